This design comes from an exercise in tuning for a short achievable clock period and few clock cycles on the open sky130 flow, not from production work.
Only simulation tests tie the RTL to the original design; equivalence was not proved.
The runs stand in the order in which they began. Some may have run side by side, so a run need not build on the results above it, and the first need not be the original design.
Some runs may be left out. An edit can pass the tests and still lose a function that they never use.
No activity file was given, so power comes from the tool's default toggle rates.

<file path="flow/constraint.sdc">
create_clock -name core_clock -period 7.0 [get_ports {clock}]
set_input_delay 1.4000 -clock core_clock [delete_from_list [all_inputs] [get_ports {clock}]]
set_output_delay 1.4000 -clock core_clock [all_outputs]
set_load 0.01 [all_outputs]
</file>
<file path="flow/design.v">
`timescale 1ns/10ps
package core_pkg;
    localparam int WORD_W    = 32;
    localparam int REG_IDX_W = 5;
    typedef logic [WORD_W-1:0]    word_t;
    typedef logic [REG_IDX_W-1:0] reg_idx_t;
    typedef logic [4:0]           opcode_t;
    typedef logic [4:0]           alu_op_t;
    localparam opcode_t OP_RTYPE = 5'd0;
    localparam opcode_t OP_J     = 5'd1;
    localparam opcode_t OP_BNE   = 5'd2;
    localparam opcode_t OP_ADDI  = 5'd5;
    localparam alu_op_t ALU_ADD = 5'd0;
    localparam alu_op_t ALU_SUB = 5'd1;
    localparam alu_op_t ALU_AND = 5'd2;
    localparam alu_op_t ALU_OR  = 5'd3;
    localparam int OPCODE_MSB = 31;
    localparam int OPCODE_LSB = 27;
    localparam int RD_MSB     = 26;
    localparam int RD_LSB     = 22;
    localparam int RS_MSB     = 21;
    localparam int RS_LSB     = 17;
    localparam int RT_MSB     = 16;
    localparam int RT_LSB     = 12;
    localparam int FUNC_MSB   = 6;
    localparam int FUNC_LSB   = 2;
    localparam int IMM_MSB    = 16;
    localparam int IMM_W      = 17;
    localparam int TARGET_MSB = 26;
    localparam word_t NOP_WORD = '0;
endpackage
`timescale 1ns/10ps
module alu
(
    input  core_pkg::word_t   operand_a,
    input  core_pkg::word_t   operand_b,
    input  core_pkg::alu_op_t op,
    output core_pkg::word_t   result,
    output logic    not_equal
);
    core_pkg::word_t diff;
    assign diff = operand_a - operand_b;
    always_comb begin
        case (op)
            core_pkg::ALU_ADD: result = operand_a + operand_b;
            core_pkg::ALU_SUB: result = diff;
            core_pkg::ALU_AND: result = operand_a & operand_b;
            core_pkg::ALU_OR:  result = operand_a | operand_b;
            default: result = '0;
        endcase
    end
    assign not_equal = |diff;
endmodule
`timescale 1ns/10ps
module fetch_unit
#(
    parameter core_pkg::word_t RESET_PC = '0
) (
    input  logic  clock,
    input  logic  rst_n,
    input  logic  redirect,
    input  core_pkg::word_t redirect_pc,
    output core_pkg::word_t imem_addr,
    input  core_pkg::word_t imem_data,
    output core_pkg::word_t fd_instr,
    output core_pkg::word_t fd_pc
);
    core_pkg::word_t pc;
    core_pkg::word_t pc_next;
    assign pc_next = redirect ? redirect_pc : pc + core_pkg::word_t'(1);
    always_ff @(posedge clock or negedge rst_n) begin
        if (!rst_n) begin
            pc <= RESET_PC;
        end else begin
            pc <= pc_next;
        end
    end
    assign imem_addr = pc;
    always_ff @(posedge clock or negedge rst_n) begin
        if (!rst_n) begin
            fd_instr <= core_pkg::NOP_WORD;
        end else if (redirect) begin
            fd_instr <= core_pkg::NOP_WORD;
        end else begin
            fd_instr <= imem_data;
        end
    end
    always_ff @(posedge clock) begin
        fd_pc <= pc;
    end
endmodule
`timescale 1ns/10ps
module reg_file
#(
    parameter int NUM_REGS = 32
) (
    input  logic     clock,
    input  logic     rst_n,
    input  core_pkg::reg_idx_t rd_addr_a,
    input  core_pkg::reg_idx_t rd_addr_b,
    output core_pkg::word_t    rd_data_a,
    output core_pkg::word_t    rd_data_b,
    input  logic     wr_en,
    input  core_pkg::reg_idx_t wr_reg,
    input  core_pkg::word_t    wr_data
);
    core_pkg::word_t regs [NUM_REGS];
    function automatic logic [31:0] read_port(logic [4:0] addr);
        if (wr_en && (wr_reg == addr) && (addr != '0)) begin
            read_port = wr_data;
        end else begin
            read_port = regs[addr];
        end
    endfunction
    assign rd_data_a = read_port(rd_addr_a);
    assign rd_data_b = read_port(rd_addr_b);
    always_ff @(posedge clock or negedge rst_n) begin
        if (!rst_n) begin
            for (int i = 0; i < NUM_REGS; i++) begin
                regs[i] <= '0;
            end
        end else if (wr_en && (wr_reg != '0)) begin
            regs[wr_reg] <= wr_data;
        end
    end
endmodule
`timescale 1ns/10ps
module exec_pipe
(
    input  logic     clock,
    input  logic     rst_n,
    input  core_pkg::word_t    fd_instr,
    input  core_pkg::word_t    fd_pc,
    output core_pkg::reg_idx_t rd_addr_a,
    input  core_pkg::word_t    rd_data_a,
    output core_pkg::reg_idx_t rd_addr_b,
    input  core_pkg::word_t    rd_data_b,
    output logic     redirect,
    output core_pkg::word_t    redirect_pc,
    output logic     wr_en,
    output core_pkg::reg_idx_t wr_reg,
    output core_pkg::word_t    wr_data
);
    core_pkg::opcode_t  d_op;
    core_pkg::reg_idx_t d_rd;
    core_pkg::reg_idx_t d_rt;
    core_pkg::word_t    x_instr;
    core_pkg::word_t    x_pc;
    core_pkg::word_t    x_a;
    core_pkg::word_t    x_b;
    core_pkg::opcode_t  x_op;
    core_pkg::reg_idx_t x_rd;
    core_pkg::reg_idx_t x_rs;
    core_pkg::reg_idx_t x_src_b;
    core_pkg::word_t    x_imm;
    core_pkg::word_t    x_target;
    core_pkg::word_t    fwd_a;
    core_pkg::word_t    fwd_b;
    core_pkg::word_t    alu_b;
    core_pkg::alu_op_t  alu_op;
    core_pkg::word_t    alu_result;
    logic     alu_ne;
    logic     x_wr;
    logic     m_wr;
    core_pkg::reg_idx_t m_rd;
    core_pkg::word_t    m_result;
    logic     w_wr;
    core_pkg::reg_idx_t w_rd;
    core_pkg::word_t    w_result;
    assign d_op = fd_instr[core_pkg::OPCODE_MSB:core_pkg::OPCODE_LSB];
    assign d_rd = fd_instr[core_pkg::RD_MSB:core_pkg::RD_LSB];
    assign d_rt = fd_instr[core_pkg::RT_MSB:core_pkg::RT_LSB];
    assign rd_addr_a = fd_instr[core_pkg::RS_MSB:core_pkg::RS_LSB];
    assign rd_addr_b = (d_op == core_pkg::OP_BNE) ? d_rd : d_rt;
    always_ff @(posedge clock or negedge rst_n) begin
        if (!rst_n) begin
            x_instr <= core_pkg::NOP_WORD;
        end else if (redirect) begin
            x_instr <= core_pkg::NOP_WORD;
        end else begin
            x_instr <= fd_instr;
        end
    end
    always_ff @(posedge clock) begin
        x_pc <= fd_pc;
        x_a  <= rd_data_a;
        x_b  <= rd_data_b;
    end
    assign x_op     = x_instr[core_pkg::OPCODE_MSB:core_pkg::OPCODE_LSB];
    assign x_rd     = x_instr[core_pkg::RD_MSB:core_pkg::RD_LSB];
    assign x_rs     = x_instr[core_pkg::RS_MSB:core_pkg::RS_LSB];
    assign x_src_b  = (x_op == core_pkg::OP_BNE) ? x_rd : x_instr[core_pkg::RT_MSB:core_pkg::RT_LSB];
    assign x_imm    = {{(core_pkg::WORD_W-core_pkg::IMM_W){x_instr[core_pkg::IMM_MSB]}}, x_instr[core_pkg::IMM_MSB:0]};
    assign x_target = {{(core_pkg::WORD_W-core_pkg::TARGET_MSB-1){1'b0}}, x_instr[core_pkg::TARGET_MSB:0]};
    function automatic logic [31:0] bypass(logic [4:0] src, logic [31:0] file_val);
        if (m_wr && (m_rd == src)) begin
            bypass = m_result;
        end else if (w_wr && (w_rd == src)) begin
            bypass = w_result;
        end else begin
            bypass = file_val;
        end
    endfunction
    assign fwd_a = bypass(x_rs, x_a);
    assign fwd_b = bypass(x_src_b, x_b);
    assign alu_b = (x_op == core_pkg::OP_ADDI) ? x_imm : fwd_b;
    always_comb begin
        case (x_op)
            core_pkg::OP_RTYPE: alu_op = x_instr[core_pkg::FUNC_MSB:core_pkg::FUNC_LSB];
            core_pkg::OP_BNE:   alu_op = core_pkg::ALU_SUB;
            default:  alu_op = core_pkg::ALU_ADD;
        endcase
    end
    alu u_alu (
        .operand_a (fwd_a),
        .operand_b (alu_b),
        .op        (alu_op),
        .result    (alu_result),
        .not_equal (alu_ne)
    );
    assign redirect    = (x_op == core_pkg::OP_J) || ((x_op == core_pkg::OP_BNE) && alu_ne);
    assign redirect_pc = (x_op == core_pkg::OP_J) ? x_target : x_pc + core_pkg::word_t'(1) + x_imm;
    assign x_wr = ((x_op == core_pkg::OP_RTYPE) || (x_op == core_pkg::OP_ADDI)) && (x_rd != '0);
    always_ff @(posedge clock or negedge rst_n) begin
        if (!rst_n) begin
            m_wr <= 1'b0;
            m_rd <= '0;
            w_wr <= 1'b0;
            w_rd <= '0;
        end else begin
            m_wr <= x_wr;
            m_rd <= x_rd;
            w_wr <= m_wr;
            w_rd <= m_rd;
        end
    end
    always_ff @(posedge clock) begin
        m_result <= alu_result;
        w_result <= m_result;
    end
    assign wr_en   = w_wr;
    assign wr_reg  = w_rd;
    assign wr_data = w_result;
endmodule
`timescale 1ns/10ps
module pipe_core
#(
    parameter core_pkg::word_t RESET_PC = '0,
    parameter int    NUM_REGS = 32
) (
    input  logic     clock,
    input  logic     rst_n,
    output core_pkg::word_t    imem_addr,
    input  core_pkg::word_t    imem_data,
    output logic     wb_en,
    output core_pkg::reg_idx_t wb_reg,
    output core_pkg::word_t    wb_data
);
    core_pkg::word_t    fd_instr;
    core_pkg::word_t    fd_pc;
    logic     redirect;
    core_pkg::word_t    redirect_pc;
    core_pkg::reg_idx_t rd_addr_a;
    core_pkg::reg_idx_t rd_addr_b;
    core_pkg::word_t    rd_data_a;
    core_pkg::word_t    rd_data_b;
    fetch_unit #(
        .RESET_PC (RESET_PC)
    ) u_fetch (
        .clock       (clock),
        .rst_n       (rst_n),
        .redirect    (redirect),
        .redirect_pc (redirect_pc),
        .imem_addr   (imem_addr),
        .imem_data   (imem_data),
        .fd_instr    (fd_instr),
        .fd_pc       (fd_pc)
    );
    reg_file #(
        .NUM_REGS (NUM_REGS)
    ) u_regs (
        .clock     (clock),
        .rst_n     (rst_n),
        .rd_addr_a (rd_addr_a),
        .rd_addr_b (rd_addr_b),
        .rd_data_a (rd_data_a),
        .rd_data_b (rd_data_b),
        .wr_en     (wb_en),
        .wr_reg    (wb_reg),
        .wr_data   (wb_data)
    );
    exec_pipe u_exec (
        .clock       (clock),
        .rst_n       (rst_n),
        .fd_instr    (fd_instr),
        .fd_pc       (fd_pc),
        .rd_addr_a   (rd_addr_a),
        .rd_data_a   (rd_data_a),
        .rd_addr_b   (rd_addr_b),
        .rd_data_b   (rd_data_b),
        .redirect    (redirect),
        .redirect_pc (redirect_pc),
        .wr_en       (wb_en),
        .wr_reg      (wb_reg),
        .wr_data     (wb_data)
    );
endmodule
</file>
<file path="flow/config.mk">
export PLATFORM = sky130hd
export DESIGN_NAME = pipe_core
export DESIGN_NICKNAME = pipe_core
export VERILOG_FILES = /design/flow/design.v
export SDC_FILE = /design/flow/constraint.sdc
export NUM_CORES = 4
export LEC_CHECK = 0
export CAP_MARGIN = 20
export CELL_PAD_IN_SITES_DETAIL_PLACEMENT = 1
export CORE_MARGIN = 2
export CORE_UTILIZATION = 25
export PLACE_DENSITY = 0.4
export SLEW_MARGIN = 20
</file>
<file path="flow/run.sh">
#!/bin/bash
# synth_recipe.tcl (not shown) runs the flow's synth.tcl, then flattens the netlist and writes it again
# the make line also repeats each setting of config.mk as NAME=value (left out here)
make -C /OpenROAD-flow-scripts/flow DESIGN_CONFIG=/design/flow/config.mk WORK_HOME=/design/flow/orfs CLKGATE_MAP_FILE= SYNTH_SCRIPT=/design/flow/synth_recipe.tcl finish
</file>
==> impl_metrics.csv, run 1 <==
group,metric,value,unit
timing,tightest_slew,1.25,ns
timing,slew_viol_final,0,
synthesis,syn_area,67000,um^2
clocking,clock_latency,0.84,ns
clocking,cts_setup_buffers,0,
synthesis,synth_comb_area_leader,"multiplexers",
synthesis,synthSimpleGateAreaFrac,8.19,%
worst_setup_path,critPathRequiredTime,7.70,ns
worst_setup_path,crit_fanout,31,
detailed_routing,dr.pass1.iters,8,
placement,dpl.cell_count,9382,
detailed_routing,num_vias,58000,
synthesis,synth_xor_area_share,1.74,%
worst_setup_path,rrSetupSlack,0.37,ns
timing,hold_viol,0,
timing,rsz0062_at_grt,"no",
synthesis,synth_edf_count,0,
global_routing,grt_start_max_net_pins,169,
timing,min_period_over_period,94.7,%
die,core.rowCount,190,
global_routing,grt_pass1_vias,58100,
layout,top_register,"u_regs.regs",
synthesis,synth_warnings,5,
detailed_routing,routed_wl,365000,um
synthesis,ys_ff_latch,1324,
layout,final_util,29.6,%
worst_setup_path,r2r_end,"u_fetch.pc[25]",
global_routing,track_usage,26.2,%
layout,final_cell_mix,"1,132 x dfrtp_1, 994 x mux2_2, 498 x a22oi_1",
pwr,power_density,309,nW/um^2
clocking,clk_path_buf_depth,3,
worst_setup_path,reg2reg_depth,25,
die,dieArea,272000,um^2
timing,hold_slack,0.317,ns
die,dieHeight,522,um
pwr,p_leak,34.2,nW
synthesis,synthArstFlopShare,85.5,%
pwr,peakVddDrop,265,uV
detailed_routing,drtAntennaViolNets,0,
worst_setup_path,reg2reg_from,"u_exec.x_instr[27]",
timing,min_period,6.63,ns
global_routing,grt_pass1_wl,500000,um
outcome,outcome,"timing/DRC/antenna clean",
timing,slew_headroom,16.7,%
timing,final.setup.tns,0,ns
synthesis,synth-compound-area-share,17.7,%
synthesis,postSynthAreaPerCell,11.2,um^2
layout,mostFrequentLayoutCell,"dfrtp_1",
global_routing,grt.overflow.total,0,
run,max_cap_viol_count,0,
worst_setup_path,criticalPathCategory,"reg -> reg",
synthesis,ys_seq_area_share,48.0,%
detailed_routing,drtIter0Drc,7717,
clocking,clock_sinks,1324,
synthesis,synthAdderAreaFrac,2.46,%
timing,setup_viol,0,
pwr,p_total,24.4,mW
clocking,cts_root_buffer,"clkbuf_16",
clocking,postCtsHoldBufs,0,
layout,final_layout_size_suffix_gt1_share,27.8,%
hold_path,worstHoldPathType,"reg -> reg",
detailed_routing,wl_per_cell,37.7,um
timing,skew,0.0367,ns
worst_setup_path,cp.arrival,7.33,ns
die,start_util,25.1,%
synthesis,synth_mux_area_share,18.0,%
hold_path,whs_path_depth,0,
worst_setup_path,worst_setup_path_end_kind,"flop",
clocking,h-tree-depth,4,
die,fp.dieW,522,um
clocking,cts_resized,0,
hold_path,worstHoldStart,"u_fetch.fd_pc[18]",
layout,largest_reg_flops,1024,
layout,synthToLayoutAreaGrowth,18.3,%
layout,finalNetCount,6154,
clocking,tritoncts,"done",
placement,place_congestion,0.902,
layout,fin_cells,9680,
synthesis,synth_cell_types,92,
timing,fmax,151,MHz
detailed_routing,vias_per_cell,6.00,
clocking,cts_made_buffers,157,
worst_setup_path,startpoint_type,"flop",
hold_path,hold_end,"u_exec.x_pc[18]",
placement,dp_hpwl,221000,um
synthesis,synth-main-ff-cell,"dfrtp_1",
clocking,clkTransAtPathRegs,0.06,ns
die,core_area,267000,um^2
die,io_pins,104,
placement,port-buffer-count,103,
synthesis,netlist_instances,5991,
global_routing,antenna_found_initial,28,
detailed_routing,drc,0,
[worst max path at each step]
stage	cells past startpoint	slack, ns	from	end
6_report	25	0.37	u_exec.x_instr[27]	u_fetch.pc[25]
5_1_grt	25	0.03	u_exec.x_instr[27]	u_fetch.pc[25]
4_1_cts	25	0.25	u_exec.x_instr[27]	u_fetch.pc[25]
3_5_place_dp	25	0.30	u_exec.x_instr[27]	u_fetch.pc[25]
3_3_place_gp	24	0.51	u_exec.x_instr[27]	u_fetch.pc[25]
2_1_floorplan	29	1.32	u_exec.x_instr[27]	u_fetch.pc[13]
[synthesized netlist by cell type, types with 23 or more instances]
cell,number,share of area [%]
dfrtp_1,1132,42
mux2_2,994,17
a22oi_1,498,5.6
clkbuf_1,445,2.5
nor2_1,274,1.5
nand2_1,250,1.4
nand4_1,220,2.1
a221oi_1,201,2.6
dfxtp_1,192,5.7
a22o_1,190,2.5
a21oi_1,156,1.2
o21ai_0,154,1.2
ha_1,127,2.4
inv_1,104,0.58
xnor2_1,91,1.2
and3_1,86,0.80
mux2i_1,85,1.3
buf_1,69,0.39
a222oi_1,66,0.99
nand3_1,59,0.44
o22ai_1,57,0.53
xor2_1,42,0.55
nand2b_1,39,0.36
nor3_1,38,0.28
a2111oi_0,36,0.47
a211oi_1,31,0.35
buf_2,30,0.22
nor2b_1,23,0.21
[logic make-up after synthesis]
group | Yosys count
flops | 1324
fa+ha+maj | 130
xor+xnor | 133
buf+inv | 667
mux | 1079
simple gates | 1088
compound gates | 1570
[metrics by stage]
step	worst slack (ns)	cell area (um^2)
CTS	0.248	79100
detailed placement	0.304	73800
global placement	0.512	73600
global route	0.0317	79200
finish	0.374	79200
floorplan	1.32	67000
[layer usage]
| metal | vias up | wire length [um] | track usage [%] |
|---|---|---|---|
| met5 | - | 61 | 0.0702 |
| met4 | 8 | 20600 | 13.6 |
| met3 | 986 | 31900 | 6.23 |
| met2 | 3410 | 161000 | 40.1 |
| met1 | 30800 | 151000 | 34.2 |
| li1 | 22800 | - | - |
[cell type report]
| class | instances | area [um^2] |
|---|---|---|
| Antenna cell | 11 | 27.5 |
| Clock buffer | 228 | 4610 |
| Clock inverter | 58 | 726 |
| Fill cell | 29300 | 188000 |
| Inverter | 110 | 413 |
| Multi-Input combinational cell | 4000 | 33100 |
| Sequential cell | 1324 | 32200 |
| Tap cell | 3552 | 4440 |
| Timing Repair Buffer | 397 | 3750 |
[worst max-delay path, stage by stage (launching register included)]
cell and delay [ns]:
dfrtp_1 0.41, nor4_1 0.44, nand2_2 0.24, mux2i_1 0.30, xnor2_1 0.12, nor4_1 0.28, and3_2 0.29, buf_12 0.26
mux2i_1 0.24, o21ai_0 0.09, nand2_1 0.08, nand2_1 0.10, ha_1 0.40, nand2b_1 0.20, a211o_1 0.33, a211oi_1 0.53
o31ai_1 0.17, buf_4 0.18, nand3_1 0.13, nor2_1 0.07, or2_1 0.22, nor4b_1 0.35, and4_4 0.37, buf_4 0.25
a211oi_1 0.11, a311o_1 0.34
[report_power, final]
| part | total, mW | internal [mW] | switching [mW] | leakage [nW] |
|---|---|---|---|---|
| registers | 9.51 | 8.56 | 0.942 | 17.1 |
| clock network | 8.63 | 5.00 | 3.63 | 2.61 |
| logic | 6.30 | 2.27 | 4.03 | 14.4 |
| total | 24.4 | 15.8 | 8.60 | 34.2 |
Testbench counts, summed over its fixed seeds: cycles 31,724.
==> run 2, diff against run 1 <==
==> flow/design.v (replaced) <==
`timescale 1ns/10ps
package core_pkg;
    localparam int WORD_W    = 32;
    localparam int REG_IDX_W = 5;
    typedef logic [WORD_W-1:0]    word_t;
    typedef logic [REG_IDX_W-1:0] reg_idx_t;
    typedef logic [4:0]           opcode_t;
    typedef logic [4:0]           alu_op_t;
    localparam opcode_t OP_RTYPE = 5'd0;
    localparam opcode_t OP_J     = 5'd1;
    localparam opcode_t OP_BNE   = 5'd2;
    localparam opcode_t OP_ADDI  = 5'd5;
    localparam alu_op_t ALU_ADD = 5'd0;
    localparam alu_op_t ALU_SUB = 5'd1;
    localparam alu_op_t ALU_AND = 5'd2;
    localparam alu_op_t ALU_OR  = 5'd3;
    localparam int OPCODE_MSB = 31;
    localparam int OPCODE_LSB = 27;
    localparam int RD_MSB     = 26;
    localparam int RD_LSB     = 22;
    localparam int RS_MSB     = 21;
    localparam int RS_LSB     = 17;
    localparam int RT_MSB     = 16;
    localparam int RT_LSB     = 12;
    localparam int FUNC_MSB   = 6;
    localparam int FUNC_LSB   = 2;
    localparam int IMM_MSB    = 16;
    localparam int IMM_W      = 17;
    localparam int TARGET_MSB = 26;
    localparam word_t NOP_WORD = '0;
endpackage
`timescale 1ns/10ps
module add_pg
#(
    parameter int W = 32
) (
    input  logic [W-1:0] a,
    input  logic [W-1:0] b,
    output logic [W-1:0] g,
    output logic [W-1:0] p
);
    assign g = a & b;
    assign p = a | b;
endmodule
module add_carry
#(
    parameter int W   = 32,
    parameter bit CIN = 1'b0
) (
    input  logic [W-1:0] g_in,
    input  logic [W-1:0] p_in,
    output logic [W:0]   c
);
    localparam int L = (W <= 2) ? 1 : (W <= 4) ? 2 : (W <= 8) ? 3 : (W <= 16) ? 4 : (W <= 32) ? 5 : 6;
    logic [W-1:0] g [L+1];
    logic [W-1:0] p [L+1];
    always_comb begin
        g[0] = g_in;
        p[0] = p_in;
        g[0][0] = g_in[0] | (p_in[0] & CIN);
    end
    for (genvar k = 0; k < L; k++) begin : g_lvl
        for (genvar i = 0; i < W; i++) begin : g_bit
            if (i >= (1 << k)) begin : g_comb
                assign g[k+1][i] = g[k][i] | (p[k][i] & g[k][i-(1<<k)]);
                assign p[k+1][i] = p[k][i] & p[k][i-(1<<k)];
            end else begin : g_pass
                assign g[k+1][i] = g[k][i];
                assign p[k+1][i] = p[k][i];
            end
        end
    end
    assign c[0] = CIN;
    assign c[W:1] = g[L];
endmodule
module add_sum
#(
    parameter int W = 32
) (
    input  logic [W-1:0] a,
    input  logic [W-1:0] b,
    input  logic [W-1:0] c,
    output logic [W-1:0] sum
);
    assign sum = a ^ b ^ c;
endmodule
module prefix_add
#(
    parameter int W   = 32,
    parameter bit CIN = 1'b0
) (
    input  logic [W-1:0] a,
    input  logic [W-1:0] b,
    output logic [W-1:0] sum,
    output logic         cout
);
    logic [W-1:0] g;
    logic [W-1:0] p;
    logic [W:0]   c;
    add_pg #(.W(W)) u_pg (.a(a), .b(b), .g(g), .p(p));
    add_carry #(.W(W), .CIN(CIN)) u_carry (.g_in(g), .p_in(p), .c(c));
    add_sum #(.W(W)) u_sum (.a(a), .b(b), .c(c[W-1:0]), .sum(sum));
    assign cout = c[W];
endmodule
module alu_bypass
(
    input  core_pkg::word_t x_a,
    input  core_pkg::word_t x_b,
    input  core_pkg::word_t res,
    input  logic            fwd_a,
    input  logic            fwd_b,
    output core_pkg::word_t operand_a,
    output core_pkg::word_t operand_b
);
    assign operand_a = fwd_a ? res : x_a;
    assign operand_b = fwd_b ? res : x_b;
endmodule
module alu_sums
(
    input  core_pkg::word_t x_a,
    input  core_pkg::word_t x_b,
    input  core_pkg::word_t res,
    output core_pkg::word_t sum_nn,
    output core_pkg::word_t sum_rn,
    output core_pkg::word_t sum_nr,
    output core_pkg::word_t diff_nn,
    output core_pkg::word_t diff_rn,
    output core_pkg::word_t diff_nr
);
    logic co [6];
    prefix_add #(.W(32), .CIN(1'b0)) u_add_nn (.a(x_a), .b(x_b), .sum(sum_nn), .cout(co[0]));
    prefix_add #(.W(32), .CIN(1'b0)) u_add_rn (.a(res), .b(x_b), .sum(sum_rn), .cout(co[1]));
    prefix_add #(.W(32), .CIN(1'b0)) u_add_nr (.a(x_a), .b(res), .sum(sum_nr), .cout(co[2]));
    prefix_add #(.W(32), .CIN(1'b1)) u_sub_nn (.a(x_a), .b(~x_b), .sum(diff_nn), .cout(co[3]));
    prefix_add #(.W(32), .CIN(1'b1)) u_sub_rn (.a(res), .b(~x_b), .sum(diff_rn), .cout(co[4]));
    prefix_add #(.W(32), .CIN(1'b1)) u_sub_nr (.a(x_a), .b(~res), .sum(diff_nr), .cout(co[5]));
endmodule
module alu_select
(
    input  core_pkg::word_t sum_nn,
    input  core_pkg::word_t sum_rn,
    input  core_pkg::word_t sum_nr,
    input  core_pkg::word_t sum_rr,
    input  core_pkg::word_t diff_nn,
    input  core_pkg::word_t diff_rn,
    input  core_pkg::word_t diff_nr,
    input  core_pkg::word_t logic_res,
    input  logic [6:0]      sel_arith,
    input  logic            sel_logic,
    output core_pkg::word_t result
);
    assign result = ({32{sel_arith[0]}} & sum_nn)
                  | ({32{sel_arith[1]}} & sum_rn)
                  | ({32{sel_arith[2]}} & sum_nr)
                  | ({32{sel_arith[3]}} & sum_rr)
                  | ({32{sel_arith[4]}} & diff_nn)
                  | ({32{sel_arith[5]}} & diff_rn)
                  | ({32{sel_arith[6]}} & diff_nr)
                  | ({32{sel_logic}}    & logic_res);
endmodule
module alu_logic
(
    input  core_pkg::word_t operand_a,
    input  core_pkg::word_t operand_b,
    input  logic            op_or,
    output core_pkg::word_t result
);
    assign result = op_or ? (operand_a | operand_b) : (operand_a & operand_b);
endmodule
module sum_zero
(
    input  core_pkg::word_t a,
    input  core_pkg::word_t b,
    output logic            sum_nz,
    output logic            differ
);
    core_pkg::word_t axb;
    core_pkg::word_t aob;
    assign axb    = a ^ b;
    assign aob    = a | b;
    assign differ = |axb;
    assign sum_nz = |(axb ^ {aob[30:0], 1'b0});
endmodule
module alu_flags
(
    input  core_pkg::word_t x_a,
    input  core_pkg::word_t x_b,
    input  core_pkg::word_t res,
    input  core_pkg::word_t logic_res,
    input  logic [3:0]      case_sel,
    input  logic            op_add,
    input  logic            op_sub,
    input  logic            op_logic,
    output logic            not_equal,
    output logic            nonzero
);
    logic snz_nn, snz_rn, snz_nr, snz_rr;
    logic ne_nn, ne_rn, ne_nr;
    logic unused_rr;
    logic sum_nz;
    sum_zero u_nn (.a(x_a), .b(x_b), .sum_nz(snz_nn), .differ(ne_nn));
    sum_zero u_rn (.a(res), .b(x_b), .sum_nz(snz_rn), .differ(ne_rn));
    sum_zero u_nr (.a(x_a), .b(res), .sum_nz(snz_nr), .differ(ne_nr));
    assign snz_rr = |res[30:0];
    assign not_equal = (case_sel[0] && ne_nn) || (case_sel[1] && ne_rn) || (case_sel[2] && ne_nr);
    assign sum_nz    = (case_sel[0] && snz_nn) || (case_sel[1] && snz_rn) ||
                       (case_sel[2] && snz_nr) || (case_sel[3] && snz_rr);
    assign nonzero = (op_add && sum_nz) || (op_sub && not_equal) || (op_logic && |logic_res);
endmodule
`timescale 1ns/10ps
module branch_target
#(
    parameter int SW = 8
) (
    input  logic [SW-1:0]  imm,
    input  core_pkg::word_t pc,
    input  logic [31-SW:0] hi_inc,
    input  logic [31-SW:0] hi_dec,
    output core_pkg::word_t target
);
    logic [SW-1:0]  lo_sum;
    logic           lo_co;
    logic [31-SW:0] hi_sel;
    prefix_add #(.W(SW), .CIN(1'b1)) u_lo (
        .a(pc[SW-1:0]), .b(imm), .sum(lo_sum), .cout(lo_co)
    );
    always_comb begin
        case ({imm[SW-1], lo_co})
            2'b01:   hi_sel = hi_inc;
            2'b10:   hi_sel = hi_dec;
            default: hi_sel = pc[31:SW];
        endcase
    end
    assign target = {hi_sel, lo_sum};
endmodule
module bne_predict
#(
    parameter int SW = 8
) (
    input  core_pkg::word_t    imem_data,
    input  logic [31:0]        rf_nonzero,
    input  logic               x_wr,
    input  core_pkg::reg_idx_t x_rd,
    input  logic               x_nonzero,
    output logic               pred_taken
);
    core_pkg::reg_idx_t rd;
    core_pkg::reg_idx_t rs;
    logic               short_off;
    logic               nz_rd;
    logic               nz_rs;
    assign rd = imem_data[core_pkg::RD_MSB:core_pkg::RD_LSB];
    assign rs = imem_data[core_pkg::RS_MSB:core_pkg::RS_LSB];
    assign short_off = (imem_data[core_pkg::IMM_MSB:SW-1] == '0) ||
                       (imem_data[core_pkg::IMM_MSB:SW-1] == '1);
    assign nz_rd = (x_wr && (x_rd == rd)) ? x_nonzero : rf_nonzero[rd];
    assign nz_rs = (x_wr && (x_rd == rs)) ? x_nonzero : rf_nonzero[rs];
    assign pred_taken = (imem_data[core_pkg::OPCODE_MSB:core_pkg::OPCODE_LSB] == core_pkg::OP_BNE) &&
                        short_off && (rd != rs) && (nz_rd || nz_rs);
endmodule
module fetch_next
#(
    parameter int SW = 8
) (
    input  core_pkg::word_t    imem_data,
    input  core_pkg::word_t    pc,
    input  core_pkg::word_t    pc_plus1,
    input  logic [31-SW:0]     hi_inc,
    input  logic [31-SW:0]     hi_dec,
    input  logic [31:0]        rf_nonzero,
    input  logic               x_wr,
    input  core_pkg::reg_idx_t x_rd,
    input  logic               x_nonzero,
    input  logic               redirect,
    input  core_pkg::word_t    redirect_pc,
    output core_pkg::word_t    pc_next,
    output logic               pred_taken
);
    logic            is_j;
    core_pkg::word_t br_target;
    core_pkg::word_t other_pc;
    assign is_j = (imem_data[core_pkg::OPCODE_MSB:core_pkg::OPCODE_LSB] == core_pkg::OP_J);
    branch_target #(.SW(SW)) u_target (
        .imm    (imem_data[SW-1:0]),
        .pc     (pc),
        .hi_inc (hi_inc),
        .hi_dec (hi_dec),
        .target (br_target)
    );
    bne_predict #(.SW(SW)) u_predict (
        .imem_data  (imem_data),
        .rf_nonzero (rf_nonzero),
        .x_wr       (x_wr),
        .x_rd       (x_rd),
        .x_nonzero  (x_nonzero),
        .pred_taken (pred_taken)
    );
    always_comb begin
        if (redirect) begin
            other_pc = redirect_pc;
        end else if (is_j) begin
            other_pc = {{(core_pkg::WORD_W-core_pkg::TARGET_MSB-1){1'b0}}, imem_data[core_pkg::TARGET_MSB:0]};
        end else begin
            other_pc = pc_plus1;
        end
    end
    assign pc_next = (pred_taken && !redirect) ? br_target : other_pc;
endmodule
module pc_port
#(
    parameter core_pkg::word_t RESET_PC = '0
) (
    input  logic            clock,
    input  logic            rst_n,
    input  core_pkg::word_t pc_next,
    output core_pkg::word_t imem_addr
);
    always_ff @(posedge clock or negedge rst_n) begin
        if (!rst_n) begin
            imem_addr <= RESET_PC;
        end else begin
            imem_addr <= pc_next;
        end
    end
endmodule
module fetch_unit
#(
    parameter core_pkg::word_t RESET_PC = '0
) (
    input  logic               clock,
    input  logic               rst_n,
    input  logic               redirect,
    input  core_pkg::word_t    redirect_pc,
    output core_pkg::word_t    imem_addr,
    input  core_pkg::word_t    imem_data,
    input  logic               x_wr,
    input  core_pkg::reg_idx_t x_rd,
    input  logic               x_nonzero,
    output core_pkg::word_t    pc_plus1,
    output logic               pred_taken
);
    localparam int SW = 8;    
    localparam int HW = core_pkg::WORD_W - SW;
    core_pkg::word_t pc;
    core_pkg::word_t pc_next;
    logic [HW-1:0]   hi_inc;
    logic [HW-1:0]   hi_dec;
    logic            co_unused [3];
    logic [31:0]     nz;
    prefix_add #(.W(32), .CIN(1'b1)) u_inc (
        .a(pc), .b('0), .sum(pc_plus1), .cout(co_unused[0])
    );
    prefix_add #(.W(HW), .CIN(1'b1)) u_hi_inc (
        .a(pc[31:SW]), .b('0), .sum(hi_inc), .cout(co_unused[1])
    );
    prefix_add #(.W(HW), .CIN(1'b0)) u_hi_dec (
        .a(pc[31:SW]), .b('1), .sum(hi_dec), .cout(co_unused[2])
    );
    fetch_next #(.SW(SW)) u_next (
        .imem_data  (imem_data),
        .pc         (pc),
        .pc_plus1   (pc_plus1),
        .hi_inc     (hi_inc),
        .hi_dec     (hi_dec),
        .rf_nonzero (nz),
        .x_wr       (x_wr),
        .x_rd       (x_rd),
        .x_nonzero   (x_nonzero),
        .redirect    (redirect),
        .redirect_pc (redirect_pc),
        .pc_next     (pc_next),
        .pred_taken  (pred_taken)
    );
    assign nz[0] = 1'b0;
    for (genvar i = 1; i < 32; i++) begin : g_nz
        always_ff @(posedge clock or negedge rst_n) begin
            if (!rst_n) begin
                nz[i] <= 1'b0;
            end else if (x_wr && (x_rd == core_pkg::reg_idx_t'(i))) begin
                nz[i] <= x_nonzero;
            end
        end
    end
    always_ff @(posedge clock or negedge rst_n) begin
        if (!rst_n) begin
            pc <= RESET_PC;
        end else begin
            pc <= pc_next;
        end
    end
    pc_port #(
        .RESET_PC (RESET_PC)
    ) u_port (
        .clock     (clock),
        .rst_n     (rst_n),
        .pc_next   (pc_next),
        .imem_addr (imem_addr)
    );
endmodule
`timescale 1ns/10ps
module rf_read
(
    input  core_pkg::reg_idx_t addr,
    input  logic [31*32-1:0]   vals,
    input  logic               wr_en,
    input  core_pkg::reg_idx_t wr_reg,
    input  core_pkg::word_t    wr_data,
    output core_pkg::word_t    data
);
    core_pkg::word_t stored;
    always_comb begin
        stored = '0;
        for (int j = 1; j < 32; j++) begin
            stored = stored | ({32{addr == 5'(j)}} & vals[(j-1)*32 +: 32]);
        end
    end
    assign data = (wr_en && (wr_reg == addr)) ? wr_data : stored;
endmodule
module rf_read_b
(
    input  core_pkg::word_t    instr,
    input  logic [31*32-1:0]   vals,
    input  logic               wr_en,
    input  core_pkg::reg_idx_t wr_reg,
    input  core_pkg::word_t    wr_data,
    output core_pkg::word_t    data
);
    core_pkg::opcode_t op;
    core_pkg::word_t   rt_val;
    core_pkg::word_t   rd_val;
    assign op = instr[core_pkg::OPCODE_MSB:core_pkg::OPCODE_LSB];
    rf_read u_rt (
        .addr (instr[core_pkg::RT_MSB:core_pkg::RT_LSB]),
        .vals (vals),
        .wr_en (wr_en),
        .wr_reg (wr_reg),
        .wr_data (wr_data),
        .data (rt_val)
    );
    rf_read u_rd (
        .addr (instr[core_pkg::RD_MSB:core_pkg::RD_LSB]),
        .vals (vals),
        .wr_en (wr_en),
        .wr_reg (wr_reg),
        .wr_data (wr_data),
        .data (rd_val)
    );
    always_comb begin
        if (op == core_pkg::OP_ADDI) begin
            data = {{(core_pkg::WORD_W-core_pkg::IMM_W){instr[core_pkg::IMM_MSB]}}, instr[core_pkg::IMM_MSB:0]};
        end else if (op == core_pkg::OP_BNE) begin
            data = rd_val;
        end else begin
            data = rt_val;
        end
    end
endmodule
module reg_file
#(
    parameter int NUM_REGS = 32
) (
    input  logic               clock,
    input  logic               rst_n,
    input  core_pkg::word_t    rd_instr,
    output core_pkg::word_t    rd_data_a,
    output core_pkg::word_t    rd_data_b,
    input  logic               wr_en,
    input  core_pkg::reg_idx_t wr_reg,
    input  core_pkg::word_t    wr_data
);
    core_pkg::word_t     regs [1:NUM_REGS-1];
    logic [31*32-1:0]    vals;
    for (genvar i = 1; i < NUM_REGS; i++) begin : g_reg
        logic hit;
        assign hit = wr_en && (wr_reg == core_pkg::reg_idx_t'(i));
        always_ff @(posedge clock or negedge rst_n) begin
            if (!rst_n) begin
                regs[i] <= '0;
            end else if (hit) begin
                regs[i] <= wr_data;
            end
        end
        assign vals[(i-1)*32 +: 32] = regs[i];
    end
    rf_read u_read_a (
        .addr (rd_instr[core_pkg::RS_MSB:core_pkg::RS_LSB]),
        .vals (vals),
        .wr_en (wr_en),
        .wr_reg (wr_reg),
        .wr_data (wr_data),
        .data (rd_data_a)
    );
    rf_read_b u_read_b (
        .instr (rd_instr),
        .vals  (vals),
        .wr_en (wr_en),
        .wr_reg (wr_reg),
        .wr_data (wr_data),
        .data  (rd_data_b)
    );
endmodule
`timescale 1ns/10ps
module wb_stage
(
    input  logic               clock,
    input  logic               rst_n,
    input  logic               x_wr,
    input  core_pkg::reg_idx_t x_rd,
    input  core_pkg::word_t    x_result,
    output logic               wr_en,
    output core_pkg::reg_idx_t wr_reg,
    output core_pkg::word_t    wr_data
);
    always_ff @(posedge clock or negedge rst_n) begin
        if (!rst_n) begin
            wr_en  <= 1'b0;
            wr_reg <= '0;
        end else begin
            wr_en  <= x_wr;
            wr_reg <= x_rd;
        end
    end
    always_ff @(posedge clock) begin
        wr_data <= x_result;
    end
endmodule
module exec_pipe
(
    input  logic               clock,
    input  logic               rst_n,
    input  core_pkg::word_t    f_instr,
    input  core_pkg::word_t    f_pc_plus1,
    input  logic               f_pred_taken,
    input  core_pkg::word_t    rd_data_a,
    input  core_pkg::word_t    rd_data_b,
    output logic               redirect,
    output core_pkg::word_t    redirect_pc,
    output logic               x_wr_out,
    output core_pkg::reg_idx_t x_rd_out,
    output logic               x_nonzero,
    output logic               wr_en,
    output core_pkg::reg_idx_t wr_reg,
    output core_pkg::word_t    wr_data
);
    core_pkg::opcode_t  f_op;
    core_pkg::reg_idx_t f_rd;
    core_pkg::reg_idx_t f_rs;
    core_pkg::reg_idx_t f_rt;
    core_pkg::reg_idx_t f_src_b;
    logic [4:0]         f_func;
    core_pkg::word_t    f_imm;
    logic               f_rtype;
    logic               f_addi;
    logic               f_bne;
    logic               f_wr;
    logic               f_fwd_a;
    logic               f_fwd_b;
    logic               f_add;
    logic               f_sub;
    logic               f_and;
    logic               f_or;
    core_pkg::word_t    x_a;
    core_pkg::word_t    x_b;
    logic               x_fwd_a;
    logic               x_fwd_b;
    logic [6:0]         x_sel_arith;
    logic               x_sel_logic;
    logic [3:0]         x_case;
    logic               x_add;
    logic               x_sub;
    logic               x_or;
    logic               x_wr;
    core_pkg::reg_idx_t x_rd;
    logic               x_bne;
    logic               x_pred;
    core_pkg::word_t    x_pc_plus1;
    core_pkg::word_t    x_imm;
    core_pkg::word_t    x_op_a;
    core_pkg::word_t    x_op_b;
    core_pkg::word_t    x_result;
    core_pkg::word_t    x_logic;
    core_pkg::word_t    x_sum_nn;
    core_pkg::word_t    x_sum_rn;
    core_pkg::word_t    x_sum_nr;
    core_pkg::word_t    x_diff_nn;
    core_pkg::word_t    x_diff_rn;
    core_pkg::word_t    x_diff_nr;
    logic               x_ne;
    logic               x_nz;
    core_pkg::word_t    x_target;
    logic               x_target_co;
    core_pkg::word_t    r1_result;
    assign f_op   = f_instr[core_pkg::OPCODE_MSB:core_pkg::OPCODE_LSB];
    assign f_rd   = f_instr[core_pkg::RD_MSB:core_pkg::RD_LSB];
    assign f_rs   = f_instr[core_pkg::RS_MSB:core_pkg::RS_LSB];
    assign f_rt   = f_instr[core_pkg::RT_MSB:core_pkg::RT_LSB];
    assign f_func = f_instr[core_pkg::FUNC_MSB:core_pkg::FUNC_LSB];
    assign f_imm  = {{(core_pkg::WORD_W-core_pkg::IMM_W){f_instr[core_pkg::IMM_MSB]}}, f_instr[core_pkg::IMM_MSB:0]};
    assign f_rtype = (f_op == core_pkg::OP_RTYPE);
    assign f_addi  = (f_op == core_pkg::OP_ADDI);
    assign f_bne   = (f_op == core_pkg::OP_BNE);
    assign f_wr    = (f_rtype || f_addi) && (f_rd != '0);
    assign f_src_b = f_bne ? f_rd : f_rt;
    assign f_fwd_a = x_wr && (x_rd == f_rs);
    assign f_fwd_b = !f_addi && x_wr && (x_rd == f_src_b);
    assign f_add = f_addi || (f_rtype && (f_func == core_pkg::ALU_ADD));
    assign f_sub = f_rtype && (f_func == core_pkg::ALU_SUB);
    assign f_and = f_rtype && (f_func == core_pkg::ALU_AND);
    assign f_or  = f_rtype && (f_func == core_pkg::ALU_OR);
    always_ff @(posedge clock or negedge rst_n) begin
        if (!rst_n) begin
            x_wr    <= 1'b0;
            x_bne   <= 1'b0;
        end else begin
            x_wr    <= !redirect && f_wr;
            x_bne   <= !redirect && f_bne;
        end
    end
    always_ff @(posedge clock) begin
        x_a        <= rd_data_a;
        x_b        <= rd_data_b;
        x_fwd_a    <= f_fwd_a;
        x_fwd_b    <= f_fwd_b;
        x_sel_arith[0] <= f_add && !f_fwd_a && !f_fwd_b;
        x_sel_arith[1] <= f_add &&  f_fwd_a && !f_fwd_b;
        x_sel_arith[2] <= f_add && !f_fwd_a &&  f_fwd_b;
        x_sel_arith[3] <= f_add &&  f_fwd_a &&  f_fwd_b;
        x_sel_arith[4] <= f_sub && !f_fwd_a && !f_fwd_b;
        x_sel_arith[5] <= f_sub &&  f_fwd_a && !f_fwd_b;
        x_sel_arith[6] <= f_sub && !f_fwd_a &&  f_fwd_b;
        x_sel_logic    <= f_and || f_or;
        x_case[0]  <= !f_fwd_a && !f_fwd_b;
        x_case[1]  <=  f_fwd_a && !f_fwd_b;
        x_case[2]  <= !f_fwd_a &&  f_fwd_b;
        x_case[3]  <=  f_fwd_a &&  f_fwd_b;
        x_add      <= f_add;
        x_sub      <= f_sub;
        x_or       <= f_or;
        x_rd       <= f_rd;
        x_pred     <= f_pred_taken;
        x_pc_plus1 <= f_pc_plus1;
        x_imm      <= f_imm;
    end
    alu_bypass u_bypass (
        .x_a       (x_a),
        .x_b       (x_b),
        .res       (r1_result),
        .fwd_a     (x_fwd_a),
        .fwd_b     (x_fwd_b),
        .operand_a (x_op_a),
        .operand_b (x_op_b)
    );
    alu_sums u_sums (
        .x_a     (x_a),
        .x_b     (x_b),
        .res     (r1_result),
        .sum_nn  (x_sum_nn),
        .sum_rn  (x_sum_rn),
        .sum_nr  (x_sum_nr),
        .diff_nn (x_diff_nn),
        .diff_rn (x_diff_rn),
        .diff_nr (x_diff_nr)
    );
    alu_logic u_logic (
        .operand_a (x_op_a),
        .operand_b (x_op_b),
        .op_or     (x_or),
        .result    (x_logic)
    );
    alu_select u_select (
        .sum_nn    (x_sum_nn),
        .sum_rn    (x_sum_rn),
        .sum_nr    (x_sum_nr),
        .sum_rr    ({r1_result[30:0], 1'b0}),
        .diff_nn   (x_diff_nn),
        .diff_rn   (x_diff_rn),
        .diff_nr   (x_diff_nr),
        .logic_res (x_logic),
        .sel_arith (x_sel_arith),
        .sel_logic (x_sel_logic),
        .result    (x_result)
    );
    alu_flags u_flags (
        .x_a       (x_a),
        .x_b       (x_b),
        .res       (r1_result),
        .logic_res (x_logic),
        .case_sel  (x_case),
        .op_add    (x_add),
        .op_sub    (x_sub),
        .op_logic  (x_sel_logic),
        .not_equal (x_ne),
        .nonzero   (x_nz)
    );
    assign redirect = x_bne && (x_ne != x_pred);
    prefix_add #(.W(32), .CIN(1'b0)) u_target (
        .a(x_pc_plus1), .b(x_imm), .sum(x_target), .cout(x_target_co)
    );
    assign redirect_pc = x_pred ? x_pc_plus1 : x_target;
    assign x_wr_out  = x_wr;
    assign x_rd_out  = x_rd;
    assign x_nonzero = x_nz;
    always_ff @(posedge clock) begin
        r1_result <= x_result;
    end
    wb_stage u_wb (
        .clock    (clock),
        .rst_n    (rst_n),
        .x_wr     (x_wr),
        .x_rd     (x_rd),
        .x_result (x_result),
        .wr_en    (wr_en),
        .wr_reg   (wr_reg),
        .wr_data  (wr_data)
    );
endmodule
`timescale 1ns/10ps
module pipe_core
#(
    parameter core_pkg::word_t RESET_PC = '0,
    parameter int    NUM_REGS = 32
) (
    input  logic     clock,
    input  logic     rst_n,
    output core_pkg::word_t    imem_addr,
    input  core_pkg::word_t    imem_data,
    output logic     wb_en,
    output core_pkg::reg_idx_t wb_reg,
    output core_pkg::word_t    wb_data
);
    core_pkg::word_t    pc_plus1;
    logic               pred_taken;
    logic               redirect;
    core_pkg::word_t    redirect_pc;
    core_pkg::word_t    rd_data_a;
    core_pkg::word_t    rd_data_b;
    logic               x_wr;
    core_pkg::reg_idx_t x_rd;
    logic               x_nonzero;
    fetch_unit #(
        .RESET_PC (RESET_PC)
    ) u_fetch (
        .clock       (clock),
        .rst_n       (rst_n),
        .redirect    (redirect),
        .redirect_pc (redirect_pc),
        .imem_addr   (imem_addr),
        .imem_data   (imem_data),
        .x_wr        (x_wr),
        .x_rd        (x_rd),
        .x_nonzero   (x_nonzero),
        .pc_plus1    (pc_plus1),
        .pred_taken  (pred_taken)
    );
    reg_file #(
        .NUM_REGS (NUM_REGS)
    ) u_regs (
        .clock      (clock),
        .rst_n      (rst_n),
        .rd_instr   (imem_data),
        .rd_data_a  (rd_data_a),
        .rd_data_b  (rd_data_b),
        .wr_en      (wb_en),
        .wr_reg     (wb_reg),
        .wr_data    (wb_data)
    );
    exec_pipe u_exec (
        .clock        (clock),
        .rst_n        (rst_n),
        .f_instr      (imem_data),
        .f_pc_plus1   (pc_plus1),
        .f_pred_taken (pred_taken),
        .rd_data_a    (rd_data_a),
        .rd_data_b    (rd_data_b),
        .redirect     (redirect),
        .redirect_pc  (redirect_pc),
        .x_wr_out     (x_wr),
        .x_rd_out     (x_rd),
        .x_nonzero    (x_nonzero),
        .wr_en        (wb_en),
        .wr_reg       (wb_reg),
        .wr_data      (wb_data)
    );
endmodule
--- a/flow/config.mk
+++ b/flow/config.mk
@@ -11,3 +11,6 @@
 export CORE_UTILIZATION = 25
+export GPL_TIMING_DRIVEN = 1
 export PLACE_DENSITY = 0.4
+export SETUP_SLACK_MARGIN = 4.0
 export SLEW_MARGIN = 20
+export SYNTH_HIERARCHICAL = 1
==> impl_metrics.csv, run 2 <==
group,metric,value,unit
worst_setup_path,rrSetupSlack,3.23,ns
hold_path,worstHoldPathType,"reg -> reg",
pwr,swShare,34.2,%
timing,fmax,265,MHz
pwr,internal_power,16.3,mW
worst_setup_path,crit_path_frequent_cell,"buf_12",
worst_setup_path,crit_chain,"inv_1 > ha_4 > xor2_2 > nand4_1 > nor4_4 > o211ai_1 > a222oi_1 > nor2b_1 > a21oi_2 > nand3_4 > o21ai_4 > a31oi_4 > buf_12 > nor2b_4 > buf_12 > a22oi_2 > o21ai_2",
timing,slew_viol_final,0,
worst_setup_path,cpPeakStageDelay,0.46,ns
clocking,cts_root_buffer,"clkbuf_16",
clocking,clock_latency,0.97,ns
pwr,peakVddDrop,174,uV
pwr,p_sw,8.49,mW
worst_setup_path,cp.arrival,4.52,ns
global_routing,grt_pass1_wl,872000,um
worst_setup_path,crit_buf_inv,3,
timing,setup_viol,0,
clocking,clk_path_buf_depth,4,
synthesis,syn_area,95700,um^2
global_routing,grt_start_max_net_pins,159,
layout,mostFrequentLayoutCell,"dfrtp_1",
layout,fillers,42100,
synthesis,postSynthAreaPerCell,10.3,um^2
timing,min_period,3.77,ns
placement,port-buffer-count,103,
placement,dpl.cell_count,14400,
worst_setup_path,cpMaxStageDelayCell,"dfxtp_4",
clocking,clock_sinks,1295,
detailed_routing,drtAntennaViolNets,0,
placement,place_congestion,1.03,
clocking,tritoncts,"done",
detailed_routing,drc,0,
layout,top_register,"u_regs.regs",
pwr,p_clk_share,37.1,%
run,max_cap_viol_count,0,
pwr,p_comb_share,29.1,%
die,start_util,25.1,%
detailed_routing,drtIter0Drc,14300,
worst_setup_path,startpoint_type,"flop",
detailed_routing,dr.pass1.iters,10,
timing,slew_headroom,8.57,%
timing,rsz0062_at_grt,"yes",
worst_setup_path,criticalPathCategory,"reg -> reg",
global_routing,grt.overflow.total,0,
layout,largest_reg_flops,992,
clocking,cts_made_buffers,166,
global_routing,antenna_found_initial,99,
pwr,p_leak,56.1,nW
pwr,power.share.sequential,33.8,%
detailed_routing,num_vias,99800,
layout,synthToLayoutAreaGrowth,33.9,%
pwr,power_density,194,nW/um^2
layout,finalNetCount,10600,
timing,tightest_slew,1.37,ns
timing,min_period_over_period,53.8,%
outcome,outcome,"timing/DRC/antenna clean",
placement,dp_hpwl,413000,um
timing,final.setup.tns,0,ns
detailed_routing,wl_per_cell,42.4,um
timing,hold_viol,0,
clocking,postCtsHoldBufs,0,
timing,skew,0.0847,ns
global_routing,grt_pass1_vias,95700,
die,dieHeight,623,um
clocking,h-tree-depth,4,
die,io_pins,104,
detailed_routing,routed_wl,669000,um
worst_setup_path,critPathTopFamily,"compound AO/OA/AOI/OAI gates",
die,fp.dieW,623,um
detailed_routing,vias_per_cell,6.32,
synthesis,synth_warnings,1203,
worst_setup_path,worst_setup_path_end_kind,"flop",
die,dieArea,388000,um^2
die,core_area,382000,um^2
synthesis,netlist_instances,9271,
die,core.rowCount,227,
layout,seq_area,31800,um^2
layout,final_layout_size_suffix_gt1_share,40.3,%
worst_setup_path,crit_fanout,9,
layout,fin_cells,15800,
layout,multi_input_area,65400,um^2
worst_setup_path,critPathRequiredTime,7.76,ns
clocking,clkTransAtPathRegs,0.06,ns
layout,final_cell_mix,"1,078 x dfrtp_1, 1,065 x mux2_2, 937 x a22oi_1",
global_routing,track_usage,32.8,%
[run 2: power by group through the flow]
stage | sequential, mW | combinational (mW) | clock [mW]
2_1_floorplan | 8.32 | 4.33 | 0
3_3_place_gp | 8.56 | 6.25 | 0
3_5_place_dp | 8.57 | 6.32 | 0
4_1_cts | 8.41 | 6.81 | 9.23
5_1_grt | 8.45 | 7.61 | 9.52
6_report | 8.39 | 7.23 | 9.22
[run 2: layer usage]
| layer | global-route usage, % | up-vias | wire length, um |
|---|---|---|---|
| met1 | 38.8 | 50900 | 250000 |
| met5 | 0.975 | - | 856 |
| met4 | 24.3 | 54 | 63500 |
| met3 | 15.2 | 3049 | 88100 |
| met2 | 46.2 | 8002 | 267000 |
| li1 | - | 37700 | - |
[run 2: worst paths after layout]
check	depth (start not counted)	endpoint	from
min in group asynchronous	1	u_regs.regs[13][12]	rst_n
worst min-delay path	1	u_fetch.nz[24]	u_fetch.nz[24]
max in group asynchronous	2	u_regs.regs[1][2]	rst_n
worst max register to register	17	u_fetch.u_port.imem_addr[18]	u_exec.x_b[21]
worst max-delay path	17	u_fetch.u_port.imem_addr[18]	u_exec.x_b[21]
worst min register to register	1	u_fetch.nz[24]	u_fetch.nz[24]
[run 2: per-stage QoR]
| stage | hold slack [ns] | setup slack (ns) | power, mW | instance area [um^2] | utilization, % |
|---|---|---|---|---|---|
| floorplan | 0.466 | 3.60 | 12.7 | 98000 | - |
| global placement | 0.506 | 0.698 | 14.8 | 105000 | 27.6 |
| detailed placement | 0.522 | 1.10 | 14.9 | 105000 | 27.6 |
| CTS | 0.535 | 3.32 | 24.4 | 123000 | 32.1 |
| global route | 0.554 | 3.09 | 25.6 | 128000 | 33.5 |
| finish | 0.537 | 3.23 | 24.8 | 128000 | 33.6 |
[run 2: layout make-up]
cell class              count  area share (%)
clock buffers             251            3.82
repair buffers           1481            13.6
inverters                 332           0.994
flip-flops and latches   1295            24.8
well taps                5038            4.92
clock inverters            56           0.539
diodes                    100           0.195
multi-input cells        7235            51.1
[run 2: repair_timing]
| action | CTS | global route |
|---|---|---|
| pin swaps | 355 | 283 |
| cloned | 48 | 16 |
| gates resized for setup | 1422 | 523 |
| setup buffers | 602 | 265 |
| endpoints found under the setup margin | 911 | 248 |
Testbench counts for the RTL of run 2, summed over its fixed seeds: cycles 22,565.
==> run 3, diff against run 2 <==
--- a/flow/design.v
+++ b/flow/design.v
@@ -44,2 +44,28 @@
 endmodule
+module ks_level
+#(
+    parameter int W   = 32,
+    parameter int D   = 1,
+    parameter bit POS = 1'b1
+) (
+    input  logic [W-1:0] g_in,
+    input  logic [W-1:0] p_in,
+    output logic [W-1:0] g_out,
+    output logic [W-1:0] p_out
+);
+    for (genvar i = 0; i < W; i++) begin : g_bit
+        if (i >= D) begin : g_comb
+            if (POS) begin : g_pos
+                assign g_out[i] = ~(g_in[i] | (p_in[i] & g_in[i-D]));
+                assign p_out[i] = ~(p_in[i] & p_in[i-D]);
+            end else begin : g_neg
+                assign g_out[i] = ~(g_in[i] & (p_in[i] | g_in[i-D]));
+                assign p_out[i] = ~(p_in[i] | p_in[i-D]);
+            end
+        end else begin : g_pass
+            assign g_out[i] = ~g_in[i];
+            assign p_out[i] = ~p_in[i];
+        end
+    end
+endmodule
 module add_carry
@@ -62,14 +88,11 @@
     for (genvar k = 0; k < L; k++) begin : g_lvl
-        for (genvar i = 0; i < W; i++) begin : g_bit
-            if (i >= (1 << k)) begin : g_comb
-                assign g[k+1][i] = g[k][i] | (p[k][i] & g[k][i-(1<<k)]);
-                assign p[k+1][i] = p[k][i] & p[k][i-(1<<k)];
-            end else begin : g_pass
-                assign g[k+1][i] = g[k][i];
-                assign p[k+1][i] = p[k][i];
-            end
-        end
+        ks_level #(.W(W), .D(1 << k), .POS((k % 2) == 0)) u_lvl (
+            .g_in  (g[k]),
+            .p_in  (p[k]),
+            .g_out (g[k+1]),
+            .p_out (p[k+1])
+        );
     end
     assign c[0] = CIN;
-    assign c[W:1] = g[L];
+    assign c[W:1] = (L % 2 == 1) ? ~g[L] : g[L];
 endmodule
@@ -169,2 +192,25 @@
 endmodule
+module word_xor
+(
+    input  core_pkg::word_t a,
+    input  core_pkg::word_t b,
+    output core_pkg::word_t y
+);
+    assign y = a ^ b;
+endmodule
+module word_or
+(
+    input  core_pkg::word_t a,
+    input  core_pkg::word_t b,
+    output core_pkg::word_t y
+);
+    assign y = a | b;
+endmodule
+module word_nonzero
+(
+    input  core_pkg::word_t a,
+    output logic            y
+);
+    assign y = |a;
+endmodule
 module sum_zero
@@ -178,6 +224,8 @@
     core_pkg::word_t aob;
-    assign axb    = a ^ b;
-    assign aob    = a | b;
-    assign differ = |axb;
-    assign sum_nz = |(axb ^ {aob[30:0], 1'b0});
+    core_pkg::word_t t;
+    word_xor u_axb (.a(a), .b(b), .y(axb));
+    word_or  u_aob (.a(a), .b(b), .y(aob));
+    word_xor u_t   (.a(axb), .b({aob[30:0], 1'b0}), .y(t));
+    word_nonzero u_ne (.a(axb), .y(differ));
+    word_nonzero u_nz (.a(t), .y(sum_nz));
 endmodule
@@ -189,6 +237,4 @@
     input  core_pkg::word_t logic_res,
-    input  logic [3:0]      case_sel,
-    input  logic            op_add,
-    input  logic            op_sub,
-    input  logic            op_logic,
+    input  logic [7:0]      sel_nz,
+    input  logic [2:0]      sel_ne,
     output logic            not_equal,
@@ -198,4 +244,3 @@
     logic ne_nn, ne_rn, ne_nr;
-    logic unused_rr;
-    logic sum_nz;
+    logic lnz;
     sum_zero u_nn (.a(x_a), .b(x_b), .sum_nz(snz_nn), .differ(ne_nn));
@@ -204,6 +249,22 @@
     assign snz_rr = |res[30:0];
-    assign not_equal = (case_sel[0] && ne_nn) || (case_sel[1] && ne_rn) || (case_sel[2] && ne_nr);
-    assign sum_nz    = (case_sel[0] && snz_nn) || (case_sel[1] && snz_rn) ||
-                       (case_sel[2] && snz_nr) || (case_sel[3] && snz_rr);
-    assign nonzero = (op_add && sum_nz) || (op_sub && not_equal) || (op_logic && |logic_res);
+    assign lnz    = |logic_res;
+    assign not_equal = (sel_ne[0] && ne_nn) || (sel_ne[1] && ne_rn) || (sel_ne[2] && ne_nr);
+    assign nonzero = (sel_nz[0] && snz_nn) || (sel_nz[1] && snz_rn) ||
+                     (sel_nz[2] && snz_nr) || (sel_nz[3] && snz_rr) ||
+                     (sel_nz[4] && ne_nn)  || (sel_nz[5] && ne_rn)  ||
+                     (sel_nz[6] && ne_nr)  || (sel_nz[7] && lnz);
+endmodule
+module result_guess
+(
+    input  core_pkg::word_t x_a,
+    input  core_pkg::word_t x_b,
+    input  logic [3:0]      sel,
+    input  logic            guess,
+    output logic            nonzero
+);
+    logic snz;
+    logic differ;
+    sum_zero u_sum (.a(x_a), .b(x_b), .sum_nz(snz), .differ(differ));
+    assign nonzero = (sel[0] && snz) || (sel[1] && differ) ||
+                     (sel[2] && |(x_a & x_b)) || (sel[3] && |(x_a | x_b)) || guess;
 endmodule
@@ -235,2 +296,10 @@
 endmodule
+module flag_read
+(
+    input  core_pkg::reg_idx_t addr,
+    input  logic [31:0]        flags,
+    output logic               y
+);
+    assign y = flags[addr];
+endmodule
 module bne_predict
@@ -241,6 +310,5 @@
     input  logic [31:0]        rf_nonzero,
-    input  logic               x_wr,
-    input  core_pkg::reg_idx_t x_rd,
-    input  logic               x_nonzero,
-    output logic               pred_taken
+    input  logic [31:0]        x_hit,
+    output logic               pred_if_nz,
+    output logic               pred_if_z
 );
@@ -249,4 +317,6 @@
     logic               short_off;
-    logic               nz_rd;
-    logic               nz_rs;
+    logic               base;
+    logic [31:0]        flags_nz;
+    logic [31:0]        flags_z;
+    logic               nz_rd, nz_rs, z_rd, z_rs;
     assign rd = imem_data[core_pkg::RD_MSB:core_pkg::RD_LSB];
@@ -255,6 +325,21 @@
                        (imem_data[core_pkg::IMM_MSB:SW-1] == '1);
-    assign nz_rd = (x_wr && (x_rd == rd)) ? x_nonzero : rf_nonzero[rd];
-    assign nz_rs = (x_wr && (x_rd == rs)) ? x_nonzero : rf_nonzero[rs];
-    assign pred_taken = (imem_data[core_pkg::OPCODE_MSB:core_pkg::OPCODE_LSB] == core_pkg::OP_BNE) &&
-                        short_off && (rd != rs) && (nz_rd || nz_rs);
+    assign base = (imem_data[core_pkg::OPCODE_MSB:core_pkg::OPCODE_LSB] == core_pkg::OP_BNE) &&
+                  short_off && (rd != rs);
+    assign flags_nz = rf_nonzero | x_hit;
+    assign flags_z  = rf_nonzero & ~x_hit;
+    flag_read u_nz_rd (.addr(rd), .flags(flags_nz), .y(nz_rd));
+    flag_read u_nz_rs (.addr(rs), .flags(flags_nz), .y(nz_rs));
+    flag_read u_z_rd  (.addr(rd), .flags(flags_z),  .y(z_rd));
+    flag_read u_z_rs  (.addr(rs), .flags(flags_z),  .y(z_rs));
+    assign pred_if_nz = base && (nz_rd || nz_rs);
+    assign pred_if_z  = base && (z_rd || z_rs);
+endmodule
+module pc_pick
+(
+    input  logic            sel,
+    input  core_pkg::word_t pc_if_1,
+    input  core_pkg::word_t pc_if_0,
+    output core_pkg::word_t pc_next
+);
+    assign pc_next = sel ? pc_if_1 : pc_if_0;
 endmodule
@@ -270,5 +355,4 @@
     input  logic [31:0]        rf_nonzero,
-    input  logic               x_wr,
-    input  core_pkg::reg_idx_t x_rd,
-    input  logic               x_nonzero,
+    input  logic [31:0]        x_hit,
+    input  logic               x_pred_nz,
     input  logic               redirect,
@@ -279,4 +363,8 @@
     logic            is_j;
+    logic            pred_if_nz;
+    logic            pred_if_z;
     core_pkg::word_t br_target;
     core_pkg::word_t other_pc;
+    core_pkg::word_t pc_if_nz;
+    core_pkg::word_t pc_if_z;
     assign is_j = (imem_data[core_pkg::OPCODE_MSB:core_pkg::OPCODE_LSB] == core_pkg::OP_J);
@@ -292,6 +380,5 @@
         .rf_nonzero (rf_nonzero),
-        .x_wr       (x_wr),
-        .x_rd       (x_rd),
-        .x_nonzero  (x_nonzero),
-        .pred_taken (pred_taken)
+        .x_hit      (x_hit),
+        .pred_if_nz (pred_if_nz),
+        .pred_if_z  (pred_if_z)
     );
@@ -306,3 +393,11 @@
     end
-    assign pc_next = (pred_taken && !redirect) ? br_target : other_pc;
+    assign pc_if_nz = (pred_if_nz && !redirect) ? br_target : other_pc;
+    assign pc_if_z  = (pred_if_z  && !redirect) ? br_target : other_pc;
+    assign pred_taken = x_pred_nz ? pred_if_nz : pred_if_z;
+    pc_pick u_pick (
+        .sel     (x_pred_nz),
+        .pc_if_1 (pc_if_nz),
+        .pc_if_0 (pc_if_z),
+        .pc_next (pc_next)
+    );
 endmodule
@@ -336,3 +431,5 @@
     input  logic               x_wr,
+    input  logic               x_live,
     input  core_pkg::reg_idx_t x_rd,
+    input  logic               x_pred_nz,
     input  logic               x_nonzero,
@@ -349,2 +446,4 @@
     logic [31:0]     nz;
+    logic [31:0]     x_hit;
+    logic            f_writes;
     prefix_add #(.W(32), .CIN(1'b1)) u_inc (
@@ -359,11 +458,10 @@
     fetch_next #(.SW(SW)) u_next (
-        .imem_data  (imem_data),
-        .pc         (pc),
-        .pc_plus1   (pc_plus1),
-        .hi_inc     (hi_inc),
-        .hi_dec     (hi_dec),
-        .rf_nonzero (nz),
-        .x_wr       (x_wr),
-        .x_rd       (x_rd),
-        .x_nonzero   (x_nonzero),
+        .imem_data   (imem_data),
+        .pc          (pc),
+        .pc_plus1    (pc_plus1),
+        .hi_inc      (hi_inc),
+        .hi_dec      (hi_dec),
+        .rf_nonzero  (nz),
+        .x_hit       (x_hit),
+        .x_pred_nz   (x_pred_nz),
         .redirect    (redirect),
@@ -378,3 +476,3 @@
                 nz[i] <= 1'b0;
-            end else if (x_wr && (x_rd == core_pkg::reg_idx_t'(i))) begin
+            end else if (x_live && (x_rd == core_pkg::reg_idx_t'(i))) begin
                 nz[i] <= x_nonzero;
@@ -383,2 +481,15 @@
     end
+    assign f_writes = ((imem_data[core_pkg::OPCODE_MSB:core_pkg::OPCODE_LSB] == core_pkg::OP_RTYPE) ||
+                       (imem_data[core_pkg::OPCODE_MSB:core_pkg::OPCODE_LSB] == core_pkg::OP_ADDI)) &&
+                      !redirect;
+    assign x_hit[0] = 1'b0;
+    for (genvar i = 1; i < 32; i++) begin : g_hit
+        always_ff @(posedge clock or negedge rst_n) begin
+            if (!rst_n) begin
+                x_hit[i] <= 1'b0;
+            end else begin
+                x_hit[i] <= f_writes && (imem_data[core_pkg::RD_MSB:core_pkg::RD_LSB] == core_pkg::reg_idx_t'(i));
+            end
+        end
+    end
     always_ff @(posedge clock or negedge rst_n) begin
@@ -502,2 +613,12 @@
 `timescale 1ns/10ps
+module word_reg
+(
+    input  logic            clock,
+    input  core_pkg::word_t d,
+    output core_pkg::word_t q
+);
+    always_ff @(posedge clock) begin
+        q <= d;
+    end
+endmodule
 module wb_stage
@@ -538,3 +659,5 @@
     output logic               x_wr_out,
+    output logic               x_live_out,
     output core_pkg::reg_idx_t x_rd_out,
+    output logic               x_pred_nz,
     output logic               x_nonzero,
@@ -563,2 +686,7 @@
     core_pkg::word_t    x_b;
+    core_pkg::word_t    x_a_aux;
+    core_pkg::word_t    x_b_aux;
+    core_pkg::word_t    x_a_pz;
+    core_pkg::word_t    x_b_pz;
+    core_pkg::word_t    r1_aux;
     logic               x_fwd_a;
@@ -567,5 +695,14 @@
     logic               x_sel_logic;
-    logic [3:0]         x_case;
-    logic               x_add;
-    logic               x_sub;
+    logic [7:0]         x_sel_nz;
+    logic [2:0]         x_sel_ne;
+    logic               x_redir_ne;
+    logic               x_redir_eq;
+    logic               x_pnz;
+    logic               x_redirect;
+    logic               redir_q;
+    core_pkg::word_t    redir_pc_q;
+    logic               f_kill;
+    logic               x_live;
+    logic [3:0]         x_pz_sel;
+    logic               x_pz_guess;
     logic               x_or;
@@ -573,3 +710,2 @@
     core_pkg::reg_idx_t x_rd;
-    logic               x_bne;
     logic               x_pred;
@@ -603,4 +739,4 @@
     assign f_src_b = f_bne ? f_rd : f_rt;
-    assign f_fwd_a = x_wr && (x_rd == f_rs);
-    assign f_fwd_b = !f_addi && x_wr && (x_rd == f_src_b);
+    assign f_fwd_a = x_live && (x_rd == f_rs);
+    assign f_fwd_b = !f_addi && x_live && (x_rd == f_src_b);
     assign f_add = f_addi || (f_rtype && (f_func == core_pkg::ALU_ADD));
@@ -609,9 +745,13 @@
     assign f_or  = f_rtype && (f_func == core_pkg::ALU_OR);
+    assign f_kill = redir_q;
+    assign x_live = x_wr && !redir_q;
     always_ff @(posedge clock or negedge rst_n) begin
         if (!rst_n) begin
-            x_wr    <= 1'b0;
-            x_bne   <= 1'b0;
+            x_wr       <= 1'b0;
+            x_redir_ne <= 1'b0;
+            x_redir_eq <= 1'b0;
         end else begin
-            x_wr    <= !redirect && f_wr;
-            x_bne   <= !redirect && f_bne;
+            x_wr       <= !f_kill && f_wr;
+            x_redir_ne <= !f_kill && f_bne && !f_pred_taken;
+            x_redir_eq <= !f_kill && f_bne && f_pred_taken;
         end
@@ -619,4 +759,2 @@
     always_ff @(posedge clock) begin
-        x_a        <= rd_data_a;
-        x_b        <= rd_data_b;
         x_fwd_a    <= f_fwd_a;
@@ -631,9 +769,11 @@
         x_sel_logic    <= f_and || f_or;
-        x_case[0]  <= !f_fwd_a && !f_fwd_b;
-        x_case[1]  <=  f_fwd_a && !f_fwd_b;
-        x_case[2]  <= !f_fwd_a &&  f_fwd_b;
-        x_case[3]  <=  f_fwd_a &&  f_fwd_b;
-        x_add      <= f_add;
-        x_sub      <= f_sub;
+        x_sel_nz[3:0] <= {f_add &&  f_fwd_a &&  f_fwd_b, f_add && !f_fwd_a && f_fwd_b,
+                          f_add &&  f_fwd_a && !f_fwd_b, f_add && !f_fwd_a && !f_fwd_b};
+        x_sel_nz[6:4] <= {f_sub && !f_fwd_a &&  f_fwd_b, f_sub && f_fwd_a && !f_fwd_b,
+                          f_sub && !f_fwd_a && !f_fwd_b};
+        x_sel_nz[7]   <= f_and || f_or;
+        x_sel_ne      <= {!f_fwd_a && f_fwd_b, f_fwd_a && !f_fwd_b, !f_fwd_a && !f_fwd_b};
         x_or       <= f_or;
+        x_pz_sel   <= {f_or, f_and, f_sub, f_add} & {4{!f_fwd_a && !f_fwd_b}};
+        x_pz_guess <= (f_fwd_a || f_fwd_b) && (f_add || f_and || f_or || (f_sub && (f_rs != f_rt)));
         x_rd       <= f_rd;
@@ -643,6 +783,12 @@
     end
+    word_reg u_xa     (.clock(clock), .d(rd_data_a), .q(x_a));
+    word_reg u_xb     (.clock(clock), .d(rd_data_b), .q(x_b));
+    word_reg u_xa_aux (.clock(clock), .d(rd_data_a), .q(x_a_aux));
+    word_reg u_xb_aux (.clock(clock), .d(rd_data_b), .q(x_b_aux));
+    word_reg u_xa_pz  (.clock(clock), .d(rd_data_a), .q(x_a_pz));
+    word_reg u_xb_pz  (.clock(clock), .d(rd_data_b), .q(x_b_pz));
     alu_bypass u_bypass (
-        .x_a       (x_a),
-        .x_b       (x_b),
-        .res       (r1_result),
+        .x_a       (x_a_aux),
+        .x_b       (x_b_aux),
+        .res       (r1_aux),
         .fwd_a     (x_fwd_a),
@@ -673,3 +819,3 @@
         .sum_nr    (x_sum_nr),
-        .sum_rr    ({r1_result[30:0], 1'b0}),
+        .sum_rr    ({r1_aux[30:0], 1'b0}),
         .diff_nn   (x_diff_nn),
@@ -683,10 +829,8 @@
     alu_flags u_flags (
-        .x_a       (x_a),
-        .x_b       (x_b),
-        .res       (r1_result),
+        .x_a       (x_a_aux),
+        .x_b       (x_b_aux),
+        .res       (r1_aux),
         .logic_res (x_logic),
-        .case_sel  (x_case),
-        .op_add    (x_add),
-        .op_sub    (x_sub),
-        .op_logic  (x_sel_logic),
+        .sel_nz    (x_sel_nz),
+        .sel_ne    (x_sel_ne),
         .not_equal (x_ne),
@@ -694,3 +838,10 @@
     );
-    assign redirect = x_bne && (x_ne != x_pred);
+    result_guess u_guess (
+        .x_a     (x_a_pz),
+        .x_b     (x_b_pz),
+        .sel     (x_pz_sel),
+        .guess   (x_pz_guess),
+        .nonzero (x_pnz)
+    );
+    assign x_redirect = (x_ne ? x_redir_ne : x_redir_eq) && !redir_q;
     prefix_add #(.W(32), .CIN(1'b0)) u_target (
@@ -698,9 +849,21 @@
     );
-    assign redirect_pc = x_pred ? x_pc_plus1 : x_target;
-    assign x_wr_out  = x_wr;
-    assign x_rd_out  = x_rd;
-    assign x_nonzero = x_nz;
+    always_ff @(posedge clock or negedge rst_n) begin
+        if (!rst_n) begin
+            redir_q <= 1'b0;
+        end else begin
+            redir_q <= x_redirect;
+        end
+    end
     always_ff @(posedge clock) begin
-        r1_result <= x_result;
+        redir_pc_q <= x_pred ? x_pc_plus1 : x_target;
     end
+    assign redirect    = redir_q;
+    assign redirect_pc = redir_pc_q;
+    assign x_wr_out   = x_wr;
+    assign x_live_out = x_live;
+    assign x_rd_out  = x_rd;
+    assign x_pred_nz = x_pnz;
+    assign x_nonzero = x_nz;
+    word_reg u_r1     (.clock(clock), .d(x_result), .q(r1_result));
+    word_reg u_r1_aux (.clock(clock), .d(x_result), .q(r1_aux));
     wb_stage u_wb (
@@ -708,3 +871,3 @@
         .rst_n    (rst_n),
-        .x_wr     (x_wr),
+        .x_wr     (x_live),
         .x_rd     (x_rd),
@@ -737,4 +900,6 @@
     logic               x_wr;
+    logic               x_live;
     core_pkg::reg_idx_t x_rd;
     logic               x_nonzero;
+    logic               x_pred_nz;
     fetch_unit #(
@@ -749,3 +914,5 @@
         .x_wr        (x_wr),
+        .x_live      (x_live),
         .x_rd        (x_rd),
+        .x_pred_nz   (x_pred_nz),
         .x_nonzero   (x_nonzero),
@@ -777,3 +944,5 @@
         .x_wr_out     (x_wr),
+        .x_live_out   (x_live),
         .x_rd_out     (x_rd),
+        .x_pred_nz    (x_pred_nz),
         .x_nonzero    (x_nonzero),
--- a/flow/config.mk
+++ b/flow/config.mk
@@ -7,10 +7,10 @@
 export LEC_CHECK = 0
-export CAP_MARGIN = 20
+export CAP_MARGIN = 40
 export CELL_PAD_IN_SITES_DETAIL_PLACEMENT = 1
 export CORE_MARGIN = 2
-export CORE_UTILIZATION = 25
+export CORE_UTILIZATION = 35
 export GPL_TIMING_DRIVEN = 1
-export PLACE_DENSITY = 0.4
+export PLACE_DENSITY = 0.5
 export SETUP_SLACK_MARGIN = 4.0
-export SLEW_MARGIN = 20
+export SLEW_MARGIN = 60
 export SYNTH_HIERARCHICAL = 1
==> impl_metrics.csv, run 3 <==
group,metric,value,unit
layout,postLayoutCellArea,144000,um^2
die,fp.dieW,559,um
worst_setup_path,criticalPathCategory,"in -> reg",
clocking,h-tree-depth,4,
global_routing,grt_most_used_layer,"met2",
detailed_routing,drtIter0Drc,19000,
placement,port-buffer-count,103,
pwr,p_leak,65.9,nW
layout,final_layout_size_suffix_gt1_share,37.4,%
detailed_routing,dr.pass1.iters,17,
die,dieHeight,559,um
clocking,cts_made_buffers,185,
detailed_routing,vias_per_cell,6.88,
global_routing,grt.met2_usage,63.8,%
layout,mostFrequentLayoutCell,"dfrtp_1",
outcome,outcome,"timing/DRC/antenna clean",
worst_setup_path,critPathRequiredTime,7.78,ns
layout,top_register,"u_regs.regs",
global_routing,grt.overflow.total,0,
detailed_routing,drtAntennaViolNets,0,
timing,tightest_slew,1.31,ns
detailed_routing,num_vias,118000,
timing,skew,0.150,ns
global_routing,antenna_found_initial,98,
timing,setup_viol,0,
clocking,clock_sinks,1522,
clocking,clkTransAtPathRegs,0.07,ns
placement,dpl.cell_count,15800,
synthesis,netlist_instances,11400,
clocking,cts_root_buffer,"clkbuf_16",
die,core.rowCount,203,
run,max_cap_viol_count,0,
clocking,tritoncts,"done",
die,io_pins,104,
global_routing,grt_pass1_vias,112000,
pwr,p_total,30.0,mW
synthesis,postSynthAreaPerCell,9.46,um^2
layout,fin_cells,17100,
timing,min_period_over_period,56.4,%
placement,place_area,120000,um^2
die,start_util,35.2,%
clocking,clk_path_buf_depth,4,
pwr,peakVddDrop,178,uV
synthesis,synth_warnings,92,
timing,final.setup.tns,0,ns
layout,final_cell_mix,"1,107 x dfrtp_1, 1,064 x mux2_2, 911 x a22oi_1",
worst_setup_path,worst_setup_path_end_kind,"flop",
detailed_routing,routed_wl,760000,um
layout,finalNetCount,12800,
synthesis,syn_area,108000,um^2
timing,slew_headroom,13.0,%
worst_setup_path,startpoint_type,"primary input",
global_routing,grt_pass1_wl,989000,um
placement,dp_hpwl,500000,um
global_routing,track_usage,45.9,%
clocking,clock_latency,1.02,ns
layout,synthToLayoutAreaGrowth,33.3,%
clocking,postCtsHoldBufs,0,
hold_path,worstHoldPathType,"in -> async",
global_routing,grtUsageMet1,51.6,%
layout,largest_reg_flops,992,
placement,place_congestion,1.09,
die,core_area,306000,um^2
detailed_routing,drc,0,
timing,rsz0062_at_grt,"yes",
timing,fmax,253,MHz
timing,slew_viol_final,0,
pwr,power_density,209,nW/um^2
worst_setup_path,crit_fanout,30,
worst_setup_path,cp.arrival,4.72,ns
global_routing,grt_start_max_net_pins,68,
global_routing,met3_usage,22.9,%
timing,hold_viol,0,
timing,min_period,3.94,ns
die,dieArea,313000,um^2
detailed_routing,wl_per_cell,44.5,um
==> run 3: metrics by stage <==
stage | setup slack (ns) | hold slack, ns | utilization [%]
after floorplan | 3.52 | 0.433 | -
after global placement | 0.753 | 0.489 | 37.8
after detailed placement | 1.82 | 0.494 | 39.1
after CTS | 3.80 | 0.308 | 44.7
after global routing | 3.34 | 0.296 | 46.9
final | 3.06 | 0.266 | 46.9
==> run 3: what timing repair did <==
item / 4_1_cts / 5_1_grt
gates resized for setup: 1258 / 688
setup buffers: 482 / 251
pin swaps: 247 / 299
setup endpoints to repair: 502 / 418
cloned: 73 / 22
endpoints found under the hold margin: 0 / 0
==> run 3: final timing paths <==
path	from	slack [ns]	cells past startpoint	to
max	imem_data[24]	3.06	11	u_exec.u_xb.q[10]
min in group core_clock	u_exec.x_redir_eq	0.50	2	u_exec.redir_q
min	rst_n	0.27	1	u_regs.regs[17][9]
min reg2reg	u_exec.x_redir_eq	0.50	2	u_exec.redir_q
max in group asynchronous	rst_n	4.90	6	u_regs.regs[20][16]
max reg2reg	u_regs.regs[15][10]	3.66	9	u_exec.u_xb.q[10]
==> run 3: per-layer routing <==
metal | part of all wire [%] | up-vias
met5 | 0.26 | -
met3 | 14 | 4150
met1 | 35 | 58900
li1 | - | 44400
met2 | 39 | 10200
met4 | 11 | 65
==> run 3: critical path, cell delays in order <==
cell and delay (ns):
clkbuf_16 0.19, buf_8 0.32, mux2i_1 0.25, nor2_1 0.06, a21oi_1 0.98, o22ai_1 0.40, nor3_1 0.45, a21oi_4 0.09
nand4_1 0.20, a31oi_4 0.13, buf_12 0.19
==> run 3: power by group <==
part / internal, mW / switching, mW / total, mW
clock: 5.88 / 4.52 / 10.4
combinational: 4.16 / 5.55 / 9.71
sequential: 9.22 / 0.672 / 9.89
==> run 3: final cells by class <==
class | count | area [um^2]
fill | 33400 | 163000
clock inverter | 91 | 997
multi-input combinational | 8758 | 73100
antenna | 93 | 233
sequential | 1522 | 36600
tap | 4100 | 5130
clock buffer | 247 | 5280
timing repair buffer | 1590 | 19800
inverter | 692 | 2660
Testbench counts for the RTL of run 3, summed over its fixed seeds: cycles 22,630.
==> run 4, diff against run 3 <==
--- a/flow/design.v
+++ b/flow/design.v
@@ -365,6 +365,5 @@
     logic            pred_if_z;
+    logic            take_target;
     core_pkg::word_t br_target;
     core_pkg::word_t other_pc;
-    core_pkg::word_t pc_if_nz;
-    core_pkg::word_t pc_if_z;
     assign is_j = (imem_data[core_pkg::OPCODE_MSB:core_pkg::OPCODE_LSB] == core_pkg::OP_J);
@@ -393,9 +392,8 @@
     end
-    assign pc_if_nz = (pred_if_nz && !redirect) ? br_target : other_pc;
-    assign pc_if_z  = (pred_if_z  && !redirect) ? br_target : other_pc;
     assign pred_taken = x_pred_nz ? pred_if_nz : pred_if_z;
+    assign take_target = pred_taken && !redirect;
     pc_pick u_pick (
-        .sel     (x_pred_nz),
-        .pc_if_1 (pc_if_nz),
-        .pc_if_0 (pc_if_z),
+        .sel     (take_target),
+        .pc_if_1 (br_target),
+        .pc_if_0 (other_pc),
         .pc_next (pc_next)
==> impl_metrics.csv, run 4 <==
group,metric,value,unit
timing,fmax,260,MHz
worst_setup_path,cpPeakStageDelay,0.54,ns
timing,slew_headroom,46.9,%
die,dieHeight,558,um
synthesis,syn_area,107000,um^2
placement,place_ws,1.91,ns
detailed_routing,vias_per_cell,6.71,
layout,largest_reg_flops,992,
clocking,clock_sinks,1522,
synthesis,postSynthAreaPerCell,9.52,um^2
timing,final.setup.tns,0,ns
run,max_cap_viol_count,0,
placement,place_congestion,1.06,
detailed_routing,routed_wl,762000,um
timing,skew,0.129,ns
timing,min_period,3.85,ns
placement,dp_hpwl,526000,um
die,fp.dieW,558,um
worst_setup_path,worst_setup_path_end_kind,"flop",
clocking,h-tree-depth,4,
die,core_area,306000,um^2
die,io_pins,104,
clocking,tritoncts,"done",
pwr,p_total,29.8,mW
timing,min_period_over_period,55.0,%
layout,mostFrequentLayoutCell,"dfrtp_1",
timing,hold_viol,0,
layout,final_cell_mix,"1,108 x dfrtp_1, 1,058 x mux2_2, 922 x a22oi_1",
detailed_routing,dr.pass1.iters,9,
layout,final_layout_size_suffix_gt1_share,36.2,%
die,start_util,35.1,%
layout,fillers,33400,
detailed_routing,num_vias,113000,
detailed_routing,wl_per_cell,45.2,um
worst_setup_path,crit_buf_inv,8,
worst_setup_path,crit_chain,"buf_16 > buf_12 > buf_16 > buf_12 > buf_6 > or2_4 > buf_6 > nor2_4 > buf_4 > buf_6 > a22oi_1 > nand4_1 > nor3_1 > a21oi_2 > nand4_1 > a31oi_1",
detailed_routing,drc,0,
worst_setup_path,crit_fanout,8,
synthesis,synth_warnings,92,
worst_setup_path,cpMaxStageDelayCell,"a21oi_2",
global_routing,grt.overflow.total,0,
clocking,clk_path_buf_depth,4,
timing,tightest_slew,0.796,ns
layout,synthToLayoutAreaGrowth,30.6,%
outcome,outcome,"timing/DRC/antenna clean",
worst_setup_path,startpoint_type,"primary input",
global_routing,grt_start_max_net_pins,83,
die,dieArea,311000,um^2
layout,top_register,"u_regs.regs",
pwr,power_density,212,nW/um^2
pwr,p_leak,64.3,nW
clocking,cts_made_buffers,191,
timing,setup_viol,0,
synthesis,netlist_instances,11300,
pwr,peakVddDrop,207,uV
placement,port-buffer-count,103,
global_routing,grt_pass1_vias,109000,
worst_setup_path,cp.arrival,4.61,ns
die,core.rowCount,203,
worst_setup_path,critPathRequiredTime,7.76,ns
timing,rsz0062_at_grt,"yes",
global_routing,antenna_found_initial,97,
global_routing,track_usage,46.8,%
timing,setup_ws,3.15,ns
placement,dpl.cell_count,15700,
layout,fin_cells,16900,
detailed_routing,drtAntennaViolNets,0,
global_routing,grt_pass1_wl,986000,um
worst_setup_path,critPathTopFamily,"buffers and inverters",
timing,slew_viol_final,0,
worst_setup_path,criticalPathCategory,"in -> reg",
hold_path,worstHoldPathType,"in -> async",
clocking,clock_latency,0.99,ns
clocking,cts_root_buffer,"clkbuf_16",
detailed_routing,drtIter0Drc,16100,
worst_setup_path,crit_path_frequent_cell,"buf_6",
layout,final_util,45.9,%
clocking,clkTransAtPathRegs,0.06,ns
layout,finalNetCount,12600,
clocking,postCtsHoldBufs,0,
worst_setup_path,rrSetupSlack,3.39,ns
## run 4: routing by layer
layer / vias up / wire (um) / GRT usage, % / part of all wire (%)
met4: 54 / 84700 / 41.2 / 11
met2: 8797 / 310000 / 67.1 / 41
met5: - / 1270 / 1.78 / 0.17
met1: 57100 / 278000 / 54.1 / 37
li1: 43600 / - / - / -
met3: 3575 / 88000 / 18.0 / 12
## run 4: repair_timing
| item | 4_1_cts | 5_1_grt |
|---|---|---|
| endpoints found under the setup margin | 469 | 416 |
| pin swaps | 241 | 285 |
| gates cloned | 42 | 12 |
| gates resized for setup | 1067 | 673 |
| setup buffers | 415 | 229 |
## run 4: path summary, 6_finish.rpt
check | from | to | depth (start not counted)
max | imem_data[23] | u_exec.u_xb.q[9] | 16
min | rst_n | u_regs.regs[4][22] | 1
max reg2reg | u_exec.u_xb_pz.q[4] | u_fetch.u_port.imem_addr[28] | 13
min reg2reg | u_exec.x_redir_eq | u_exec.redir_q | 2
max in group asynchronous | rst_n | u_fetch.pc[22] | 6
min in group core_clock | u_exec.x_redir_eq | u_exec.redir_q | 2
## run 4: stage by stage
step | hold WS, ns | cell area [um^2]
6_report | 0.303 | 140000
5_1_grt | 0.315 | 140000
4_1_cts | 0.296 | 134000
3_5_place_dp | 0.481 | 119000
3_3_place_gp | 0.470 | 116000
2_1_floorplan | 0.433 | 110000
## run 4: cell type report
type | count | area (um^2) | area share, %
Sequential cell | 1522 | 36500 | 26.0
Clock buffer | 264 | 5430 | 3.87
Multi-Input combinational cell | 8646 | 71200 | 50.8
Clock inverter | 88 | 1050 | 0.750
Timing Repair Buffer | 1467 | 17900 | 12.8
Tap cell | 4100 | 5130 | 3.66
Antenna cell | 93 | 233 | 0.166
Inverter | 692 | 2700 | 1.92
## run 4: worst reg2reg max path: stages, from the launching register on
cell	delay (ns)
dfxtp_1	0.65
xor2_1	0.27
xor2_1	0.10
nor4_1	0.33
nand4_1	0.14
or2_4	0.30
a221oi_2	0.26
nand3_1	0.13
mux2_4	0.36
nor2b_4	0.15
buf_12	0.14
buf_12	0.14
buf_12	0.16
mux2_4	0.33
## run 4: power breakdown
| group | total, mW | leakage (nW) | switching [mW] | internal, mW |
|---|---|---|---|---|
| sequential | 9.89 | 18.8 | 0.661 | 9.23 |
| combinational | 9.27 | 42.4 | 5.47 | 3.80 |
| clock | 10.6 | 3.16 | 4.49 | 6.11 |
Testbench counts for the RTL of run 4, summed over its fixed seeds: cycles 22,630.
==> run 5, diff against run 4 <==
--- a/flow/design.v
+++ b/flow/design.v
@@ -611,12 +611,2 @@
 `timescale 1ns/10ps
-module word_reg
-(
-    input  logic            clock,
-    input  core_pkg::word_t d,
-    output core_pkg::word_t q
-);
-    always_ff @(posedge clock) begin
-        q <= d;
-    end
-endmodule
 module wb_stage
@@ -684,7 +674,2 @@
     core_pkg::word_t    x_b;
-    core_pkg::word_t    x_a_aux;
-    core_pkg::word_t    x_b_aux;
-    core_pkg::word_t    x_a_pz;
-    core_pkg::word_t    x_b_pz;
-    core_pkg::word_t    r1_aux;
     logic               x_fwd_a;
@@ -757,2 +742,4 @@
     always_ff @(posedge clock) begin
+        x_a        <= rd_data_a;
+        x_b        <= rd_data_b;
         x_fwd_a    <= f_fwd_a;
@@ -781,12 +768,6 @@
     end
-    word_reg u_xa     (.clock(clock), .d(rd_data_a), .q(x_a));
-    word_reg u_xb     (.clock(clock), .d(rd_data_b), .q(x_b));
-    word_reg u_xa_aux (.clock(clock), .d(rd_data_a), .q(x_a_aux));
-    word_reg u_xb_aux (.clock(clock), .d(rd_data_b), .q(x_b_aux));
-    word_reg u_xa_pz  (.clock(clock), .d(rd_data_a), .q(x_a_pz));
-    word_reg u_xb_pz  (.clock(clock), .d(rd_data_b), .q(x_b_pz));
     alu_bypass u_bypass (
-        .x_a       (x_a_aux),
-        .x_b       (x_b_aux),
-        .res       (r1_aux),
+        .x_a       (x_a),
+        .x_b       (x_b),
+        .res       (r1_result),
         .fwd_a     (x_fwd_a),
@@ -817,3 +798,3 @@
         .sum_nr    (x_sum_nr),
-        .sum_rr    ({r1_aux[30:0], 1'b0}),
+        .sum_rr    ({r1_result[30:0], 1'b0}),
         .diff_nn   (x_diff_nn),
@@ -827,5 +808,5 @@
     alu_flags u_flags (
-        .x_a       (x_a_aux),
-        .x_b       (x_b_aux),
-        .res       (r1_aux),
+        .x_a       (x_a),
+        .x_b       (x_b),
+        .res       (r1_result),
         .logic_res (x_logic),
@@ -837,4 +818,4 @@
     result_guess u_guess (
-        .x_a     (x_a_pz),
-        .x_b     (x_b_pz),
+        .x_a     (x_a),
+        .x_b     (x_b),
         .sel     (x_pz_sel),
@@ -864,4 +845,5 @@
     assign x_nonzero = x_nz;
-    word_reg u_r1     (.clock(clock), .d(x_result), .q(r1_result));
-    word_reg u_r1_aux (.clock(clock), .d(x_result), .q(r1_aux));
+    always_ff @(posedge clock) begin
+        r1_result <= x_result;
+    end
     wb_stage u_wb (
--- a/flow/config.mk
+++ b/flow/config.mk
@@ -7,10 +7,10 @@
 export LEC_CHECK = 0
-export CAP_MARGIN = 40
+export CAP_MARGIN = 20
 export CELL_PAD_IN_SITES_DETAIL_PLACEMENT = 1
 export CORE_MARGIN = 2
-export CORE_UTILIZATION = 35
+export CORE_UTILIZATION = 25
 export GPL_TIMING_DRIVEN = 1
-export PLACE_DENSITY = 0.5
+export PLACE_DENSITY = 0.4
 export SETUP_SLACK_MARGIN = 4.0
-export SLEW_MARGIN = 60
+export SLEW_MARGIN = 20
 export SYNTH_HIERARCHICAL = 1
==> impl_metrics.csv, run 5 <==
group,metric,value,unit
outcome,outcome,"failed layout checks",
outcome,so_faults,"capacitance limit, slew limit",
detailed_routing,drtIter0Drc,16200,
detailed_routing,wl_per_cell,42.7,um
clocking,tritoncts,"done",
worst_setup_path,worst_setup_path_end_kind,"flop",
global_routing,grt_pass1_wl,996000,um
die,core.rowCount,237,
clocking,clock_latency,1.02,ns
placement,dp_hpwl,498000,um
layout,final_layout_size_suffix_gt1_share,34.2,%
clocking,h-tree-depth,4,
layout,final_util,32.3,%
layout,top_register,"u_regs.regs",
worst_setup_path,criticalPathCategory,"reg -> reg",
timing,setup_viol,0,
global_routing,grt_pass1_vias,108000,
pwr,p_total,27.8,mW
worst_setup_path,startpoint_type,"flop",
worst_setup_path,critPathRequiredTime,7.79,ns
worst_setup_path,critPathTopFamily,"simple AND/OR/NAND/NOR gates",
layout,postLayoutCellArea,134000,um^2
detailed_routing,vias_per_cell,6.17,
die,fp.dieW,649,um
timing,hold_viol,0,
die,core_area,416000,um^2
placement,place_area,115000,um^2
detailed_routing,drc,0,
die,io_pins,104,
pwr,peakVddDrop,200,uV
worst_setup_path,crit_buf_inv,5,
layout,largest_reg_flops,992,
clocking,cts_root_buffer,"clkbuf_16",
worst_setup_path,cp.arrival,4.51,ns
global_routing,track_usage,34.5,%
die,dieHeight,649,um
worst_setup_path,cpPeakStageDelay,0.44,ns
timing,min_period,3.72,ns
run,max_cap_viol_count,1,
timing,skew,0.125,ns
placement,port-buffer-count,103,
timing,min_period_over_period,53.1,%
die,dieArea,422000,um^2
layout,mostFrequentLayoutCell,"dfrtp_1",
clocking,clock_sinks,1362,
detailed_routing,num_vias,110000,
timing,fmax,269,MHz
pwr,p_leak,61.3,nW
timing,final.setup.tns,0,ns
detailed_routing,dr.pass1.iters,12,
synthesis,synth_warnings,91,
timing,slew_headroom,-14.5,%
timing,tightest_slew,1.71,ns
detailed_routing,drtAntennaViolNets,0,
die,start_util,25.0,%
timing,slew_viol_final,2,
clocking,clkTransAtPathRegs,0.06,ns
clocking,clk_path_buf_depth,4,
worst_setup_path,crit_chain,"buf_12 > buf_6 > buf_12 > xor2_4 > xor2_1 > nor4_2 > nand4_1 > or2_1 > a22o_1 > a221oi_2 > nand4_1 > buf_12 > buf_12 > mux2_4",
timing,rsz0062_at_grt,"yes",
global_routing,grt_start_max_net_pins,149,
clocking,postCtsHoldBufs,0,
worst_setup_path,cpMaxStageDelayCell,"dfxtp_4",
clocking,cts_made_buffers,173,
layout,final_cell_mix,"1,119 x dfrtp_1, 1,061 x mux2_2, 957 x a22oi_1",
layout,finalNetCount,12200,
synthesis,syn_area,104000,um^2
worst_setup_path,crit_fanout,8,
global_routing,grt.overflow.total,0,
synthesis,postSynthAreaPerCell,9.37,um^2
placement,place_congestion,1.03,
hold_path,worstHoldPathType,"in -> async",
worst_setup_path,crit_path_frequent_cell,"buf_12",
synthesis,netlist_instances,11100,
pwr,power_density,207,nW/um^2
detailed_routing,routed_wl,765000,um
global_routing,antenna_found_initial,108,
layout,synthToLayoutAreaGrowth,28.9,%
run 5: worst paths after layout:
check	cells after the start	from	to	slack, ns
hold / removal	1	rst_n	u_exec.redir_q	0.42
setup / recovery	14	u_exec.x_b[28]	u_fetch.nz[16]	3.28
setup reg to reg	14	u_exec.x_b[28]	u_fetch.nz[16]	3.28
min in group core_clock	2	u_exec.x_redir_ne	u_exec.redir_q	0.50
hold reg to reg	2	u_exec.x_redir_ne	u_exec.redir_q	0.50
max in group asynchronous	3	rst_n	u_regs.regs[22][12]	4.71
run 5: stage by stage:
step                hold slack (ns)  cells  worst slack [ns]
floorplan                     0.433  11400              3.43
finish                        0.422  17900              3.28
CTS                           0.506  17700              3.30
global placement              0.476  16800              1.38
global route                  0.478  17900              3.27
detailed placement            0.501  16800              1.53
run 5: cell type report:
class	count	area, um^2
sequential	1362	33200
clock inverter	68	952
tap	5497	6880
multi-input combinational	8650	70000
inverter	692	2660
fill	47000	282000
timing repair buffer	1334	15300
antenna	56	140
clock buffer	246	4990
run 5: power breakdown:
group          switching [mW]  internal, mW  leakage [nW]
Clock                    4.22          5.68          2.90
Sequential              0.705          8.30          17.5
Combinational            5.20          3.69          40.9
Total                    10.1          17.7          61.3
run 5: layer usage:
metal | vias up | GRT usage [%] | part of all wire [%] | routed length [um]
li1 | 42800 | - | - | -
met1 | 56500 | 41.0 | 38 | 287000
met2 | 8110 | 50.2 | 41 | 313000
met3 | 2996 | 13.5 | 12 | 91400
met4 | 56 | 25.6 | 9.5 | 72400
met5 | - | 0.645 | 0.11 | 873
run 5: repair_timing:
action	4_1_cts	5_1_grt
endpoints found under the setup margin	815	292
setup buffers	515	153
pin swaps	221	163
cloned	43	19
resized for setup	1225	415
Testbench counts for the RTL of run 5, summed over its fixed seeds: cycles 22,630.
==> run 6, diff against run 5 <==
--- a/flow/config.mk
+++ b/flow/config.mk
@@ -7,3 +7,3 @@
 export LEC_CHECK = 0
-export CAP_MARGIN = 20
+export CAP_MARGIN = 40
 export CELL_PAD_IN_SITES_DETAIL_PLACEMENT = 1
@@ -14,3 +14,3 @@
 export SETUP_SLACK_MARGIN = 4.0
-export SLEW_MARGIN = 20
+export SLEW_MARGIN = 60
 export SYNTH_HIERARCHICAL = 1
==> impl_metrics.csv, run 6 <==
group,metric,value,unit
worst_setup_path,cp-startpoint,"u_exec.x_a[2]",
clocking,postCtsHoldBufs,0,
pwr,p_comb_share,31.8,%
die,start_util,25.0,%
layout,synthToLayoutAreaGrowth,29.8,%
global_routing,track_usage,33.9,%
hold_path,worstHoldPathType,"in -> async",
global_routing,grt_start_max_net_pins,85,
pwr,p_leak,61.6,nW
die,dieHeight,649,um
run,max_cap_viol_count,0,
layout,mostFrequentLayoutCell,"dfrtp_1",
clocking,tritoncts,"done",
worst_setup_path,critPathRequiredTime,7.77,ns
placement,dp_hpwl,515000,um
placement,place_congestion,1.03,
layout,top_register,"u_regs.regs",
worst_setup_path,startpoint_type,"flop",
detailed_routing,drtAntennaViolNets,0,
layout,final_cell_mix,"1,099 x dfrtp_1, 1,069 x mux2_2, 944 x a22oi_1",
pwr,power.share.sequential,32.4,%
pwr,p_sw,10.1,mW
timing,rsz0062_at_grt,"yes",
timing,min_period,3.75,ns
worst_setup_path,reg2reg_from,"u_exec.x_a[2]",
pwr,p_clk_share,35.7,%
synthesis,netlist_instances,11100,
timing,hold_viol,0,
synthesis,synth_warnings,91,
clocking,clock_sinks,1362,
die,core.rowCount,237,
timing,slew_viol_final,0,
die,io_pins,104,
global_routing,grt_pass1_wl,983000,um
layout,finalNetCount,12300,
worst_setup_path,worst_setup_path_end_kind,"flop",
worst_setup_path,r2r_end,"u_fetch.pc[24]",
detailed_routing,dr.pass1.iters,10,
worst_setup_path,rrSetupSlack,3.25,ns
die,fp.dieW,649,um
global_routing,antenna_found_initial,90,
detailed_routing,vias_per_cell,6.13,
detailed_routing,drc,0,
layout,fin_cells,17900,
worst_setup_path,crit_fanout,5,
clocking,cts_made_buffers,177,
timing,final.setup.tns,0,ns
timing,skew,0.129,ns
clocking,cts_root_buffer,"clkbuf_16",
placement,port-buffer-count,103,
detailed_routing,routed_wl,753000,um
detailed_routing,num_vias,110000,
clocking,clock_latency,1.00,ns
pwr,power_density,206,nW/um^2
pwr,swShare,36.3,%
placement,dpl.cell_count,17000,
detailed_routing,drtIter0Drc,15300,
worst_setup_path,criticalPathCategory,"reg -> reg",
clocking,h-tree-depth,4,
pwr,internal_power,17.7,mW
timing,fmax,267,MHz
clocking,clkTransAtPathRegs,0.06,ns
pwr,peakVddDrop,174,uV
synthesis,syn_area,104000,um^2
global_routing,grt_pass1_vias,107000,
timing,min_period_over_period,53.6,%
worst_setup_path,reg2reg_depth,13,
layout,largest_reg_flops,992,
layout,fillers,47000,
global_routing,grt.overflow.total,0,
layout,final_layout_size_suffix_gt1_share,35.5,%
worst_setup_path,cp.arrival,4.52,ns
timing,tightest_slew,0.690,ns
outcome,outcome,"timing/DRC/antenna clean",
die,core_area,416000,um^2
timing,setup_viol,0,
die,dieArea,422000,um^2
detailed_routing,wl_per_cell,42.0,um
synthesis,postSynthAreaPerCell,9.37,um^2
timing,slew_headroom,54.0,%
layout,final_util,32.5,%
clocking,clk_path_buf_depth,4,
==> run 6: worst max path at each step <==
stage	to	slack (ns)	cells after the start
after global placement	u_exec.x_a[10]	1.38	9
after CTS	u_fetch.u_port.imem_addr[18]	3.35	13
after detailed placement	u_exec.x_a[28]	2.19	11
final	u_fetch.pc[24]	3.25	13
after global routing	u_fetch.pc[29]	3.25	13
after floorplan	u_fetch.pc[0]	3.43	14
==> run 6: final cells by class <==
cell class	count	area [um^2]	share of cell area, %
tap	5497	6880	5.09
clock buffer	254	5070	3.75
clock inverter	69	915	0.677
antenna	56	140	0.104
multi-input combinational	8649	70600	52.2
timing repair buffer	1347	15600	11.6
sequential	1362	33300	24.6
inverter	692	2660	1.97
==> run 6: through the flow <==
| step | power (mW) | hold WS [ns] | instance area, um^2 | setup slack [ns] |
|---|---|---|---|---|
| floorplan | 14.4 | 0.433 | 106000 | 3.43 |
| global placement | 17.3 | 0.476 | 114000 | 1.38 |
| detailed placement | 17.5 | 0.501 | 118000 | 2.19 |
| CTS | 27.6 | 0.275 | 132000 | 3.35 |
| global route | 28.9 | 0.271 | 135000 | 3.25 |
| finish | 27.8 | 0.283 | 135000 | 3.25 |
==> run 6: power groups by stage <==
| stage | sequential (mW) | combinational, mW | clock, mW |
|---|---|---|---|
| after floorplan | 8.87 | 5.51 | 0 |
| after global placement | 9.21 | 8.13 | 0 |
| after detailed placement | 9.23 | 8.27 | 0 |
| after CTS | 9.06 | 8.51 | 10.0 |
| after global routing | 9.08 | 9.52 | 10.3 |
| final | 9.03 | 8.86 | 9.95 |
==> run 6: what timing repair did <==
item	in CTS	in global routing
pin swaps	201	154
resized for setup	1139	379
endpoints found under the setup margin	307	230
cloned	36	16
setup buffers	368	120
==> run 6: critical path, cell delays in order, from the launching register on <==
cell	delay, ns
dfxtp_4	0.50
buf_12	0.17
xor2_4	0.16
xor2_1	0.09
nor4_1	0.36
nand4_1	0.22
or2_4	0.31
a221oi_4	0.31
nand3_4	0.19
mux2_4	0.38
nor2b_4	0.16
buf_12	0.18
clkbuf_16	0.16
mux2_4	0.30
==> run 6: metal layers <==
layer | track usage (%) | vias to the layer above | wire length, um
met3 | 12.1 | 2827 | 86600
met1 | 41.1 | 56300 | 287000
met2 | 49.5 | 7832 | 310000
met5 | 0 | - | 397
met4 | 24.5 | 52 | 68400
li1 | - | 42800 | -

## re-timing with driven ports
The results above use ideal ports. As a check the final layouts listed here were re-extracted and re-timed, cells and wires unchanged. Step 1, drivers: a clkbuf_16 drives clock and a buf_2 each remaining input, both assumed. Step 2, shift: input delay + t, output delay - t, t = (earliest + latest rising clock arrival at the registers) / 2. This alone moves slack from input paths to output paths. a / b / c = ideal ports / drivers / drivers and shift; a / b = the first two.
run	t, ns	setup WS [ns]	hold WS [ns]	cell pins on the clock port's net
run 1	0.923	0.374 / 0.374 / 0.374	0.317 / 0.317 / 0.317	1
run 2	1.034	3.233 / 3.233 / 2.300	0.537 / 0.532 / 0.537	1
run 3	1.064	3.055 / 2.877 / 1.813	0.266 / 0.203 / 0.502	1
run 4	1.034	3.153 / 2.971 / 1.938	0.303 / 0.242 / 0.503	1
run 5	1.064	3.280 / 3.259 / 2.195	0.422 / 0.385 / 0.496	1
run 6	1.055	3.251 / 3.251 / 2.423	0.283 / 0.245 / 0.510	1
For run 3, which loses most, drivers alone change the setup slack by -0.178 ns; drivers and shift together by -1.242 ns.
